This design comes from an exercise in tuning for small area and few clock cycles per item on the open sky130 flow, not from production work.
Only simulation tests tie the RTL to the original design; equivalence was not proved.
Runs are listed by start time; runs that overlapped did not see each other's results, and the first one shown may already differ from the original design.
Some runs may be left out. An edit can pass the tests and still lose a function that they never use.
Power and IR drop assume default switching activity.

===== flow/run.sh =====
#!/bin/bash
# synth_recipe.tcl (not shown) runs the flow's synth.tcl, then flattens the netlist and writes it again
# the make line also repeats each setting of config.mk as NAME=value (left out here)
make -C /OpenROAD-flow-scripts/flow DESIGN_CONFIG=/design/flow/config.mk WORK_HOME=/design/flow/orfs CLKGATE_MAP_FILE= SYNTH_SCRIPT=/design/flow/synth_recipe.tcl finish

===== flow/config.mk =====
export PLATFORM = sky130hd
export DESIGN_NAME = positional_insert_erase_list
export DESIGN_NICKNAME = positional_insert_erase_list
export VERILOG_FILES = /design/flow/design.v
export SDC_FILE = /design/flow/constraint.sdc
export NUM_CORES = 4
export LEC_CHECK = 0
export CAP_MARGIN = 20
export CORE_MARGIN = 2
export CORE_UTILIZATION = 40
export SLEW_MARGIN = 20

===== flow/constraint.sdc =====
create_clock -name core_clock -period 5.0 [get_ports {clk}]
set_input_delay 1.0000 -clock core_clock [delete_from_list [all_inputs] [get_ports {clk}]]
set_output_delay 1.0000 -clock core_clock [all_outputs]
set_load 0.01 [all_outputs]

===== flow/design.v =====
package plie_pkg;
  localparam int WordW  = 32;
  localparam int PosW   = 6;
  localparam int OpW    = 3;
  localparam int StatW  = 2;
  typedef enum logic [OpW-1:0] {
    OP_APPEND = 3'd0,
    OP_REMOVE = 3'd1,
    OP_INSERT = 3'd2,
    OP_ERASE  = 3'd3,
    OP_READ   = 3'd4
  } op_t;
  typedef enum logic [StatW-1:0] {
    ST_OK    = 2'd0,
    ST_FULL  = 2'd1,
    ST_RANGE = 2'd2,
    ST_EMPTY = 2'd3
  } status_t;
  typedef enum logic [1:0] {
    CELL_HOLD  = 2'd0,
    CELL_LOAD  = 2'd1,   
    CELL_SHIFT = 2'd2    
  } cell_op_t;
  typedef struct packed {
    cell_op_t           op;
    logic [WordW-1:0]   value;
  } cell_cmd_t;
endpackage
module plie_cell #(
  parameter int INDEX = 0,
  parameter int PW    = 6
) (
  input  logic                          clk,
  input  plie_pkg::cell_cmd_t           cmd,
  input  logic [PW-1:0]                 pos,
  input  logic [plie_pkg::WordW-1:0]    left,
  input  logic [plie_pkg::WordW-1:0]    right,
  output logic [plie_pkg::WordW-1:0]    entry,
  output logic [plie_pkg::WordW-1:0]    rd_word
);
  localparam logic [PW-1:0] Idx = PW'(INDEX);
  always_ff @(posedge clk) begin
    unique case (cmd.op)
      plie_pkg::CELL_LOAD: begin
        if (Idx == pos) begin
          entry <= cmd.value;
        end else if (Idx > pos) begin
          entry <= left;
        end
      end
      plie_pkg::CELL_SHIFT: begin
        if (Idx >= pos) begin
          entry <= right;
        end
      end
      default: begin
      end
    endcase
  end
  assign rd_word = (Idx == pos) ? entry : '0;
endmodule
module positional_insert_erase_list #(
  parameter int CAPACITY = 32
) (
  input  logic        clk,
  input  logic        rst,
  input  logic        s_tvalid,
  output logic        s_tready,
  input  logic [39:0] s_tdata,    
  input  logic [2:0]  s_tuser,    
  output logic        m_tvalid,
  input  logic        m_tready,
  output logic [39:0] m_tdata,    
  output logic [1:0]  m_tuser     
);
  localparam int CW   = $clog2(CAPACITY + 1);
  localparam int CMPW = (CW > plie_pkg::PosW) ? CW : plie_pkg::PosW;
  localparam logic [CMPW-1:0] Cap = CMPW'(CAPACITY);
  logic [CW-1:0]               cnt;
  logic [CW-1:0]               cnt_next;
  logic [CMPW-1:0]             cnt_ext;
  logic [CMPW-1:0]             pos_ext;
  logic [CMPW-1:0]             cell_pos;
  logic                        s_acc;
  logic                        full;
  logic                        empty;
  plie_pkg::op_t               op;
  plie_pkg::status_t           status_next;
  plie_pkg::cell_cmd_t         cmd;
  logic                        rd_sel;
  logic [plie_pkg::WordW-1:0]  rd_any;
  logic [plie_pkg::WordW-1:0]  in_value;
  logic [plie_pkg::WordW-1:0]  entry   [CAPACITY];
  logic [plie_pkg::WordW-1:0]  rd_word [CAPACITY];
  logic [plie_pkg::WordW-1:0]  read_word;
  logic [CMPW-1:0]             out_cnt;
  plie_pkg::status_t           status;
  assign s_acc    = s_tvalid && s_tready;
  assign s_tready = !m_tvalid || m_tready;
  assign op       = plie_pkg::op_t'(s_tuser);
  assign in_value = s_tdata[37:6];
  assign pos_ext  = CMPW'(s_tdata[5:0]);
  assign cnt_ext  = CMPW'(cnt);
  assign full     = (cnt_ext >= Cap);
  assign empty    = (cnt == '0);
  always_comb begin
    cmd.op      = plie_pkg::CELL_HOLD;
    cmd.value   = in_value;
    cell_pos    = pos_ext;
    cnt_next    = cnt;
    status_next = plie_pkg::ST_OK;
    rd_sel      = 1'b0;
    unique case (op)
      plie_pkg::OP_APPEND: begin
        cell_pos = cnt_ext;
        if (full) begin
          status_next = plie_pkg::ST_FULL;
        end else begin
          cmd.op   = plie_pkg::CELL_LOAD;
          cnt_next = cnt + CW'(1);
        end
      end
      plie_pkg::OP_REMOVE: begin
        if (empty) begin
          status_next = plie_pkg::ST_EMPTY;
        end else begin
          cnt_next = cnt - CW'(1);
        end
      end
      plie_pkg::OP_INSERT: begin
        if (pos_ext > cnt_ext) begin
          status_next = plie_pkg::ST_RANGE;
        end else if (full) begin
          status_next = plie_pkg::ST_FULL;
        end else begin
          cmd.op   = plie_pkg::CELL_LOAD;
          cnt_next = cnt + CW'(1);
        end
      end
      plie_pkg::OP_ERASE: begin
        if (empty) begin
          status_next = plie_pkg::ST_EMPTY;
        end else if (pos_ext >= cnt_ext) begin
          status_next = plie_pkg::ST_RANGE;
        end else begin
          cmd.op   = plie_pkg::CELL_SHIFT;
          cnt_next = cnt - CW'(1);
        end
      end
      plie_pkg::OP_READ: begin
        if (empty) begin
          status_next = plie_pkg::ST_EMPTY;
        end else if (pos_ext >= cnt_ext) begin
          status_next = plie_pkg::ST_RANGE;
        end else begin
          rd_sel = 1'b1;
        end
      end
      default: begin
      end
    endcase
    if (!s_acc) begin
      cmd.op = plie_pkg::CELL_HOLD;
    end
  end
  for (genvar i = 0; i < CAPACITY; i++) begin : g_cell
    logic [plie_pkg::WordW-1:0] left;
    logic [plie_pkg::WordW-1:0] right;
    if (i == 0) begin : g_first
      assign left = '0;
    end else begin : g_mid_l
      assign left = entry[i-1];
    end
    if (i == CAPACITY - 1) begin : g_last
      assign right = '0;
    end else begin : g_mid_r
      assign right = entry[i+1];
    end
    plie_cell #(
      .INDEX (i),
      .PW    (CMPW)
    ) u_cell (
      .clk     (clk),
      .cmd     (cmd),
      .pos     (cell_pos),
      .left    (left),
      .right   (right),
      .entry   (entry[i]),
      .rd_word (rd_word[i])
    );
  end
  always_comb begin
    rd_any = '0;
    for (int i = 0; i < CAPACITY; i++) begin
      rd_any = rd_any | rd_word[i];
    end
  end
  always_ff @(posedge clk) begin
    if (rst) begin
      cnt      <= '0;
      m_tvalid <= 1'b0;
    end else begin
      if (s_acc) begin
        cnt      <= cnt_next;
        m_tvalid <= 1'b1;
      end else if (m_tready) begin
        m_tvalid <= 1'b0;
      end
    end
  end
  always_ff @(posedge clk) begin
    if (s_acc) begin
      read_word <= rd_sel ? rd_any : '0;
      out_cnt   <= CMPW'(cnt_next);
      status    <= status_next;
    end
  end
  assign m_tdata = {2'b00, out_cnt[5:0], read_word};
  assign m_tuser = status;
endmodule

==> results.toml, run 1 <==
[sta]
rsz0062_at_grt = "false"
hold_slack_ns = 0.5349
max_freq_mhz = 232.0
fin_ws_ns = 0.6891
worstMarginPinSlew_ns = 1.209
max-slew-margin-rel_pct = 19.42
finalHoldViolations = 0
maxSlewViolCount = 0
period_needed_ns = 4.311
fin_skew_ns = 0.1003
finalCritPeriodShare_pct = 86.22
finalSetupViolCount = 0

[setup_path]
cp_cell_sequence = "clkdlybuf4s50_1 > buf_4 > or4_1 > nor3_2 > or2_4 > buf_12 > a222oi_1 > o21ai_0 > nor2_1 > a31oi_1"
worst_ep_arrival_time_ns = 4.84
crit_fanout = 20
reg2reg_depth = 15
end_kind = "flip-flop"
rrSetupSlack_ns = 0.82
cpMaxStageDelayCell = "nor3_2"
r2r_end = "g_cell[13].u_cell.entry[25]"
path_class = "in -> reg"
max_stage_delay_ns = 0.91
crit_path_start_kind = "primary input"
cp_data_required_time_ns = 5.53
rr_startpoint = "cnt[2]"
startpoint = "s_tdata[5]"

[global_routing]
globalRouteTotalUtil_pct = 34.48
grt_pass1_wl_mm = 385.8
grt_pass1_vias = 49180
grt_max_degree = 281
overflow = 0
antenna_found_initial = 23

[synth]
yosysSeqAreaShare_pct = 51.85
synth_edf_count = 1064
synth_cell_types = 82
synth_comb_area_leader = "compound AO/OA/AOI/OAI gates"
yosys_most_used_dff = "edfxtp_1"
yosysWarnings = 35
synthSimpleGateAreaFrac_pct = 10.09
synth_seq_cells = 1071
async_flop_share_pct = 0
synth_cells = 5876
syn_avg_cell_area_um2 = 10.53
muxShareOfSynthArea_pct = 15.68
synthAdderAreaFrac_pct = 0.2224
synth_xor_area_share_pct = 0.02830
synth_compound_gate_area_share_pct = 17.20
syn_area_um2 = 61900

[min_path]
holdPathEnd = "m_tvalid"
hold_depth = 2
hold_path.class = "reg -> reg"
min_from = "m_tvalid"

[routing]
via_per_inst = 6.602
ant_nets = 0
drt_first_iter_violations = 10150
vias = 53430
drc_errors = 0
drtPass1Iterations = 7
routedWlPerCell_um = 34.61
drt_wl_total_mm = 280.1

[placed_design]
dpl_worst_slack_ns = 0.06717
dp.cells = 7863
dp_hpwl_mm = 180.6
io_buffers = 86
place_congestion = 0.9830

[die]
start_util_pct = 40.23
dieArea_um2 = 157900
die_w_um = 397.4
die_h_um = 397.4
io_pins = 91
row_count = 144
coreArea_um2 = 153900

[clock_tree]
cts_setup_buffers = 0
clock-sinks = 1071
htree_levels = 3
cts_resized = 0
holdBufCountCts = 0
clkTransAtPathRegs_ns = 0.06
cts_buffers = 121
clockBufferDepth = 3
clk-insertion-delay-late_ns = 0.83
root_buffer = "clkbuf_16"
cts_tree = "done"

[cells_and_area]
regArea_um2 = 32090
final_nets = 6000
stdcell_count = 8094
drive_gt1_share_pct = 11.91
layout_common_cells = "nand2_1 (1,183), edfxtp_1 (1,064), o21ai_0 (966)"
multi_input_area_um2 = 27350
fillers = 14430
area_growth_pct = 15.45
final_core_util_pct = 46.44
layout_commonest_cell = "nand2_1"

[power_and_ir_drop]
total_power_uw = 20680
pwr_density_cell_nw_per_um2 = 289.4
vdd_ir_drop_max_mv = 0.3094
power_leakage_uw = 0.02137

[flow_run]
drv_cap = 0

[status]
status = "timing/DRC/antenna clean"
==> state kept, by name (all words and copies together), names as in the netlist <==
register             cells
status                   2
cnt                      6
g_cell.u_cell.entry   1024
m_tvalid                 1
read_word               32
out_cnt                  6
==> per-layer routing <==
metal / global-route usage (%) / wire (um)
met5: 0.1211 / 166
met4: 20.46 / 19150
met3: 7.970 / 36030
met2: 50.03 / 118100
met1: 46.86 / 106600
==> how the worst max path moves through the flow <==
stage                                        endpoint  slack, ns
after floorplan            g_cell[20].u_cell.entry[0]      -0.63
after global placement     g_cell[4].u_cell.entry[14]       0.03
after detailed placement                 read_word[6]       0.07
after CTS                 g_cell[13].u_cell.entry[25]       0.83
after global routing       g_cell[4].u_cell.entry[27]       0.57
final                                   read_word[18]       0.69
==> critical path, delay by kind of cell <==
family                 cells  cell delay [ns]
and+or+nand+nor            4             2.15
AOI/OAI and AO/OA          3             0.70
buffers and inverters      3             0.95
==> synthesized netlist by cell type, types with 6 or more instances <==
cell type / instances / share of area [%]
edfxtp_1: 1064 / 52
nor3_1: 49 / 0.40
nor2_1: 80 / 0.49
a222oi_1: 70 / 1.1
o22ai_1: 16 / 0.16
o211ai_1: 6 / 0.073
o21ai_1: 57 / 0.46
nor3_2: 6 / 0.097
a32o_1: 8 / 0.13
mux2i_1: 966 / 16
inv_1: 31 / 0.19
nand4_1: 39 / 0.39
o22ai_4: 6 / 0.19
nor2b_1: 10 / 0.10
buf_2: 118 / 0.95
and4_1: 9 / 0.13
nand2b_1: 13 / 0.13
a221oi_1: 54 / 0.76
a22oi_1: 304 / 3.7
a21oi_1: 73 / 0.59
a31oi_1: 30 / 0.30
or2_1: 9 / 0.091
ha_1: 11 / 0.22
or2_2: 8 / 0.081
a22o_1: 54 / 0.76
nor4_1: 8 / 0.081
and2_1: 6 / 0.061
buf_4: 62 / 0.75
buf_6: 54 / 0.98
nand2_1: 1185 / 7.2
buf_1: 11 / 0.067
nand3_1: 41 / 0.33
clkbuf_1: 322 / 2.0
dfxtp_1: 7 / 0.23
and3_1: 9 / 0.091
o21ai_0: 980 / 7.9
a211oi_1: 12 / 0.15
==> area by class of cell <==
class / count / share of cell area (%)
Tap cell: 2044 / 3.579
Multi-Input combinational cell: 4207 / 38.27
Timing Repair Buffer: 510 / 7.704
Clock buffer: 151 / 4.425
Antenna cell: 13 / 0.04552
Clock inverter: 67 / 0.8930
Sequential cell: 1071 / 44.91
Inverter: 31 / 0.1733
==> kinds of logic (layout without fill, tap and decap cells) <==
| group | count (synthesis) | after routing |
|---|---|---|
| compound gates | 1727 | 1727 |
| simple gates | 1496 | 1496 |
| flops | 1071 | 1071 |
| mux | 969 | 969 |
| buf+inv | 599 | 759 |
| fa+ha+maj | 11 | 11 |
| xor+xnor | 2 | 2 |
| other cells | 1 | 15 |
==> through the flow <==
stage               instance area, um^2  TNS, ns
floorplan                         62030   -96.32
global placement                  67720        0
detailed placement                67680        0
CTS                               71480        0
global route                      71440        0
finish                            71460        0
==> power by group <==
group          switching [uW]  internal [uW]  total [uW]  leakage [uW]
registers                 163          10000       10200       0.00977
logic                    1080            487        1570       0.00975
clock network            4020           4880        8900       0.00185
total                    5260          15400       20700        0.0214
Testbench counts, summed over its fixed seeds: cycles 6,408, items 6,400.
==> run 2, diff against run 1 <==
==> flow/design.v (replaced) <==
package plie_pkg;
  localparam int WordW  = 32;
  localparam int PosW   = 6;
  localparam int OpW    = 3;
  localparam int StatW  = 2;
  typedef enum logic [OpW-1:0] {
    OP_APPEND = 3'd0,
    OP_REMOVE = 3'd1,
    OP_INSERT = 3'd2,
    OP_ERASE  = 3'd3,
    OP_READ   = 3'd4
  } op_t;
  typedef enum logic [StatW-1:0] {
    ST_OK    = 2'd0,
    ST_FULL  = 2'd1,
    ST_RANGE = 2'd2,
    ST_EMPTY = 2'd3
  } status_t;
  typedef enum logic [1:0] {
    CELL_HOLD  = 2'd0,
    CELL_LOAD  = 2'd1,   
    CELL_SHIFT = 2'd2    
  } cell_op_t;
  typedef struct packed {
    cell_op_t           op;
    logic [WordW-1:0]   value;
  } cell_cmd_t;
endpackage
module plie_cell (
  input  logic                          clk,
  input  logic                          we,
  input  logic [plie_pkg::WordW-1:0]    value,
  output logic [plie_pkg::WordW-1:0]    entry
);
  always_ff @(posedge clk) begin
    if (we) begin
      entry <= value;
    end
  end
endmodule
module positional_insert_erase_list #(
  parameter int CAPACITY = 32
) (
  input  logic        clk,
  input  logic        rst,
  input  logic        s_tvalid,
  output logic        s_tready,
  input  logic [39:0] s_tdata,    
  input  logic [2:0]  s_tuser,    
  output logic        m_tvalid,
  input  logic        m_tready,
  output logic [39:0] m_tdata,    
  output logic [1:0]  m_tuser     
);
  localparam int CW   = $clog2(CAPACITY + 1);
  localparam int SW   = (CAPACITY > 1) ? $clog2(CAPACITY) : 1;
  localparam int CMPW = (CW > plie_pkg::PosW) ? CW : plie_pkg::PosW;
  localparam logic [CMPW-1:0] Cap = CMPW'(CAPACITY);
  localparam int Last = CAPACITY - 1;
  logic [CW-1:0]               cnt;
  logic [CW-1:0]               cnt_next;
  logic [CMPW-1:0]             cnt_ext;
  logic [CMPW-1:0]             pos_ext;
  logic [CMPW-1:0]             ins_pos;
  logic                        s_acc;
  logic                        full;
  logic                        empty;
  plie_pkg::op_t               op;
  plie_pkg::status_t           status_next;
  logic                        do_ins;
  logic                        do_era;
  logic                        rd_sel;
  logic [plie_pkg::WordW-1:0]  in_value;
  logic [SW-1:0]               map     [CAPACITY];
  logic [SW-1:0]               map_pos;
  logic [plie_pkg::WordW-1:0]  entry   [CAPACITY];
  logic                        rd_q;
  logic [SW-1:0]               rd_slot_q;
  plie_pkg::status_t           status;
  logic [plie_pkg::WordW-1:0]  read_word;
  assign s_acc    = s_tvalid && s_tready;
  assign s_tready = !m_tvalid || m_tready;
  assign op       = plie_pkg::op_t'(s_tuser);
  assign in_value = s_tdata[37:6];
  assign pos_ext  = CMPW'(s_tdata[5:0]);
  assign cnt_ext  = CMPW'(cnt);
  assign full     = (cnt_ext >= Cap);
  assign empty    = (cnt == '0);
  always_comb begin
    cnt_next    = cnt;
    status_next = plie_pkg::ST_OK;
    do_ins      = 1'b0;
    do_era      = 1'b0;
    rd_sel      = 1'b0;
    ins_pos     = pos_ext;
    unique case (op)
      plie_pkg::OP_APPEND: begin
        ins_pos = cnt_ext;
        if (full) begin
          status_next = plie_pkg::ST_FULL;
        end else begin
          do_ins   = 1'b1;
          cnt_next = cnt + CW'(1);
        end
      end
      plie_pkg::OP_REMOVE: begin
        if (empty) begin
          status_next = plie_pkg::ST_EMPTY;
        end else begin
          cnt_next = cnt - CW'(1);
        end
      end
      plie_pkg::OP_INSERT: begin
        if (pos_ext > cnt_ext) begin
          status_next = plie_pkg::ST_RANGE;
        end else if (full) begin
          status_next = plie_pkg::ST_FULL;
        end else begin
          do_ins   = 1'b1;
          cnt_next = cnt + CW'(1);
        end
      end
      plie_pkg::OP_ERASE: begin
        if (empty) begin
          status_next = plie_pkg::ST_EMPTY;
        end else if (pos_ext >= cnt_ext) begin
          status_next = plie_pkg::ST_RANGE;
        end else begin
          do_era   = 1'b1;
          cnt_next = cnt - CW'(1);
        end
      end
      plie_pkg::OP_READ: begin
        if (empty) begin
          status_next = plie_pkg::ST_EMPTY;
        end else if (pos_ext >= cnt_ext) begin
          status_next = plie_pkg::ST_RANGE;
        end else begin
          rd_sel = 1'b1;
        end
      end
      default: begin
      end
    endcase
    if (!s_acc) begin
      do_ins = 1'b0;
      do_era = 1'b0;
    end
  end
  assign map_pos = map[pos_ext[SW-1:0]];
  always_ff @(posedge clk) begin
    if (rst) begin
      for (int i = 0; i < CAPACITY; i++) begin
        map[i] <= SW'(i);
      end
    end else if (do_ins) begin
      for (int i = 0; i < CAPACITY; i++) begin
        if (CMPW'(i) == ins_pos) begin
          map[i] <= map[Last];
        end else if (i > 0 && CMPW'(i) > ins_pos) begin
          map[i] <= map[(i > 0) ? i - 1 : 0];
        end
      end
    end else if (do_era) begin
      for (int i = 0; i < CAPACITY; i++) begin
        if (i == Last) begin
          map[i] <= map_pos;
        end else if (CMPW'(i) >= pos_ext) begin
          map[i] <= map[(i < Last) ? i + 1 : Last];
        end
      end
    end
  end
  for (genvar j = 0; j < CAPACITY; j++) begin : g_slot
    plie_cell u_cell (
      .clk   (clk),
      .we    (do_ins && (map[Last] == SW'(j))),
      .value (in_value),
      .entry (entry[j])
    );
  end
  always_ff @(posedge clk) begin
    if (rst) begin
      cnt      <= '0;
      m_tvalid <= 1'b0;
    end else begin
      if (s_acc) begin
        cnt      <= cnt_next;
        m_tvalid <= 1'b1;
      end else if (m_tready) begin
        m_tvalid <= 1'b0;
      end
    end
  end
  always_ff @(posedge clk) begin
    if (s_acc) begin
      rd_q      <= rd_sel;
      rd_slot_q <= map_pos;
      status    <= status_next;
    end
  end
  always_comb begin
    read_word = '0;
    for (int j = 0; j < CAPACITY; j++) begin
      read_word = read_word | ((rd_q && rd_slot_q == SW'(j)) ? entry[j] : '0);
    end
  end
  assign m_tdata = {2'b00, CMPW'(cnt), read_word};
  assign m_tuser = status;
endmodule
==> run 2 against run 1 <==
Net effect:
- still clean on timing, DRC and antenna
- synthesized area decreased by 21%
- count of clock-buffer cells in the layout unchanged
- non-clock buffer count decreased by 195
- clock power decreased by 3.1%
- critical endpoint is now m_tdata[28]
- global-route usage decreased by 7.0 points
- synthesized cell count decreased by 41%
- routed wire length decreased by 37%
- power increased by 0.25%
- first-iteration DRC count decreased by 50%
==> results.toml, run 2 <==
[synth]
syn_avg_cell_area_um2 = 14.25
synth_top_area_share_pct = 63.10
yosysSeqAreaShare_pct = 69.91
synth_cell_types = 88
synth_top_cell_by_area = "edfxtp_1"
syn_area_um2 = 49110
synth.most_common_cell = "edfxtp_1"
synth.area.top_cells = "edfxtp_1 (63%), dfxtp_1 (6.8%), a22oi_1 (5.0%)"
synth_seq_cells = 1199
synth_cells = 3446
yosys_most_used_dff = "edfxtp_1"
synth_edf_count = 1032
async_flop_share_pct = 0
ys_top_cells_by_count = "edfxtp_1 (1,032), a22oi_1 (329), nor2_1 (224)"
yosysWarnings = 5

[die]
dieArea_um2 = 125600
io_pins = 91
die_w_um = 354.4
die_h_um = 354.4
row_count = 128
coreArea_um2 = 121900
start_util_pct = 40.29

[routing]
top_layer_used = "met5"
routedWlPerCell_um = 32.86
routed-wl-met3_mm = 18.94
drc_errors = 0
wl_met2_mm = 80.57
drt_first_iter_violations = 5039
drt_wl_total_mm = 176.4
drtPass1Iterations = 6
via_per_inst = 6.433
vias = 34540
wl_met1_mm = 69.99
ant_nets = 0

[sta]
finalCritPeriodShare_pct = 97.37
worstMarginPinSlew_ns = 1.127
period_needed_ns = 4.869
finalSetupViolCount = 0
fin_skew_ns = 0.02613
max-slew-margin-rel_pct = 23.85
rsz0062_at_grt = "false"
max_freq_mhz = 205.4
hold_slack_ns = 0.4922
maxSlewViolCount = 0
finalHoldViolations = 0
setup_tns_ns = 0

[cells_and_area]
final_nets = 3704
drive_gt1_share_pct = 14.91
largest_reg_flops = 1024
layout_common_cells = "edfxtp_1 (1,032), a22oi_1 (329), nand2_1 (190)"
layout_commonest_cell = "edfxtp_1"
multi_input_area_um2 = 14320
top_regs = "g_slot.u_cell.entry: 1024 flops, map: 160 flops, cnt: 6 flops"
area_growth_pct = 17.19
regMostFlops = "g_slot.u_cell.entry"
fillers = 10550
regArea_um2 = 34340

[global_routing]
overflow = 0
grt_pass1_wl_mm = 246.1
globalRouteTotalUtil_pct = 27.47
grt_pass1_vias = 32130
antenna_found_initial = 9
grt_max_degree = 148

[power_and_ir_drop]
pwr_density_cell_nw_per_um2 = 360.2
vdd_ir_drop_max_mv = 0.2961
power_leakage_uw = 0.01859

[setup_path]
worst_ep_arrival_time_ns = 3.87
cpMaxStageDelayCell = "or4_1"
cp_data_required_time_ns = 4.00
max_stage_delay_ns = 0.66
crit_path_start_kind = "flip-flop"
cp_cell_sequence = "nor2b_2 > nand2_2 > nor2_4 > buf_12 > buf_16 > buf_4 > a22oi_1 > nand3_1 > or4_1 > clkdlybuf4s50_1"
path_class = "reg -> out"
crit_fanout = 12
end_kind = "output port"

[clock_tree]
root_buffer = "clkbuf_16"
holdBufCountCts = 0
cts_buffers = 120
htree_levels = 3
clk-insertion-delay-late_ns = 0.75
clock-sinks = 1199
cts_tree = "done"
clockBufferDepth = 3
clkTransAtPathRegs_ns = 0.06

[min_path]
hold_path.class = "reg -> reg"

[placed_design]
io_buffers = 86
dp_hpwl_mm = 102.3
place_congestion = 0.9751

[status]
status = "timing/DRC/antenna clean"

[flow_run]
drv_cap = 0
run 2: changes by cell type in the layout (fill, tap and decap cells not counted), moves of 93 or more:
cell     delta
nor2_1    +106
a211o_1    +93
dfxtp_1   +156
mux2i_1   -796
buf_4     -109
nand2_1   -993
o21ai_0   -875
run 2: cell families (layout without fill, tap and decap cells):
| group | Yosys count | after routing | share of synthesized area [%] |
|---|---|---|---|
| xor gates and xnor gates | 5 | 5 | 0.08917 |
| buffers and inverters | 260 | 547 | 2.115 |
| adders and majority gates | 11 | 11 | 0.2956 |
| other | 1 | 9 | 0.007636 |
| DFF | 1199 | 1199 | 69.91 |
| AOI/OAI and AO/OA | 1025 | 1025 | 15.85 |
| muxes | 207 | 207 | 4.390 |
| and+or+nand+nor | 738 | 740 | 7.345 |
run 2: layout make-up:
cell class	count	share of cell area, %
Multi-Input combinational cell	1990	24.89
Sequential cell	1199	59.67
Antenna cell	7	0.03044
Tap cell	1625	3.533
Clock buffer	151	5.475
Timing Repair Buffer	315	5.327
Clock inverter	61	0.9501
Inverter	20	0.1305
run 2: metrics by stage:
stage / instances / setup slack, ns / area (um^2) / total power [uW] / utilization, %
after floorplan: 3447 / -0.5599 / 49180 / 11670 / -
after CTS: 5334 / 0.003013 / 57320 / 20740 / 47.03
after global routing: 5363 / 0.06041 / 57540 / 21230 / 47.21
after global placement: 5102 / 0.5234 / 53340 / 12260 / 43.77
final: 5368 / 0.1313 / 57550 / 20730 / 47.22
after detailed placement: 5104 / 0.5245 / 53390 / 12270 / 43.81
run 2: worst paths after layout:
check | slack (ns) | startpoint | cells after the start | endpoint
setup / recovery | 0.13 | rd_q | 10 | m_tdata[28]
hold / removal | 0.49 | map[4][4] | 2 | map[4][4]
setup reg to reg | 1.17 | cnt[5] | 11 | map[5][3]
hold reg to reg | 0.49 | map[4][4] | 2 | map[4][4]
run 2: per-layer routing:
layer  track usage [%]  vias to the layer above
met5                 0                        -
met4             10.01                        8
met3             5.285                      395
met2             43.02                     2142
met1             38.15                    17620
li1                  -                    14370
run 2: report_power, final:
part / internal [uW] / switching (uW) / leakage [uW] / total (uW)
sequential: 10900 / 55.6 / 0.0106 / 11000
combinational: 394 / 767 / 0.00615 / 1160
clock: 4800 / 3820 / 0.00181 / 8620
total: 16100 / 4640 / 0.0186 / 20700
run 2: critical path, delay by kind of cell (launching register included):
| family | cells | cell delay [ns] |
|---|---|---|
| AND/OR/NAND/NOR | 5 | 1.30 |
| buffers and inverters | 4 | 1.13 |
| AO/OA/AOI/OAI | 1 | 0.21 |
| flip-flops | 1 | 0.45 |
run 2: timing repair:
item / 4_1_cts / 5_1_grt
endpoints found under the hold margin: 0 / 0
endpoints found under the setup margin: 29 / 24
resized for setup: 7 / 5
pin swaps: 7 / 6
setup buffers: 16 / 27
gates cloned: 2 / 0
Testbench counts for the RTL of run 2, summed over its fixed seeds: cycles 6,408, items 6,400.
==> run 3, diff against run 2 <==
--- a/flow/design.v
+++ b/flow/design.v
@@ -36,6 +36,89 @@
     if (we) begin
       entry <= value;
     end
+  end
+endmodule
+module plie_map_next #(
+  parameter int INDEX = 0,
+  parameter int SW    = 5
+) (
+  input  logic          rst,
+  input  logic          rst_n,
+  input  logic          sel_l,
+  input  logic          sel_r,
+  input  logic          sel_m,
+  input  logic [SW-1:0] left,
+  input  logic [SW-1:0] right,
+  input  logic [SW-1:0] move,
+  output logic [SW-1:0] d
+);
+  localparam logic [SW-1:0] Init = SW'(INDEX);
+  for (genvar b = 0; b < SW; b++) begin : g_bit
+    logic y_n;
+    plie_aoi222 u_aoi (
+      .s ({sel_m, sel_r, sel_l}),
+      .b ({move[b], right[b], left[b]}),
+      .y (y_n)
+    );
+    if (Init[b]) begin : g_one
+      assign d[b] = !(y_n && rst_n);
+    end else begin : g_zero
+      assign d[b] = !(y_n || rst);
+    end
+  end
+endmodule
+module plie_sel_bit #(
+  parameter int N = 32
+) (
+  input  logic [N-1:0] sel,
+  input  logic [N-1:0] bits,
+  output logic         y
+);
+  localparam int G = (N + 2) / 3;
+  logic [3*G-1:0] s3;
+  logic [3*G-1:0] b3;
+  logic [G-1:0]   grp_n;
+  assign s3 = (3*G)'(sel);
+  assign b3 = (3*G)'(bits);
+  for (genvar g = 0; g < G; g++) begin : g_grp
+    plie_aoi222 u_aoi (
+      .s (s3[3*g +: 3]),
+      .b (b3[3*g +: 3]),
+      .y (grp_n[g])
+    );
+  end
+  assign y = !(&grp_n);
+endmodule
+module plie_aoi222 (
+  input  logic [2:0] s,
+  input  logic [2:0] b,
+  output logic       y
+);
+  assign y = !(|(s & b));
+endmodule
+module plie_onehot #(
+  parameter int N  = 32,
+  parameter int SW = 5
+) (
+  input  logic          en,
+  input  logic [SW-1:0] slot,
+  output logic [N-1:0]  sel
+);
+  for (genvar j = 0; j < N; j++) begin : g_sel
+    assign sel[j] = en && (slot == SW'(j));
+  end
+endmodule
+module plie_pos_dec #(
+  parameter int N  = 32,
+  parameter int SW = 5
+) (
+  input  logic [SW-1:0] p,
+  output logic [N-1:0]  ge,
+  output logic [N-1:0]  at
+);
+  for (genvar i = 0; i < N; i++) begin : g_dec
+    assign ge[i] = (SW'(i) >= p);
+    assign at[i] = (SW'(i) == p);
   end
 endmodule
 module positional_insert_erase_list #(
@@ -147,34 +230,86 @@
       do_era = 1'b0;
     end
   end
-  assign map_pos = map[pos_ext[SW-1:0]];
-  always_ff @(posedge clk) begin
-    if (rst) begin
-      for (int i = 0; i < CAPACITY; i++) begin
-        map[i] <= SW'(i);
-      end
-    end else if (do_ins) begin
-      for (int i = 0; i < CAPACITY; i++) begin
-        if (CMPW'(i) == ins_pos) begin
-          map[i] <= map[Last];
-        end else if (i > 0 && CMPW'(i) > ins_pos) begin
-          map[i] <= map[(i > 0) ? i - 1 : 0];
-        end
-      end
-    end else if (do_era) begin
-      for (int i = 0; i < CAPACITY; i++) begin
-        if (i == Last) begin
-          map[i] <= map_pos;
-        end else if (CMPW'(i) >= pos_ext) begin
-          map[i] <= map[(i < Last) ? i + 1 : Last];
-        end
-      end
-    end
-  end
+  logic [CAPACITY-1:0] ge;
+  logic [CAPACITY-1:0] at;
+  plie_pos_dec #(
+    .N  (CAPACITY),
+    .SW (SW)
+  ) u_pos_dec (
+    .p  (ins_pos[SW-1:0]),
+    .ge (ge),
+    .at (at)
+  );
+  for (genvar b = 0; b < SW; b++) begin : g_map_pos
+    logic [CAPACITY-1:0] bits;
+    for (genvar i = 0; i < CAPACITY; i++) begin : g_bit
+      assign bits[i] = map[i][b];
+    end
+    plie_sel_bit #(
+      .N (CAPACITY)
+    ) u_sel (
+      .sel  (at),
+      .bits (bits),
+      .y    (map_pos[b])
+    );
+  end
+  logic do_mv;
+  assign do_mv = do_ins || do_era;
+  for (genvar i = 0; i < CAPACITY; i++) begin : g_map
+    logic          sel_l;    
+    logic          sel_m;    
+    logic          en;
+    logic [SW-1:0] left;
+    logic [SW-1:0] right;
+    logic [SW-1:0] d;
+    if (i == 0) begin : g_first
+      assign left  = '0;
+      assign sel_l = 1'b0;
+      assign sel_m = !do_era;
+    end else begin : g_mid_l
+      assign left  = map[i-1];
+      assign sel_l = !do_era && ge[i-1];
+      assign sel_m = !do_era && !ge[i-1];
+    end
+    if (i == Last) begin : g_last
+      assign right = map_pos;
+    end else begin : g_mid_r
+      assign right = map[i+1];
+    end
+    assign en = rst || (do_mv && ge[i]);
+    plie_map_next #(
+      .INDEX (i),
+      .SW    (SW)
+    ) u_next (
+      .rst   (rst),
+      .rst_n (!rst),
+      .sel_l (sel_l),
+      .sel_r (do_era),
+      .sel_m (sel_m),
+      .left  (left),
+      .right (right),
+      .move  (map[Last]),
+      .d     (d)
+    );
+    always_ff @(posedge clk) begin
+      if (en) begin
+        map[i] <= d;
+      end
+    end
+  end
+  logic [CAPACITY-1:0] we;
+  plie_onehot #(
+    .N  (CAPACITY),
+    .SW (SW)
+  ) u_we (
+    .en   (do_ins),
+    .slot (map[Last]),
+    .sel  (we)
+  );
   for (genvar j = 0; j < CAPACITY; j++) begin : g_slot
     plie_cell u_cell (
       .clk   (clk),
-      .we    (do_ins && (map[Last] == SW'(j))),
+      .we    (we[j]),
       .value (in_value),
       .entry (entry[j])
     );
@@ -199,11 +334,27 @@
       status    <= status_next;
     end
   end
-  always_comb begin
-    read_word = '0;
-    for (int j = 0; j < CAPACITY; j++) begin
-      read_word = read_word | ((rd_q && rd_slot_q == SW'(j)) ? entry[j] : '0);
-    end
+  logic [CAPACITY-1:0] rd_oh;
+  plie_onehot #(
+    .N  (CAPACITY),
+    .SW (SW)
+  ) u_rd (
+    .en   (rd_q),
+    .slot (rd_slot_q),
+    .sel  (rd_oh)
+  );
+  for (genvar b = 0; b < plie_pkg::WordW; b++) begin : g_rd
+    logic [CAPACITY-1:0] bits;
+    for (genvar j = 0; j < CAPACITY; j++) begin : g_bit
+      assign bits[j] = entry[j][b];
+    end
+    plie_sel_bit #(
+      .N (CAPACITY)
+    ) u_sel (
+      .sel  (rd_oh),
+      .bits (bits),
+      .y    (read_word[b])
+    );
   end
   assign m_tdata = {2'b00, CMPW'(cnt), read_word};
   assign m_tuser = status;
--- a/flow/config.mk
+++ b/flow/config.mk
@@ -8,4 +8,8 @@
 export CAP_MARGIN = 20
 export CORE_MARGIN = 2
 export CORE_UTILIZATION = 40
+export CTS_CLUSTER_DIAMETER = 60
+export CTS_CLUSTER_SIZE = 30
 export SLEW_MARGIN = 20
+export SYNTH_HIERARCHICAL = 1
+export SYNTH_MINIMUM_KEEP_SIZE = 0
==> run 3 against run 2 <==
Net effect:
- die area is 7.2% lower
- critical path depth is 2 lower
- register-to-register slack better by 0.12 ns
- routed wire length down 26%
- cell count decreased by 17%
- utilization is 0.59 points higher
- global-route usage down 5.7 points
- sequential power barely moved
- critical path type unchanged
- largest cell class unchanged
==> results.toml, run 3 <==
[setup_path]
crit_fanout = 18
critical_path.top_delay_family = "simple AND/OR/NAND/NOR gates"
startpoint = "rd_slot_q[4]"
rr_startpoint = "cnt[4]"
crit_path_start_kind = "flip-flop"
max_stage_delay_ns = 0.69
reg2reg_depth = 12
cp_num_buf_inv = 3
path_depth = 8
rrSetupSlack_ns = 1.29
cpMaxStageDelayCell = "or4b_4"
r2r_end = "g_slot[10].u_cell.entry[3]"
cp_cell_sequence = "buf_4 > or4b_4 > nor2_4 > buf_4 > a222oi_1 > nand4_1 > or3_1 > clkdlybuf4s50_1"
end_kind = "output port"
worst_ep_arrival_time_ns = 3.93
cp_data_required_time_ns = 4.00
path_class = "reg -> out"
cpMostUsedCell = "buf_4"
endpoint = "m_tdata[6]"

[die]
die_h_um = 341.4
row_count = 123
coreArea_um2 = 112700
die_w_um = 341.4
start_util_pct = 40.42
io_pins = 91
dieArea_um2 = 116500

[power_and_ir_drop]
pwr_density_cell_nw_per_um2 = 383.6
vdd_ir_drop_max_mv = 0.2947
power_leakage_uw = 0.01687

[global_routing]
grt_max_degree = 106
antenna_found_initial = 9
grt_pass1_vias = 27440
grt_pass1_wl_mm = 187.6
globalRouteTotalUtil_pct = 21.79
overflow = 0

[clock_tree]
cts_buffers = 87
clk-insertion-delay-late_ns = 0.70
clockBufferDepth = 3
holdBufCountCts = 0
htree_levels = 3
clkTransAtPathRegs_ns = 0.08
root_buffer = "clkbuf_16"
clock-sinks = 1199
cts_tree = "done"

[cells_and_area]
final_nets = 2937
layout_common_cells = "edfxtp_1 (1,192), a222oi_1 (567), nor2_1 (156)"
largest_reg_flops = 1024
fin_area_um2 = 53860
area_growth_pct = 18.29
regMostFlops = "g_slot.u_cell.entry"
drive_gt1_share_pct = 15.34
top_regs = "g_slot.u_cell.entry: 1024 flops, map: 160 flops, cnt: 6 flops"
layout_commonest_cell = "edfxtp_1"

[synth]
synth_seq_cells = 1199
synth.area.top_cells = "edfxtp_1 (79%), a222oi_1 (12%), nor2_1 (1.8%)"
synth_cells = 2513
synth_edf_count = 1192
yosysSeqAreaShare_pct = 78.92
synth_top_cell_by_area = "edfxtp_1"
async_flop_share_pct = 0
synth.most_common_cell = "edfxtp_1"
ys_top_cells_by_count = "edfxtp_1 (1,192), a222oi_1 (567), nor2_1 (220)"
yosys_most_used_dff = "edfxtp_1"
syn_area_um2 = 45530
yosysWarnings = 11
syn_avg_cell_area_um2 = 18.12
synth_top_area_share_pct = 78.62
synth_cell_types = 49

[sta]
max_freq_mhz = 202.8
hold_slack_ns = 0.5525
worstMarginPinSlew_ns = 1.050
finalCritPeriodShare_pct = 98.63
finalHoldViolations = 0
finalSetupViolCount = 0
max-slew-margin-rel_pct = 29.75
fin_skew_ns = 0.02982
period_needed_ns = 4.932
maxSlewViolCount = 0

[routing]
drc_errors = 0
ant_nets = 0
drt_first_iter_violations = 6583
drtPass1Iterations = 17
vias = 28980
routedWlPerCell_um = 29.38
via_per_inst = 6.498
drt_wl_total_mm = 131.0

[placed_design]
dp_hpwl_mm = 80.07
placed_area_um2 = 50120
place_congestion = 0.8946
io_buffers = 86

[flow_run]
drv_cap = 0

[status]
status = "timing/DRC/antenna clean"

[min_path]
hold_path.class = "reg -> reg"
[run 3: cell types whose count changed in the layout (fill, tap and decap cells not counted), sizes merged, moves of 101 or more]
cell	delta
a221oi	-107
a21oi	-101
a22oi	-337
a222oi	+565
edfxtp	+160
mux2i	-172
a22o	-108
dfxtp	-160
[run 3: cell families (layout without fill, tap and decap cells)]
family,count (synthesis),after routing,synth area share [%]
flops,1199,1199,78.92
other cells,39,92,0.3215
compound gates,641,641,13.63
simple gates,559,569,5.974
xor+xnor,5,5,0.09618
fa+ha+maj,11,11,0.3188
buf+inv,52,435,0.5716
mux,7,7,0.1649
[run 3: worst min-delay path by stage]
stage,from,endpoint,cells past startpoint
6_report,m_tvalid,m_tvalid,2
5_1_grt,m_tvalid,m_tvalid,2
4_1_cts,m_tvalid,m_tvalid,2
3_5_place_dp,m_tvalid,m_tvalid,2
3_3_place_gp,m_tvalid,m_tvalid,2
2_1_floorplan,cnt[2],cnt[2],2
[run 3: power breakdown]
part,internal (uW),total [uW],switching (uW)
Combinational,500,1390,890
Clock,3750,7930,4190
Sequential,11200,11300,141
Total,15400,20700,5220
[run 3: cell type report]
| cell class | count | area, um^2 |
|---|---|---|
| multi-input combinational | 1320 | 10140 |
| tap | 1500 | 1877 |
| sequential | 1199 | 35930 |
| clock inverter | 73 | 1104 |
| timing repair buffer | 256 | 2497 |
| clock buffer | 91 | 2235 |
| inverter | 15 | 56.30 |
| antenna | 5 | 12.51 |
| fill | 9333 | 58800 |
[run 3: Yosys stat by module (local to each module, per instance), excerpt]
module / copies in the design / flip-flops and latches / cells inside
plie_aoi222: 567 / 0 / 1
positional_insert_erase_list: 1 / 175 / 387
plie_cell: 32 / 32 / 32
[run 3: layer usage]
layer	share of wire (%)	global-route usage [%]	vias to the layer above
met1	38	30.13	14520
li1	-	-	12170
met3	11	3.883	275
met4	2.9	5.846	4
met5	0.021	0	-
met2	48	35.62	2010
[run 3: worst register-to-register path, stage by stage, from the launching register on]
cell,delay [ns]
dfxtp_1,0.50
inv_1,0.08
ha_1,0.30
nand4_1,0.20
o21ai_0,0.22
a21oi_1,0.13
or4_1,0.52
nor2_1,0.34
buf_4,0.22
nand4bb_1,0.11
buf_4,0.20
nor2_4,0.32
buf_12,0.24
[run 3: repair_timing]
| item | CTS | global route |
|---|---|---|
| endpoints found under the setup margin | 31 | 22 |
| pin swaps | 17 | 7 |
| setup buffers | 25 | 10 |
| gates resized for setup | 7 | 12 |
| cloned | 9 | 1 |
[run 3: per-stage QoR]
| stage | util, % | TNS [ns] | instances | worst slack (ns) | total power, uW |
|---|---|---|---|---|---|
| floorplan | - | 0 | 2561 | 0.1329 | 12130 |
| global placement | 44.50 | 0 | 4245 | 0.3533 | 12820 |
| detailed placement | 44.49 | 0 | 4245 | 0.2949 | 12860 |
| CTS | 47.75 | -0.1677 | 4443 | -0.07540 | 20730 |
| global route | 47.80 | -0.01095 | 4454 | -0.01085 | 21240 |
| finish | 47.81 | 0 | 4459 | 0.06832 | 20660 |
Testbench counts for the RTL of run 3, summed over its fixed seeds: cycles 6,408, items 6,400.
==> run 4, diff against run 3 <==
--- a/flow/design.v
+++ b/flow/design.v
@@ -55,11 +55,15 @@
   localparam logic [SW-1:0] Init = SW'(INDEX);
   for (genvar b = 0; b < SW; b++) begin : g_bit
     logic y_n;
-    plie_aoi222 u_aoi (
-      .s ({sel_m, sel_r, sel_l}),
-      .b ({move[b], right[b], left[b]}),
-      .y (y_n)
-    );
+    if (INDEX == 0) begin : g_no_left
+      assign y_n = !((sel_m && move[b]) || (sel_r && right[b]));
+    end else begin : g_left
+      plie_aoi222 u_aoi (
+        .s ({sel_m, sel_r, sel_l}),
+        .b ({move[b], right[b], left[b]}),
+        .y (y_n)
+      );
+    end
     if (Init[b]) begin : g_one
       assign d[b] = !(y_n && rst_n);
     end else begin : g_zero
@@ -74,19 +78,20 @@
   input  logic [N-1:0] bits,
   output logic         y
 );
-  localparam int G = (N + 2) / 3;
-  logic [3*G-1:0] s3;
-  logic [3*G-1:0] b3;
-  logic [G-1:0]   grp_n;
-  assign s3 = (3*G)'(sel);
-  assign b3 = (3*G)'(bits);
-  for (genvar g = 0; g < G; g++) begin : g_grp
+  localparam int F = N / 3;
+  localparam int R = N % 3;
+  localparam int G = F + ((R > 0) ? 1 : 0);
+  logic [G-1:0] grp_n;
+  for (genvar g = 0; g < F; g++) begin : g_grp
     plie_aoi222 u_aoi (
-      .s (s3[3*g +: 3]),
-      .b (b3[3*g +: 3]),
+      .s (sel[3*g +: 3]),
+      .b (bits[3*g +: 3]),
       .y (grp_n[g])
     );
   end
+  if (R > 0) begin : g_rest
+    assign grp_n[F] = !(|(sel[N-1:3*F] & bits[N-1:3*F]));
+  end
   assign y = !(&grp_n);
 endmodule
 module plie_aoi222 (
--- a/flow/config.mk
+++ b/flow/config.mk
@@ -7,8 +7,8 @@
 export LEC_CHECK = 0
 export CAP_MARGIN = 20
 export CORE_MARGIN = 2
-export CORE_UTILIZATION = 40
-export CTS_CLUSTER_DIAMETER = 60
+export CORE_UTILIZATION = 60
+export CTS_CLUSTER_DIAMETER = 70
 export CTS_CLUSTER_SIZE = 30
 export SLEW_MARGIN = 20
 export SYNTH_HIERARCHICAL = 1
==> run 4 against run 3 <==
Net effect:
- still clean
- setup slack worse by 0.026 ns
- worst hold slack better by 0.0062 ns
- non-clock buffer count down 20
- routed wire length down 0.74%
- design area down 4.6%
- synthesized area down 0.13%
- sequential cell count unchanged
- fmax down 0.52%
- critical endpoint is now m_tdata[10]
- largest power group unchanged
==> results.toml, run 4 <==
[routing]
via_per_inst = 7.642
routedWlPerCell_um = 34.75
drt_first_iter_violations = 6263
vias = 28600
drt_wl_total_mm = 130.0
ant_nets = 0
drc_errors = 0
drtPass1Iterations = 15

[min_path]
hold_path.class = "reg -> reg"
min_from = "m_tvalid"

[global_routing]
antenna_found_initial = 8
grt_pass1_vias = 27320
overflow = 0
grt_max_degree = 73
grt_pass1_wl_mm = 184.5
globalRouteTotalUtil_pct = 32.85

[clock_tree]
root_buffer = "clkbuf_16"
clk-insertion-delay-late_ns = 0.67
holdBufCountCts = 0
clkTransAtPathRegs_ns = 0.10
htree_levels = 2
cts_tree = "done"
cts_buffers = 53
clock-sinks = 1199
clockBufferDepth = 3

[cells_and_area]
stdcell_count = 3742
fillers = 4798
final_nets = 2793
layout_common_cells = "edfxtp_1 (1,192), a222oi_1 (525), nor2_1 (156)"
final_core_util_pct = 68.82
drive_gt1_share_pct = 13.26
regMostFlops = "g_slot.u_cell.entry"
top_regs = "g_slot.u_cell.entry: 1024 flops, map: 160 flops, cnt: 6 flops"
multi_input_area_um2 = 9808
largest_reg_flops = 1024
regArea_um2 = 35930
area_growth_pct = 13.05
layout_commonest_cell = "edfxtp_1"

[synth]
yosys_most_used_dff = "edfxtp_1"
synth.most_common_cell = "edfxtp_1"
synth_seq_cells = 1199
synth_cells = 2476
synth_cell_types = 52
yosysWarnings = 11
syn_avg_cell_area_um2 = 18.36
async_flop_share_pct = 0
ys_top_cells_by_count = "edfxtp_1 (1,192), a222oi_1 (525), nor2_1 (220)"
yosysSeqAreaShare_pct = 79.03
syn_area_um2 = 45470
synth_edf_count = 1192
synth_top_cell_by_area = "edfxtp_1"
synth_top_area_share_pct = 78.72
synth.area.top_cells = "edfxtp_1 (79%), a222oi_1 (12%), nor2_1 (1.8%)"

[die]
coreArea_um2 = 74700
die_h_um = 279.3
start_util_pct = 60.87
die_w_um = 279.3
row_count = 100
io_pins = 91
dieArea_um2 = 78000

[sta]
rsz0062_at_grt = "true"
worstMarginPinSlew_ns = 1.140
finalSetupViolCount = 0
finalHoldViolations = 0
finalCritPeriodShare_pct = 99.15
max-slew-margin-rel_pct = 23.75
max_freq_mhz = 201.7
maxSlewViolCount = 0
setup_tns_ns = 0
period_needed_ns = 4.957
fin_skew_ns = 0.03712

[setup_path]
rr_startpoint = "cnt[5]"
crit_path_start_kind = "flip-flop"
path_class = "reg -> out"
end_kind = "output port"
crit_fanout = 12
cp_data_required_time_ns = 4.00
startpoint = "rd_q"
worst_ep_arrival_time_ns = 3.96

[power_and_ir_drop]
vdd_ir_drop_max_mv = 0.4111
pwr_density_cell_nw_per_um2 = 352.8
power_leakage_uw = 0.01595

[placed_design]
io_buffers = 86
place_congestion = 0.9408
dp_hpwl_mm = 78.64
dp.cells = 3628

[status]
status = "timing/DRC/antenna clean"

[flow_run]
drv_cap = 0
-- run 4: final timing paths --
check             slack (ns)  cells past startpoint                          to
setup reg to reg        1.31                     11  g_slot[1].u_cell.entry[17]
hold reg to reg         0.56                      2                    m_tvalid
hold / removal          0.56                      2                    m_tvalid
setup / recovery        0.04                      7                 m_tdata[10]
-- run 4: area by class of cell --
| type | count | share of cell area (%) |
|---|---|---|
| Clock inverter | 31 | 0.7862 |
| Tap cell | 969 | 2.359 |
| Multi-Input combinational cell | 1230 | 19.08 |
| Clock buffer | 57 | 2.651 |
| Inverter | 15 | 0.1095 |
| Sequential cell | 1199 | 69.91 |
| Timing Repair Buffer | 236 | 5.082 |
| Antenna cell | 5 | 0.02434 |
-- run 4: worst max-delay path, cell delays in order, from the launching register on --
cell and delay, ns:
edfxtp_1 0.59, nand4bb_1 0.63, nor2_4 0.72, buf_4 0.37, a222oi_1 0.13, nand4_1 0.13, or4_4 0.18, clkdlybuf4s50_1 0.54
-- run 4: metal layers --
metal	up-vias	routed length [um]	track usage, %	share of wire, %
li1	11800	-	-	-
met1	14320	47380	46.15	36
met2	2149	61170	52.70	47
met3	317	16060	5.188	12
met4	4	5396	12.39	4.1
met5	-	27	0	0.021
-- run 4: modules after synthesis, one instance, submodules excluded, a selection --
module / flip-flops and latches / cells
plie_aoi222: 0 / 1
plie_cell: 32 / 32
positional_insert_erase_list: 175 / 387
-- run 4: cell families after synthesis --
logic type,share of synthesized area (%)
AOI/OAI and AO/OA,13.52
xor gates and xnor gates,0.09630
adders and majority gates,0.3192
buffers and inverters,0.5723
DFF,79.03
muxes,0.1651
other,0.01652
and+or+nand+nor,6.287
-- run 4: power breakdown --
group          internal (uW)  switching [uW]
clock                   2280            3090
sequential             11200             161
combinational            565             845
-- run 4: timing repair --
item                                   4_1_cts  5_1_grt
pin swaps                                    3        8
setup endpoints to repair                    6       29
setup buffers                                1       16
gates cloned                                 2        2
resized for setup                            1        4
endpoints found under the hold margin        0        0
-- run 4: through the flow --
stage | instance area (um^2) | hold WS [ns] | setup WS, ns | total power (uW)
floorplan | 45470 | 0.5566 | 0.1329 | 12200
global placement | 49490 | 0.5080 | 0.3799 | 12920
detailed placement | 49490 | 0.5452 | 0.2923 | 12950
CTS | 51280 | 0.5627 | -0.007341 | 18170
global route | 51400 | 0.5923 | -0.07343 | 18600
finish | 51400 | 0.5587 | 0.04271 | 18140
Testbench counts for the RTL of run 4, summed over its fixed seeds: cycles 6,408, items 6,400.
==> run 5, diff against run 4 <==
--- a/flow/design.v
+++ b/flow/design.v
@@ -44,9 +44,11 @@
 ) (
   input  logic          rst,
   input  logic          rst_n,
+  input  logic          sel_h,
   input  logic          sel_l,
   input  logic          sel_r,
   input  logic          sel_m,
+  input  logic [SW-1:0] q,
   input  logic [SW-1:0] left,
   input  logic [SW-1:0] right,
   input  logic [SW-1:0] move,
@@ -54,20 +56,17 @@
 );
   localparam logic [SW-1:0] Init = SW'(INDEX);
   for (genvar b = 0; b < SW; b++) begin : g_bit
-    logic y_n;
+    logic any;
     if (INDEX == 0) begin : g_no_left
-      assign y_n = !((sel_m && move[b]) || (sel_r && right[b]));
+      assign any = (sel_h && q[b]) || (sel_r && right[b]) || (sel_m && move[b]);
     end else begin : g_left
-      plie_aoi222 u_aoi (
-        .s ({sel_m, sel_r, sel_l}),
-        .b ({move[b], right[b], left[b]}),
-        .y (y_n)
-      );
+      assign any = (sel_h && q[b]) || (sel_l && left[b]) ||
+                   (sel_r && right[b]) || (sel_m && move[b]);
     end
     if (Init[b]) begin : g_one
-      assign d[b] = !(y_n && rst_n);
+      assign d[b] = any || !rst_n;
     end else begin : g_zero
-      assign d[b] = !(y_n || rst);
+      assign d[b] = any && !rst;
     end
   end
 endmodule
@@ -261,45 +260,46 @@
   logic do_mv;
   assign do_mv = do_ins || do_era;
   for (genvar i = 0; i < CAPACITY; i++) begin : g_map
+    logic          sel_h;    
     logic          sel_l;    
+    logic          sel_r;    
     logic          sel_m;    
-    logic          en;
     logic [SW-1:0] left;
     logic [SW-1:0] right;
     logic [SW-1:0] d;
     if (i == 0) begin : g_first
       assign left  = '0;
       assign sel_l = 1'b0;
-      assign sel_m = !do_era;
     end else begin : g_mid_l
       assign left  = map[i-1];
-      assign sel_l = !do_era && ge[i-1];
-      assign sel_m = !do_era && !ge[i-1];
+      assign sel_l = do_ins && ge[i-1];
     end
     if (i == Last) begin : g_last
       assign right = map_pos;
     end else begin : g_mid_r
       assign right = map[i+1];
     end
-    assign en = rst || (do_mv && ge[i]);
+    assign sel_h = !(do_mv && ge[i]);
+    assign sel_r = do_era && ge[i];
+    assign sel_m = do_ins && at[i];
     plie_map_next #(
       .INDEX (i),
       .SW    (SW)
     ) u_next (
       .rst   (rst),
       .rst_n (!rst),
+      .sel_h (sel_h),
       .sel_l (sel_l),
-      .sel_r (do_era),
+      .sel_r (sel_r),
       .sel_m (sel_m),
+      .q     (map[i]),
       .left  (left),
       .right (right),
       .move  (map[Last]),
       .d     (d)
     );
     always_ff @(posedge clk) begin
-      if (en) begin
-        map[i] <= d;
-      end
+      map[i] <= d;
     end
   end
   logic [CAPACITY-1:0] we;
==> run 5 against run 4 <==
Net effect:
- power decreased by 4.1%
- fmax grew 0.33%
- register-to-register slack improved by 0.03 ns
- combinational power decreased by 23%
- cell count is 3.7% higher
- design area fell by 2.1%
- sequential cell count is the same
- setup slack improved by 0.016 ns
- non-clock buffer count is 34 lower
- routed wire length up 0.57%
- sequential share of layout area decreased by 1.7 points
- critical endpoint is now m_tdata[23]
- largest cell class unchanged
- largest power group unchanged
==> results.toml, run 5 <==
[sta]
maxSlewViolCount = 0
period_needed_ns = 4.941
finalCritPeriodShare_pct = 98.82
fin_ws_ns = 0.05887
setup_tns_ns = 0
rsz0062_at_grt = "false"
max_freq_mhz = 202.4
finalHoldViolations = 0
max-slew-margin-rel_pct = 26.63
fin_skew_ns = 0.03895
worstMarginPinSlew_ns = 1.097
finalSetupViolCount = 0

[clock_tree]
clock-sinks = 1199
cts_buffers = 51
root_buffer = "clkbuf_16"
cts_tree = "done"
clockBufferDepth = 3
clkTransAtPathRegs_ns = 0.11
holdBufCountCts = 0
htree_levels = 2
clk-insertion-delay-late_ns = 0.68

[die]
die_h_um = 277.9
io_pins = 91
dieArea_um2 = 77200
die_w_um = 277.9
row_count = 100
coreArea_um2 = 74320
start_util_pct = 60.55

[min_path]
hold_path.class = "reg -> reg"

[cells_and_area]
regArea_um2 = 34330
area_growth_pct = 11.85
layout_commonest_cell = "edfxtp_1"
stdcell_count = 3882
top_regs = "g_slot.u_cell.entry: 1024 flops, map: 160 flops, cnt: 6 flops"
drive_gt1_share_pct = 11.55
final_nets = 2936
largest_reg_flops = 1024
multi_input_area_um2 = 10890
fillers = 4964
final_core_util_pct = 67.72
regMostFlops = "g_slot.u_cell.entry"
layout_common_cells = "edfxtp_1 (1,032), a222oi_1 (455), dfxtp_1 (167)"

[routing]
drt_wl_total_mm = 130.8
drc_errors = 0
drt_first_iter_violations = 6432
drtPass1Iterations = 13
vias = 29440
routedWlPerCell_um = 33.69
ant_nets = 0
via_per_inst = 7.584

[synth]
yosys_most_used_dff = "edfxtp_1"
synth_top_area_share_pct = 68.87
async_flop_share_pct = 0
yosysWarnings = 11
synth_seq_cells = 1199
synth_cell_types = 60
synth_top_cell_by_area = "edfxtp_1"
syn_avg_cell_area_um2 = 16.92
ys_top_cells_by_count = "edfxtp_1 (1,032), a222oi_1 (455), dfxtp_1 (167)"
synth_cells = 2659
synth.area.top_cells = "edfxtp_1 (69%), a222oi_1 (10%), dfxtp_1 (7.4%)"
yosysSeqAreaShare_pct = 76.30
syn_area_um2 = 45000
synth.most_common_cell = "edfxtp_1"
synth_edf_count = 1032

[global_routing]
antenna_found_initial = 5
grt_pass1_vias = 27760
overflow = 0
grt_pass1_wl_mm = 189.3
grt_max_degree = 88
globalRouteTotalUtil_pct = 33.45

[power_and_ir_drop]
vdd_ir_drop_max_mv = 0.3903
power_leakage_uw = 0.01582
pwr_density_cell_nw_per_um2 = 345.7

[placed_design]
place_congestion = 0.9582
dpl_worst_slack_ns = 0.2094
io_buffers = 86
dp.cells = 3785
dp_hpwl_mm = 77.30

[setup_path]
worst_ep_arrival_time_ns = 3.94
rrSetupSlack_ns = 1.34
cp_cell_sequence = "nand2b_2 > nor2_4 > buf_4 > a222oi_1 > nand4_1 > or4_4 > clkdlybuf4s50_1"
max_stage_delay_ns = 0.88
cp_data_required_time_ns = 4.00
path_class = "reg -> out"
cpMaxStageDelayCell = "nor2_4"
cp_num_buf_inv = 2
end_kind = "output port"
crit_fanout = 22
crit_path_start_kind = "flip-flop"
critical_path.top_delay_family = "simple AND/OR/NAND/NOR gates"

[status]
status = "timing/DRC/antenna clean"

[flow_run]
drv_cap = 0
run 5: worst register-to-register path, stage by stage (launching register included):
cell and delay [ns]:
dfxtp_1 0.44, inv_1 0.09, ha_1 0.34, a21oi_1 0.20, a21boi_2 0.09, o311a_1 0.40
nor2b_4 0.47, nand4bb_1 0.52, nor2_4 0.25, buf_4 0.44
run 5: cells by family after synthesis:
logic type      after synthesis  synth area share, %
simple gates                625                7.666
other cells                   2              0.01669
buf+inv                      55               0.6729
mux                           7               0.1668
flops                      1199                76.30
compound gates              755                14.76
xor+xnor                      5              0.09734
fa+ha+maj                    11               0.3225
run 5: report_power, final:
part / total, uW / switching, uW / leakage [uW] / internal [uW]
clock: 5340 / 3070 / 0.000838 / 2270
sequential: 11000 / 73.4 / 0.0106 / 10900
combinational: 1090 / 677 / 0.00435 / 412
run 5: per-stage QoR:
stage / total power [uW] / instance area, um^2 / hold WS [ns]
final: 17400 / 50330 / 0.5365
after global routing: 17860 / 50330 / 0.5537
after detailed placement: 12270 / 48550 / 0.5232
after CTS: 17430 / 50320 / 0.5370
after global placement: 12240 / 48490 / 0.5119
after floorplan: 11660 / 45000 / 0.4840
run 5: Yosys stat by module, one instance, submodules excluded, excerpt:
module	cells inside	flops+latches
positional_insert_erase_list	416	175
plie_cell	32	32
plie_aoi222	1	0
run 5: timing repair:
item / in CTS / in global routing
setup endpoints to repair: 28 / 15
pin swaps: 4 / 2
gates cloned: 2 / 0
setup buffers: 3 / 4
gates resized for setup: 6 / 2
run 5: final cells by class:
class,instances,share of cell area [%]
clock buffer,58,2.655
sequential,1199,68.22
antenna,4,0.01989
inverter,16,0.1193
multi-input combinational,1408,21.64
clock inverter,26,0.7334
tap,969,2.409
timing repair buffer,202,4.209
run 5: final timing paths:
path / to / depth (start not counted) / start
worst max-delay path: m_tdata[23] / 7 / rd_slot_q[0]
worst min-delay path: m_tvalid / 2 / m_tvalid
worst max register to register: g_slot[16].u_cell.entry[16] / 9 / cnt[4]
worst min register to register: m_tvalid / 2 / m_tvalid
run 5: metal layers:
| layer | share of wire [%] | vias to the layer above | GRT usage (%) |
|---|---|---|---|
| met1 | 37 | 14680 | 48.61 |
| met5 | 0.0099 | - | 0 |
| li1 | - | 12240 | - |
| met3 | 13 | 263 | 5.171 |
| met2 | 46 | 2252 | 52.54 |
| met4 | 3.8 | 2 | 10.95 |
Testbench counts for the RTL of run 5, summed over its fixed seeds: cycles 6,408, items 6,400.
==> run 6, diff against run 5 <==
==> flow/flow/run.sh (new file) <==
#!/bin/bash
# The standard layout, with clock tree synthesis told not to add dummy loads
# (the cluster settings are those of config.mk). Each step's full output is
# in orfs/logs; the make run's own output goes to standard.log.
set -euo pipefail
export CTS_ARGS="-sink_clustering_enable -repair_clock_nets -sink_clustering_size 30 -sink_clustering_max_diameter 70 -dont_use_dummy_load"
bash standard.sh finish > standard.log 2>&1
==> flow/standard.sh (new file) <==
#!/bin/bash
# synth_recipe.tcl (not shown) runs the flow's synth.tcl, then flattens the netlist and writes it again
# the make line also repeats each setting of config.mk as NAME=value (left out here)
make -C /OpenROAD-flow-scripts/flow DESIGN_CONFIG=/design/flow/config.mk WORK_HOME=/design/flow/orfs CLKGATE_MAP_FILE= SYNTH_SCRIPT=/design/flow/synth_recipe.tcl "${@:-finish}"
removed: flow/run.sh
==> run 6 against run 5 <==
Net effect:
- now fails the layout checks on negative setup slack
- die area is the same
- via count decreased by 0.22%
- first-iteration DRC count decreased by 0.59%
- fmax down 1.8%
- combinational power about the same
==> results.toml, run 6 <==
[status]
status = "complete, but fails checks"
so.violations = "negative setup slack"

[synth]
yosysSeqAreaShare_pct = 76.30
synth_cells = 2659
synth_xor_area_share_pct = 0.09732
synth_top_cell_by_area = "edfxtp_1"
yosysWarnings = 11
muxShareOfSynthArea_pct = 0.1668
synth_edf_count = 1032
synthSimpleGateAreaFrac_pct = 7.666
syn_avg_cell_area_um2 = 16.92
synth.area.top_cells = "edfxtp_1 (69%), a222oi_1 (10%), dfxtp_1 (7.4%)"
synth_compound_gate_area_share_pct = 14.76
synth_seq_cells = 1199
ys_top_cells_by_count = "edfxtp_1 (1,032), a222oi_1 (455), dfxtp_1 (167)"
synthAdderAreaFrac_pct = 0.3225
synth_top_area_share_pct = 68.87
syn_area_um2 = 45000
async_flop_share_pct = 0
synth.most_common_cell = "edfxtp_1"
yosys_most_used_dff = "edfxtp_1"
synth_comb_area_leader = "compound AO/OA/AOI/OAI gates"
synth_cell_types = 60

[placed_design]
dp.cells = 3785
io_buffers = 86
place_congestion = 0.9582
dp_hpwl_mm = 77.30
dpl_worst_slack_ns = 0.2094

[setup_path]
cp_cell_sequence = "nand4b_1 > nor2_2 > a222oi_1 > nand4_1 > or4_4 > clkdlybuf4s50_1"
end_kind = "output port"
worst_ep_arrival_time_ns = 4.03
crit_path_start_kind = "flip-flop"
path_class = "reg -> out"
cpMaxStageDelayCell = "nor2_2"
crit_fanout = 10
cp_data_required_time_ns = 4.00
max_stage_delay_ns = 1.04

[sta]
finalSetupViolCount = 1
rsz0062_at_grt = "false"
max-slew-margin-rel_pct = 26.92
max_freq_mhz = 198.8
worstMarginPinSlew_ns = 1.093
fin_ws_ns = -0.03092
finalHoldViolations = 0
finalCritPeriodShare_pct = 100.6
maxSlewViolCount = 0
period_needed_ns = 5.031
fin_skew_ns = 0.09443
hold_slack_ns = 0.5343

[power_and_ir_drop]
power_leakage_uw = 0.01564
p_clk_share_pct = 27.7
power.share.sequential_pct = 65.7
combPwrFrac_pct = 6.5
pwr_density_cell_nw_per_um2 = 334.2
total_power_uw = 16690
p_sw_uw = 3551
intPower_uw = 13140
vdd_ir_drop_max_mv = 0.3854
switching_share_pct = 21.28

[clock_tree]
clock-sinks = 1199
cts_tree = "done"
root_buffer = "clkbuf_16"
clockBufferDepth = 3
clk-insertion-delay-late_ns = 0.68
clkTransAtPathRegs_ns = 0.11
cts_buffers = 51
htree_levels = 2

[cells_and_area]
stdcell_count = 3854
layout_common_cells = "edfxtp_1 (1,032), a222oi_1 (455), dfxtp_1 (167)"
fillers = 5003
layout_commonest_cell = "edfxtp_1"
area_growth_pct = 10.98
largest_reg_flops = 1024
final_core_util_pct = 67.19
top_regs = "g_slot.u_cell.entry: 1024 flops, map: 160 flops, cnt: 6 flops"
regMostFlops = "g_slot.u_cell.entry"
drive_gt1_share_pct = 10.86
final_nets = 2941

[global_routing]
grt_pass1_wl_mm = 189.0
globalRouteTotalUtil_pct = 33.37
antenna_found_initial = 5
grt_max_degree = 88
grt_pass1_vias = 27770
overflow = 0

[die]
die_h_um = 277.9
die_w_um = 277.9
coreArea_um2 = 74320
start_util_pct = 60.55
io_pins = 91
row_count = 100
dieArea_um2 = 77200

[routing]
via_per_inst = 7.622
routedWlPerCell_um = 33.90
vias = 29380
drc_errors = 0
drt_first_iter_violations = 6394
drt_wl_total_mm = 130.7
ant_nets = 0
drtPass1Iterations = 12

[flow_run]
drv_cap = 0

[min_path]
hold_path.class = "reg -> reg"
run 6: kinds of logic after synthesis:
group | Yosys count
other | 2
buffers and inverters | 55
multiplexers | 7
flip-flops | 1199
XOR/XNOR | 5
AO/OA/AOI/OAI | 755
AND/OR/NAND/NOR | 625
adder cells (fa/ha/maj) | 11
run 6: modules after synthesis, one instance, submodules excluded, excerpt:
module                        cells inside  copies in the design
plie_aoi222                              1                   370
plie_cell                               32                    32
positional_insert_erase_list           416                     1
run 6: per-layer routing:
metal	up-vias	part of all wire, %	global-route usage [%]
met2	2222	46	52.32
met4	2	4.1	11.46
li1	12210	-	-
met5	-	0.0099	0
met3	314	13	5.357
met1	14630	37	48.22
run 6: final cells by class:
class / instances / area (um^2) / share of cell area, %
flip-flops and latches: 1199 / 34330 / 68.75
inverters: 16 / 60.06 / 0.1203
diodes: 4 / 10.01 / 0.02004
repair buffers: 206 / 2148 / 4.302
well taps: 969 / 1212 / 2.428
clock buffers: 51 / 1276 / 2.556
multi-input cells: 1409 / 10900 / 21.82
run 6: worst max-delay path: cells and delay by family (launching register included):
| family | cells | cell delay [ns] |
|---|---|---|
| buffers and inverters | 1 | 0.54 |
| AND/OR/NAND/NOR | 4 | 2.15 |
| flip-flops | 1 | 0.51 |
| AO/OA/AOI/OAI | 1 | 0.18 |
run 6: power by group through the flow:
stage / clock (uW) / sequential [uW] / combinational [uW]
final: 4630 / 11000 / 1090
after global routing: 5020 / 11000 / 1150
after CTS: 4680 / 11000 / 1080
after detailed placement: 0 / 11200 / 1070
after global placement: 0 / 11200 / 1040
after floorplan: 0 / 11200 / 487
run 6: stage by stage:
stage | TNS (ns) | area, um^2
2_1_floorplan | 0 | 45000
6_report | -0.03092 | 49940
3_5_place_dp | 0 | 48550
4_1_cts | 0 | 49860
5_1_grt | 0 | 49940
3_3_place_gp | 0 | 48490
run 6: path summary, 6_finish.rpt:
check                    start                          end  slack [ns]  cells past startpoint
setup / recovery  rd_slot_q[3]                   m_tdata[0]       -0.03                      6
hold / removal        m_tvalid                     m_tvalid        0.53                      2
setup reg to reg        cnt[4]  g_slot[16].u_cell.entry[16]        1.37                      9
hold reg to reg       m_tvalid                     m_tvalid        0.53                      2
run 6: timing repair:
| item | CTS | global route |
|---|---|---|
| endpoints found under the setup margin | 25 | 18 |
| hold buffers | 0 | 0 |
| pin swaps | 3 | 8 |
| setup buffers | 2 | 9 |
| resized for setup | 3 | 3 |
| gates cloned | 2 | 1 |
==> run 7, diff against run 6 <==
==> flow/flow/run.sh (replaced) <==
#!/bin/bash
# The standard layout, with two changes: clock tree synthesis adds no dummy
# loads (the cluster settings are those of config.mk), and the port buffers
# are buf_1 cells. Each step's full output is in orfs/logs; the make run's
# own output goes to standard.log.
set -euo pipefail
export CTS_ARGS="-sink_clustering_enable -repair_clock_nets -sink_clustering_size 30 -sink_clustering_max_diameter 70 -dont_use_dummy_load"
export BUFFER_PORTS_ARGS="-buffer_cell sky130_fd_sc_hd__buf_1"
bash standard.sh finish > standard.log 2>&1
==> run 7 against run 6 <==
Net effect:
- now clean on timing, DRC and antenna
- count of clock-buffer cells in the layout unchanged
- largest cell class unchanged
- synthesized area is the same
- non-clock buffer count down 9
- utilization fell by 0.91 points
- setup slack improved by 0.075 ns
==> results.toml, run 7 <==
[synth]
synth_cells = 2659
synth_edf_count = 1032
yosysSeqAreaShare_pct = 76.30
synth.area.top_cells = "edfxtp_1 (69%), a222oi_1 (10%), dfxtp_1 (7.4%)"
synth.most_common_cell = "edfxtp_1"
synth_cell_types = 60
synth_top_area_share_pct = 68.87
ys_top_cells_by_count = "edfxtp_1 (1,032), a222oi_1 (455), dfxtp_1 (167)"
async_flop_share_pct = 0
syn_area_um2 = 45000
syn_avg_cell_area_um2 = 16.92
yosysWarnings = 11
synth_top_cell_by_area = "edfxtp_1"
yosys_most_used_dff = "edfxtp_1"
synth_seq_cells = 1199

[flow_run]
drv_cap = 0

[sta]
setup_tns_ns = 0
finalHoldViolations = 0
worstMarginPinSlew_ns = 1.157
fin_skew_ns = 0.08766
maxSlewViolCount = 0
hold_slack_ns = 0.5393
max-slew-margin-rel_pct = 22.71
rsz0062_at_grt = "false"
period_needed_ns = 4.956
max_freq_mhz = 201.8
finalSetupViolCount = 0
finalCritPeriodShare_pct = 99.11

[clock_tree]
cts_buffers = 51
clk-insertion-delay-late_ns = 0.67
root_buffer = "clkbuf_16"
clock-sinks = 1199
htree_levels = 2
cts_setup_buffers = 0
clkTransAtPathRegs_ns = 0.09
cts_tree = "done"
holdBufCountCts = 0
cts_resized = 0
clockBufferDepth = 3

[global_routing]
antenna_found_initial = 5
globalRouteTotalUtil_pct = 34.33
overflow = 0
grt_pass1_wl_mm = 193.4
grt_pass1_vias = 28210
grt_max_degree = 88

[cells_and_area]
regMostFlops = "g_slot.u_cell.entry"
final_nets = 2929
stdcell_count = 3842
multi_input_area_um2 = 10850
fin_area_um2 = 49260
regArea_um2 = 34330
drive_gt1_share_pct = 11.05
area_growth_pct = 9.476
layout_common_cells = "edfxtp_1 (1,032), a222oi_1 (455), dfxtp_1 (167)"
top_regs = "g_slot.u_cell.entry: 1024 flops, map: 160 flops, cnt: 6 flops"
largest_reg_flops = 1024
layout_commonest_cell = "edfxtp_1"
fillers = 5086

[routing]
via_per_inst = 7.652
ant_nets = 0
routedWlPerCell_um = 34.83
vias = 29400
drtPass1Iterations = 14
drc_errors = 0
drt_first_iter_violations = 6247
drt_wl_total_mm = 133.8

[setup_path]
rrSetupSlack_ns = 1.40
crit_path_start_kind = "flip-flop"
cp_data_required_time_ns = 4.00
r2r_end = "g_slot[3].u_cell.entry[8]"
end_kind = "output port"
path_class = "reg -> out"
startpoint = "rd_q"
worst_ep_arrival_time_ns = 3.96
crit_fanout = 19
rr_startpoint = "cnt[4]"
endpoint = "m_tdata[12]"
reg2reg_depth = 10

[die]
coreArea_um2 = 74320
die_h_um = 277.9
start_util_pct = 60.55
row_count = 100
io_pins = 91
die_w_um = 277.9
dieArea_um2 = 77200

[placed_design]
placed_area_um2 = 47940
io_buffers = 86
dp_hpwl_mm = 80.46
place_congestion = 0.9135
dp.cells = 3787

[power_and_ir_drop]
power_leakage_uw = 0.01542
vdd_ir_drop_max_mv = 0.2833
pwr_density_cell_nw_per_um2 = 336.5

[status]
status = "timing/DRC/antenna clean"

[min_path]
hold_path.class = "reg -> reg"
[run 7: changes by cell type in the layout (fill, tap and decap cells not counted), moves of 2 or more]
cell / change
clkbuf_2: +25
buf_1: +57
buf_4: -2
nand2b_1: +2
buf_12: -6
nor2_4: -2
buf_2: -5
buf_16: -2
clkdlybuf4s50_1: -77
[run 7: worst min-delay path by stage]
stage | depth (start not counted) | end | from | slack (ns)
after global placement | 2 | m_tvalid | m_tvalid | 0.51
after CTS | 2 | map[2][1] | map[2][1] | 0.54
after floorplan | 2 | map[22][2] | map[22][2] | 0.48
after detailed placement | 2 | map[2][1] | map[2][1] | 0.52
final | 2 | m_tvalid | m_tvalid | 0.54
after global routing | 2 | map[10][3] | map[10][3] | 0.56
[run 7: kinds of logic after synthesis]
| group | after synthesis | share of synthesized area (%) |
|---|---|---|
| adder cells (fa/ha/maj) | 11 | 0.3225 |
| multiplexers | 7 | 0.1668 |
| other | 2 | 0.01669 |
| AO/OA/AOI/OAI | 755 | 14.76 |
| flip-flops | 1199 | 76.30 |
| buffers and inverters | 55 | 0.6729 |
| AND/OR/NAND/NOR | 625 | 7.666 |
| XOR/XNOR | 5 | 0.09734 |
[run 7: layout make-up]
cell class	instances	share of cell area, %
Timing Repair Buffer	197	3.078
Sequential cell	1199	69.69
Multi-Input combinational cell	1406	22.03
Inverter	16	0.1219
Clock buffer	51	2.591
Antenna cell	4	0.02032
Tap cell	969	2.461
[run 7: worst max-delay path: stages (launching register included)]
cell and delay [ns]:
edfxtp_1 0.59, nand4b_1 0.47, nor2_4 0.96, buf_4 0.39, a222oi_1 0.15, nand4_1 0.26, or4_4 0.17, buf_1 0.31
[run 7: power breakdown]
group / internal, uW / total, uW / switching [uW]
combinational: 310 / 984 / 674
clock: 1830 / 4620 / 2790
sequential: 10900 / 11000 / 77.7
total: 13000 / 16600 / 3550
[run 7: modules after synthesis, one instance, submodules excluded, excerpt]
| module | flip-flops and latches | cells |
|---|---|---|
| positional_insert_erase_list | 175 | 416 |
| plie_aoi222 | 0 | 1 |
| plie_cell | 32 | 32 |
[run 7: stage by stage]
stage | power, uW | setup slack (ns) | utilization (%)
2_1_floorplan | 11660 | 0.2636 | -
3_3_place_gp | 12140 | 0.5498 | 64.47
3_5_place_dp | 12170 | 0.5096 | 64.51
4_1_cts | 16620 | 0.1175 | 66.23
5_1_grt | 17030 | 0.03453 | 66.28
6_report | 16580 | 0.04432 | 66.28
[run 7: routing by layer]
layer	routed length [um]	up-vias	GRT usage, %
li1	-	12180	-
met1	49700	14750	48.69
met2	62630	2186	54.51
met3	16610	281	6.014
met4	4876	2	11.53
met5	9	-	0
==> run 8, diff against run 7 <==
--- a/flow/design.v
+++ b/flow/design.v
@@ -161,8 +161,10 @@
   logic [SW-1:0]               map     [CAPACITY];
   logic [SW-1:0]               map_pos;
   logic [plie_pkg::WordW-1:0]  entry   [CAPACITY];
-  logic                        rd_q;
-  logic [SW-1:0]               rd_slot_q;
+  localparam int LW = (SW > 1) ? 2 : 1;
+  localparam int HW = (SW > LW) ? SW - LW : 1;
+  logic [(1<<LW)-1:0]          rd_lo_n;
+  logic [(1<<HW)-1:0]          rd_hi_n;
   plie_pkg::status_t           status;
   logic [plie_pkg::WordW-1:0]  read_word;
   assign s_acc    = s_tvalid && s_tready;
@@ -334,20 +336,19 @@
   end
   always_ff @(posedge clk) begin
     if (s_acc) begin
-      rd_q      <= rd_sel;
-      rd_slot_q <= map_pos;
+      for (int k = 0; k < (1 << LW); k++) begin
+        rd_lo_n[k] <= !(rd_sel && (map_pos[LW-1:0] == LW'(k)));
+      end
+      for (int k = 0; k < (1 << HW); k++) begin
+        rd_hi_n[k] <= !(rd_sel && ((SW > LW) ? (HW'(map_pos >> LW) == HW'(k)) : 1'b1));
+      end
       status    <= status_next;
     end
   end
   logic [CAPACITY-1:0] rd_oh;
-  plie_onehot #(
-    .N  (CAPACITY),
-    .SW (SW)
-  ) u_rd (
-    .en   (rd_q),
-    .slot (rd_slot_q),
-    .sel  (rd_oh)
-  );
+  for (genvar j = 0; j < CAPACITY; j++) begin : g_rd_oh
+    assign rd_oh[j] = !(rd_lo_n[j % (1 << LW)] || rd_hi_n[j >> LW]);
+  end
   for (genvar b = 0; b < plie_pkg::WordW; b++) begin : g_rd
     logic [CAPACITY-1:0] bits;
     for (genvar j = 0; j < CAPACITY; j++) begin : g_bit
==> run 8 against run 7 <==
Net effect:
- largest power group unchanged
- register-to-register slack lost 0.28 ns
- design area up 0.14%
- combinational power down 45%
- power down 1.8%
- global-route usage fell by 1.0 points
- cell count is 0.52% higher
- fmax is 9.0% higher
- critical endpoint is now m_tdata[31]
==> results.toml, run 8 <==
[status]
status = "timing/DRC/antenna clean"

[die]
die_w_um = 278.1
die_h_um = 278.1
dieArea_um2 = 77350
coreArea_um2 = 74450
start_util_pct = 60.56
io_pins = 91
row_count = 100

[synth]
async_flop_share_pct = 0
synth_seq_cells = 1205
synth_cells = 2672
syn_area_um2 = 45090
synth.area.top_cells = "edfxtp_1 (69%), a222oi_1 (10%), dfxtp_1 (7.4%)"
ys_top_cells_by_count = "edfxtp_1 (1,038), a222oi_1 (455), nand2_1 (169)"
synth_edf_count = 1038
synth_top_cell_by_area = "edfxtp_1"
synth_cell_types = 56
syn_avg_cell_area_um2 = 16.87
yosysWarnings = 11
yosys_most_used_dff = "edfxtp_1"
synth_top_area_share_pct = 69.13
yosysSeqAreaShare_pct = 76.55
synth.most_common_cell = "edfxtp_1"

[power_and_ir_drop]
vdd_ir_drop_max_mv = 0.2938
power.share.sequential_pct = 67.6
pwr_density_cell_nw_per_um2 = 329.9
p_sw_uw = 3294
p_clk_share_pct = 29.0
power_leakage_uw = 0.01539
intPower_uw = 12980
combPwrFrac_pct = 3.3
total_power_uw = 16270
switching_share_pct = 20.24

[clock_tree]
root_buffer = "clkbuf_16"
clock-sinks = 1205
cts_buffers = 53
cts_setup_buffers = 0
clk-insertion-delay-late_ns = 0.67
clockBufferDepth = 3
holdBufCountCts = 0
clkTransAtPathRegs_ns = 0.11
cts_resized = 0
cts_tree = "done"
htree_levels = 2

[routing]
ant_nets = 0
vias = 29430
drt_wl_total_mm = 130.8
drtPass1Iterations = 13
drt_first_iter_violations = 6070
via_per_inst = 7.619
routedWlPerCell_um = 33.87
drc_errors = 0

[sta]
rsz0062_at_grt = "false"
finalCritPeriodShare_pct = 90.96
maxSlewViolCount = 0
hold_slack_ns = 0.5370
finalSetupViolCount = 0
setup_tns_ns = 0
period_needed_ns = 4.548
worstMarginPinSlew_ns = 1.177
max-slew-margin-rel_pct = 21.37
finalHoldViolations = 0
max_freq_mhz = 219.9
fin_skew_ns = 0.07137

[setup_path]
path_class = "reg -> out"
crit_fanout = 19
reg2reg_depth = 10
cp_cell_sequence = "nor2_4 > buf_4 > a222oi_1 > nand4_1 > or4_4 > buf_1"
r2r_end = "g_slot[14].u_cell.entry[31]"
max_stage_delay_ns = 0.83
cp_data_required_time_ns = 4.00
crit_path_start_kind = "flip-flop"
rrSetupSlack_ns = 1.12
end_kind = "output port"
rr_startpoint = "cnt[3]"
worst_ep_arrival_time_ns = 3.55
cpMaxStageDelayCell = "edfxtp_1"

[global_routing]
grt_pass1_wl_mm = 188.8
grt_max_degree = 88
overflow = 0
antenna_found_initial = 4
grt_pass1_vias = 28290
globalRouteTotalUtil_pct = 33.31

[min_path]
holdPathEnd = "map[16][4]"
min_from = "map[16][4]"
hold_depth = 2
hold_path.class = "reg -> reg"

[cells_and_area]
layout_commonest_cell = "edfxtp_1"
regArea_um2 = 34510
largest_reg_flops = 1024
area_growth_pct = 9.419
fillers = 5116
multi_input_area_um2 = 10790
layout_common_cells = "edfxtp_1 (1,038), a222oi_1 (455), nand2_1 (169)"
final_nets = 2951
drive_gt1_share_pct = 10.76
top_regs = "g_slot.u_cell.entry: 1024 flops, map: 160 flops, rd_hi_n: 8 flops"
regMostFlops = "g_slot.u_cell.entry"

[placed_design]
place_congestion = 0.9284
dp_hpwl_mm = 80.72
io_buffers = 86

[flow_run]
drv_cap = 0
-- run 8: changes by cell type in the layout (fill, tap and decap cells not counted), sizes merged, moves of 3 or more --
cell | previous run | this run
a21oi | 87 | 91
buf | 172 | 187
clkbuf | 76 | 70
edfxtp | 1032 | 1038
nand2 | 163 | 169
nand2b | 9 | 6
nand4b | 6 | 3
nand4bb | 6 | 3
nor2 | 111 | 115
or2 | 7 | 4
-- run 8: per-module statistics from Yosys, one instance, submodules excluded, excerpt --
| module | cells | flops+latches |
|---|---|---|
| positional_insert_erase_list | 476 | 181 |
| plie_aoi222 | 1 | 0 |
| plie_cell | 32 | 32 |
-- run 8: metrics by stage --
stage / utilization, % / cells / setup slack (ns) / cell area [um^2]
global route: 66.27 / 3862 / 0.3418 / 49330
CTS: 66.20 / 3859 / 0.4262 / 49290
finish: 66.27 / 3862 / 0.4522 / 49330
global placement: 64.31 / 3801 / 0.3626 / 47870
floorplan: - / 2673 / 0.1131 / 45090
detailed placement: 64.42 / 3806 / 0.3567 / 47960
-- run 8: power by group through the flow --
stage / logic, uW / registers, uW / clock network (uW)
final: 543 / 11000 / 4720
after global routing: 585 / 11000 / 5090
after CTS: 530 / 11000 / 4780
after detailed placement: 529 / 11200 / 0
after global placement: 504 / 11200 / 0
after floorplan: 258 / 11200 / 0
-- run 8: worst max-delay path by stage --
stage | slack [ns] | from | endpoint | depth (start not counted)
2_1_floorplan | 0.11 | s_tdata[5] | g_slot[3].u_cell.entry[0] | 9
3_3_place_gp | 0.36 | s_tuser[1] | rd_hi_n[3] | 12
3_5_place_dp | 0.36 | s_tuser[1] | rd_lo_n[0] | 10
4_1_cts | 0.43 | rd_lo_n[1] | m_tdata[31] | 6
5_1_grt | 0.34 | rd_lo_n[1] | m_tdata[12] | 6
6_report | 0.45 | rd_lo_n[1] | m_tdata[31] | 6
-- run 8: worst max-delay path: cells and delay by family, from the launching register on --
| family | cells | cell delay [ns] |
|---|---|---|
| AOI/OAI and AO/OA | 1 | 0.34 |
| and+or+nand+nor | 3 | 1.23 |
| DFF | 1 | 0.83 |
| buffers and inverters | 2 | 0.49 |
-- run 8: cell type report --
cell class / instances / share of cell area (%)
Clock buffer: 53 / 2.688
Antenna cell: 2 / 0.01015
Tap cell: 969 / 2.458
Multi-Input combinational cell: 1414 / 21.87
Sequential cell: 1205 / 69.96
Inverter: 15 / 0.1141
Timing Repair Buffer: 204 / 2.896
-- run 8: cells by family (layout without fill, tap and decap cells) --
| family | count (synthesis) | after routing | synth area share, % |
|---|---|---|---|
| simple gates | 627 | 627 | 7.457 |
| mux | 7 | 7 | 0.1665 |
| flops | 1205 | 1205 | 76.55 |
| other cells | 2 | 5 | 0.01666 |
| compound gates | 761 | 761 | 14.79 |
| buf+inv | 54 | 272 | 0.5966 |
| xor+xnor | 5 | 5 | 0.09713 |
| fa+ha+maj | 11 | 11 | 0.3219 |
-- run 8: metal layers --
metal	part of all wire [%]	vias to the layer above	global-route usage, %
met1	38	14860	47.52
met5	0	-	0
met3	12	268	5.608
met4	3.9	0	11.32
met2	46	2068	52.76
li1	-	12230	-
Testbench counts for the RTL of run 8, summed over its fixed seeds: cycles 6,408, items 6,400.
==> run 9, diff against run 8 <==
--- a/flow/config.mk
+++ b/flow/config.mk
@@ -10,6 +10,7 @@
 export CORE_UTILIZATION = 60
 export CTS_CLUSTER_DIAMETER = 70
 export CTS_CLUSTER_SIZE = 30
+export PLACE_DENSITY = 0.9
 export SLEW_MARGIN = 20
 export SYNTH_HIERARCHICAL = 1
 export SYNTH_MINIMUM_KEEP_SIZE = 0
==> run 9 against run 8 <==
Net effect:
- global-route usage decreased by 0.69 points
- still clean
- non-clock buffer count fell by 39
- combinational power is 0.9% higher
- clock power is essentially flat
==> results.toml, run 9 <==
[synth]
synth_top_cell_by_area = "edfxtp_1"
synth_cells = 2672
synth.area.top_cells = "edfxtp_1 (69%), a222oi_1 (10%), dfxtp_1 (7.4%)"
yosys_most_used_dff = "edfxtp_1"
synth_top_area_share_pct = 69.13
ys_top_cells_by_count = "edfxtp_1 (1,038), a222oi_1 (455), nand2_1 (169)"
synth.most_common_cell = "edfxtp_1"
yosysWarnings = 11
synth_cell_types = 56
synth_seq_cells = 1205
syn_area_um2 = 45090
syn_avg_cell_area_um2 = 16.87
synth_edf_count = 1038
yosysSeqAreaShare_pct = 76.55
async_flop_share_pct = 0

[clock_tree]
cts_setup_buffers = 0
clkTransAtPathRegs_ns = 0.10
cts_resized = 0
clk-insertion-delay-late_ns = 0.70
htree_levels = 2
cts_buffers = 52
cts_tree = "done"
clockBufferDepth = 3
clock-sinks = 1205
holdBufCountCts = 0
root_buffer = "clkbuf_16"

[cells_and_area]
stdcell_count = 3822
layout_commonest_cell = "edfxtp_1"
regArea_um2 = 34510
final_nets = 2911
regMostFlops = "g_slot.u_cell.entry"
fillers = 4638
multi_input_area_um2 = 10720
drive_gt1_share_pct = 9.681
layout_common_cells = "edfxtp_1 (1,038), a222oi_1 (455), nand2_1 (169)"
area_growth_pct = 8.523
top_regs = "g_slot.u_cell.entry: 1024 flops, map: 160 flops, rd_hi_n: 8 flops"
largest_reg_flops = 1024

[min_path]
hold_path.class = "reg -> reg"
min_from = "map[1][0]"
holdPathEnd = "map[1][0]"
hold_depth = 2

[placed_design]
place_congestion = 0.9597
dp.cells = 3765
dp_hpwl_mm = 74.04
io_buffers = 86

[global_routing]
globalRouteTotalUtil_pct = 32.62
grt_pass1_wl_mm = 188.5
antenna_found_initial = 6
overflow = 0
grt_pass1_vias = 30080
grt_max_degree = 88

[setup_path]
r2r_end = "g_slot[20].u_cell.entry[12]"
crit_path_start_kind = "flip-flop"
worst_ep_arrival_time_ns = 3.75
rrSetupSlack_ns = 1.13
cp_cell_sequence = "nor2_2 > buf_4 > a222oi_1 > nand4_1 > or4_4 > buf_1"
max_stage_delay_ns = 0.83
rr_startpoint = "cnt[5]"
crit_fanout = 18
end_kind = "output port"
reg2reg_depth = 10
path_class = "reg -> out"
cp_data_required_time_ns = 4.00
startpoint = "rd_lo_n[0]"
cpMaxStageDelayCell = "edfxtp_1"

[sta]
setup_tns_ns = 0
finalCritPeriodShare_pct = 94.95
worstMarginPinSlew_ns = 1.322
finalHoldViolations = 0
rsz0062_at_grt = "false"
max_freq_mhz = 210.6
maxSlewViolCount = 0
max-slew-margin-rel_pct = 11.63
finalSetupViolCount = 0
fin_skew_ns = 0.1111
hold_slack_ns = 0.5367
period_needed_ns = 4.748

[die]
coreArea_um2 = 74450
die_h_um = 278.1
row_count = 100
die_w_um = 278.1
dieArea_um2 = 77350
io_pins = 91
start_util_pct = 60.56

[routing]
routedWlPerCell_um = 33.72
drt_wl_total_mm = 128.9
drtPass1Iterations = 14
via_per_inst = 7.957
vias = 30410
ant_nets = 0
drc_errors = 0
drt_first_iter_violations = 8114

[status]
status = "timing/DRC/antenna clean"

[power_and_ir_drop]
pwr_density_cell_nw_per_um2 = 332.0
power_leakage_uw = 0.01519
total_power_uw = 16240
vdd_ir_drop_max_mv = 0.3033

[flow_run]
drv_cap = 0
[run 9: cell counts after synthesis]
Identical to the previous run, type by type.
[run 9: power by group]
part           internal (uW)  switching [uW]
Sequential             10900            66.8
Combinational            143             405
Clock                   1860            2830
[run 9: critical path, delay by kind of cell (launching register included)]
family | cells | cell delay, ns
flops | 1 | 0.83
compound gates | 1 | 0.44
simple gates | 3 | 1.34
buf+inv | 2 | 0.51
[run 9: logic make-up (layout without fill, tap and decap cells)]
family                     after synthesis  after routing  synth area share, %
adders and majority gates               11             11               0.3219
muxes                                    7              7               0.1665
AOI/OAI and AO/OA                      761            761                14.79
buffers and inverters                   54            232               0.5966
other                                    2              5              0.01666
xor gates and xnor gates                 5              5              0.09713
DFF                                   1205           1205                76.55
and+or+nand+nor                        627            627                7.457
[run 9: layer usage]
layer | GRT usage, % | routed length (um) | part of all wire (%) | vias to the layer above
met5 | 0 | 26 | 0.020 | -
met4 | 18.49 | 8285 | 6.4 | 4
met3 | 6.640 | 19820 | 15 | 673
met2 | 53.40 | 61100 | 47 | 3215
met1 | 40.93 | 39650 | 31 | 14380
li1 | - | - | - | 12140
[run 9: how the worst max path moves through the flow]
stage                     slack (ns)                        end
after floorplan                 0.11  g_slot[3].u_cell.entry[0]
after global placement          0.41                 rd_hi_n[3]
after detailed placement        0.23                 rd_hi_n[3]
after CTS                       0.30                m_tdata[24]
after global routing            0.28                m_tdata[24]
final                           0.25                m_tdata[24]
[run 9: per-module statistics from Yosys (local to each module, per instance), a selection]
module | cell area, um^2 | copies in the design | flip-flops and latches
plie_aoi222 | 10.01 | 370 | 0
plie_cell | 960.9 | 32 | 32
positional_insert_erase_list | 5487 | 1 | 181
[run 9: area by class of cell]
cell class                 instances  share of cell area, %
sequential                      1205                  70.54
inverter                          15                 0.1151
timing repair buffer             165                  2.284
clock buffer                      52                  2.660
antenna                            2                0.01023
multi-input combinational       1414                  21.92
tap                              969                  2.478
[run 9: stage by stage]
step / util (%) / area (um^2) / setup WS [ns]
after CTS: 65.57 / 48820 / 0.3048
after detailed placement: 63.83 / 47520 / 0.2252
after floorplan: - / 45090 / 0.1131
after global routing: 65.72 / 48930 / 0.2818
final: 65.72 / 48930 / 0.2524
after global placement: 63.81 / 47500 / 0.4140

-- port drivers added, routing unchanged --
In the flow no input, the clock included, has a driving cell. The finished layouts below were timed again as built, in two steps. Step 1, drivers: a clkbuf_16 drives clk and a buf_2 each remaining input, both assumed. Step 2 times the ports against the registers' clock, not the clock port: input delays grow and output delays shrink by t, the midpoint of the rising clock arrivals with the driver on. Slacks: no drivers / after step 1 / after step 2; pairs: no drivers / after step 1.
| run | shift t [ns] | slack for setup (ns) | pins driven straight from the clock port |
|---|---|---|---|
| run 1 | 0.864 | 0.689 / 0.743 / -0.120 | 1 |
| run 2 | 0.806 | 0.131 / 0.065 / 0.446 | 1 |
| run 3 | 0.760 | 0.068 / -0.006 / 0.158 | 1 |
| run 4 | 0.713 | 0.043 / -0.025 / 0.220 | 1 |
| run 5 | 0.728 | 0.059 / -0.010 / 0.093 | 1 |
| run 6 | 0.702 | -0.031 / -0.099 / 0.051 | 1 |
| run 7 | 0.699 | 0.044 / -0.026 / 0.357 | 1 |
| run 8 | 0.694 | 0.452 / 0.385 / 0.210 | 1 |
| run 9 | 0.695 | 0.252 / 0.190 / 0.072 | 1 |
Met with ideal ports but missed after step 2: setup timing in run 1. The setup slack of run 1, which loses most, moves by +0.054 ns with the drivers and by -0.809 ns with both steps.
